What follows belongs to an exercise in optimizing a design on an open flow for small area; a production flow would make more cautious choices. In this exercise RTL edits were held to simulation tests only and were not proved equivalent to the original. Runs are listed by start time; runs that overlapped did not see each other's results, and the first one shown may already differ from the original design. Some runs may be left out. An edit can pass the tests and still lose a function that they never use. Power is estimated from default activity; no workload was simulated.

<file path="design/flow/run.sh">
#!/bin/bash
# synth_recipe.tcl (not shown) runs the flow's synth.tcl, then flattens the netlist and writes it again
# the make line also repeats each setting of config.mk as NAME=value (left out here)
make -C /OpenROAD-flow-scripts/flow DESIGN_CONFIG=/design/flow/config.mk WORK_HOME=/design/flow/orfs CLKGATE_MAP_FILE= SYNTH_SCRIPT=/design/flow/synth_recipe.tcl finish
</file>
<file path="design/flow/config.mk">
export PLATFORM = sky130hd
export DESIGN_NAME = modbusSlave
export DESIGN_NICKNAME = modbusSlave
export VERILOG_FILES = /design/flow/design.v
export SDC_FILE = /design/flow/constraint.sdc
export NUM_CORES = 4
export LEC_CHECK = 0
export CAP_MARGIN = 20
export CORE_MARGIN = 2
export CORE_UTILIZATION = 40
export SLEW_MARGIN = 20
</file>
<file path="design/flow/constraint.sdc">
create_clock -name core_clock -period 10.0 [get_ports {clk}]
set_input_delay 2.0000 -clock core_clock [delete_from_list [all_inputs] [get_ports {clk}]]
set_output_delay 2.0000 -clock core_clock [all_outputs]
set_load 0.01 [all_outputs]
</file>
<file path="design/flow/design.v">
package modbusPkg;
    typedef enum logic [7:0] {
        readHolding   = 8'h03,
        readInput     = 8'h04,
        writeMultiple = 8'h10
    } funcCode;
    typedef enum logic [7:0] {
        illegalFunction = 8'h01,
        illegalAddress  = 8'h02,
        illegalValue    = 8'h03
    } excCode;
    typedef logic [15:0] regWord;
    typedef logic [6:0] bufIndex;  
    localparam logic [15:0] maxReadQty = 16'd125;
    localparam logic [15:0] maxWriteQty = 16'd123;
    localparam logic [15:0] crcInit = 16'hFFFF;
    localparam logic [15:0] crcPoly = 16'hA001;
endpackage
`timescale 1ns/1ps
module crc16 (
    input  logic        clk,
    input  logic        rst,
    input  logic        clear,
    input  logic        enable,
    input  logic [7:0]  dataIn,
    output logic [15:0] crc
);
    logic [15:0] nextCrc;
    always_comb begin
        nextCrc = crc ^ {8'h00, dataIn};
        for (int i = 0; i < 8; i++) begin
            nextCrc = nextCrc[0] ? ((nextCrc >> 1) ^ modbusPkg::crcPoly) : (nextCrc >> 1);
        end
    end
    always_ff @(posedge clk) begin
        if (rst || clear) begin
            crc <= modbusPkg::crcInit;
        end else if (enable) begin
            crc <= nextCrc;
        end
    end
endmodule
`timescale 1ns/1ps
module regBuffer (
    input  logic    clk,
    input  logic    wrEn,
    input  modbusPkg::bufIndex wrIndex,
    input  modbusPkg::regWord  wrData,
    input  modbusPkg::bufIndex rdIndex,
    output modbusPkg::regWord  rdData
);
    modbusPkg::regWord mem [128];
    always_ff @(posedge clk) begin
        if (wrEn) begin
            mem[wrIndex] <= wrData;
        end
        rdData <= mem[rdIndex];  
    end
endmodule
`timescale 1ns/1ps
module requestParser #(
    parameter logic [7:0] stationAddress = 8'h37,
    parameter int         holdingCount = 32,
    parameter int         inputCount = 32
) (
    input  logic        clk,
    input  logic        rst,
    input  logic [7:0]  rxData,
    input  logic        rxValid,
    input  logic        parityError,
    input  logic        silence,
    input  logic        busy,
    output logic        rxAck,
    output logic        reqValid,
    output modbusPkg::funcCode     reqFunc,
    output logic [15:0] reqStart,
    output logic [15:0] reqQty,
    output logic        reqError,
    output modbusPkg::excCode      reqExc,
    output logic        wrEn,
    output modbusPkg::bufIndex     wrIndex,
    output modbusPkg::regWord      wrData
);
    typedef enum logic [3:0] {
        pStation, pFunc, pAddrHi, pAddrLo, pQtyHi, pQtyLo, pByteCount,
        pDataHi, pDataLo, pCrcLo, pCrcHi, pWait
    } parseState;
    parseState   state;
    parseState   cur;
    logic [7:0]  funcByte;
    logic [7:0]  dataHi;
    logic [7:0]  crcLo;
    logic [15:0] start;
    logic [15:0] qty;
    logic [15:0] curQty;
    logic [16:0] rangeEnd;
    logic [15:0] crc;
    modbusPkg::bufIndex     wordCount;
    logic        isWrite;
    logic        qtyOk;
    logic        rangeOk;
    logic        crcClear;
    logic        crcEnable;
    assign cur = silence ? pStation : state;  
    assign isWrite = (funcByte == modbusPkg::writeMultiple);
    assign curQty = (cur == pQtyLo) ? {qty[15:8], rxData} : qty;
    assign qtyOk = (curQty != 16'd0) && (curQty <= (isWrite ? modbusPkg::maxWriteQty : modbusPkg::maxReadQty));
    assign rangeEnd = {1'b0, start} + {1'b0, curQty};
    assign rangeOk = rangeEnd <= ((funcByte == modbusPkg::readInput) ? 17'(inputCount) : 17'(holdingCount));
    assign wrEn = rxValid && !parityError && (cur == pDataLo);
    assign wrIndex = wordCount;
    assign wrData = {dataHi, rxData};
    assign crcClear = !rxValid && (cur == pStation || cur == pWait);
    assign crcEnable = rxValid && !(cur == pCrcLo || cur == pCrcHi || cur == pWait);
    crc16 rxCrc (
        .clk    (clk),
        .rst    (rst),
        .clear  (crcClear),
        .enable (crcEnable),
        .dataIn (rxData),
        .crc    (crc)
    );
    always_ff @(posedge clk) begin
        if (rst) begin
            state <= pStation;
            rxAck <= 1'b0;
            reqValid <= 1'b0;
        end else begin
            rxAck <= rxValid;
            reqValid <= 1'b0;
            if (!rxValid) begin
                state <= cur;
            end else if (parityError) begin
                state <= pWait;
            end else begin
                case (cur)
                    pStation: state <= (busy || rxData != stationAddress) ? pWait : pFunc;
                    pFunc: begin
                        funcByte <= rxData;
                        if (rxData == modbusPkg::readHolding || rxData == modbusPkg::readInput || rxData == modbusPkg::writeMultiple) begin
                            state <= pAddrHi;
                        end else begin
                            state <= pWait;
                            reqValid <= 1'b1;
                            reqError <= 1'b1;
                            reqExc <= modbusPkg::illegalFunction;
                            reqFunc <= modbusPkg::funcCode'(rxData);
                        end
                    end
                    pAddrHi: begin
                        start[15:8] <= rxData;
                        state <= pAddrLo;
                    end
                    pAddrLo: begin
                        start[7:0] <= rxData;
                        state <= pQtyHi;
                    end
                    pQtyHi: begin
                        qty[15:8] <= rxData;
                        state <= pQtyLo;
                    end
                    pQtyLo: begin
                        qty[7:0] <= rxData;
                        if (!qtyOk || (!isWrite && !rangeOk)) begin
                            state <= pWait;
                            reqValid <= 1'b1;
                            reqError <= 1'b1;
                            reqExc <= qtyOk ? modbusPkg::illegalAddress : modbusPkg::illegalValue;
                            reqFunc <= modbusPkg::funcCode'(funcByte);
                        end else begin
                            state <= isWrite ? pByteCount : pCrcLo;
                        end
                    end
                    pByteCount: begin
                        wordCount <= '0;
                        if ({1'b0, rxData} != {qty[7:0], 1'b0} || !rangeOk) begin
                            state <= pWait;
                            reqValid <= 1'b1;
                            reqError <= 1'b1;
                            reqFunc <= modbusPkg::funcCode'(funcByte);
                            if ({1'b0, rxData} != {qty[7:0], 1'b0}) begin
                                reqExc <= modbusPkg::illegalValue;
                            end else begin
                                reqExc <= modbusPkg::illegalAddress;
                            end
                        end else begin
                            state <= pDataHi;
                        end
                    end
                    pDataHi: begin
                        dataHi <= rxData;
                        state <= pDataLo;
                    end
                    pDataLo: begin
                        wordCount <= wordCount + 1'b1;
                        state <= (wordCount == qty[6:0] - 7'd1) ? pCrcLo : pDataHi;
                    end
                    pCrcLo: begin
                        crcLo <= rxData;
                        state <= pCrcHi;
                    end
                    pCrcHi: begin
                        state <= pWait;  
                        if ({rxData, crcLo} == crc) begin
                            reqValid <= 1'b1;
                            reqError <= 1'b0;
                            reqFunc <= modbusPkg::funcCode'(funcByte);
                            reqStart <= start;
                            reqQty <= qty;
                        end
                    end
                    default: state <= pWait;
                endcase
            end
        end
    end
endmodule
`timescale 1ns/1ps
module responseBuilder #(
    parameter int                   addrWidth = 24,
    parameter logic [7:0]           stationAddress = 8'h37,
    parameter logic [addrWidth-1:0] holdingOffset = 'hA00000,
    parameter logic [addrWidth-1:0] inputOffset = 'hB00000
) (
    input  logic                 clk,
    input  logic                 rst,
    input  logic                 reqValid,
    input  modbusPkg::funcCode              reqFunc,
    input  logic [15:0]          reqStart,
    input  logic [15:0]          reqQty,
    input  logic                 reqError,
    input  modbusPkg::excCode               reqExc,
    input  logic                 txAck,
    input  logic                 wordDone,
    input  modbusPkg::regWord               wordRdData,
    input  modbusPkg::regWord               rdData,
    output logic                 busy,
    output logic [7:0]           txData,
    output logic                 txReq,
    output logic                 wordStart,
    output logic                 wordWrite,
    output logic [addrWidth-1:0] wordAddr,
    output modbusPkg::regWord               wordData,
    output modbusPkg::bufIndex              rdIndex
);
    typedef enum logic [4:0] {
        bIdle, bWrFetch, bWrIssue, bWrBus, bRdBus,
        bStation, bFunc, bExc, bCount, bAddrHi, bAddrLo, bQtyHi, bQtyLo,
        bDataHi, bDataLo, bCrcLo, bCrcHi
    } buildState;
    buildState            state;
    modbusPkg::bufIndex              wordIdx;
    modbusPkg::regWord               rdWord;
    logic [15:0]          crc;
    logic [addrWidth-1:0] baseAddr;
    logic [addrWidth-1:0] issueAddr;
    logic                 isWrite;
    logic                 lastWord;
    assign isWrite = (reqFunc == modbusPkg::writeMultiple);
    assign lastWord = (wordIdx == reqQty[6:0]);
    assign baseAddr = (reqFunc == modbusPkg::readInput) ? inputOffset : holdingOffset;
    assign issueAddr = baseAddr + addrWidth'(reqStart) + addrWidth'(wordIdx);
    assign rdIndex = wordIdx;  
    assign busy = (state != bIdle);
    assign txReq = !(state == bIdle || state == bWrFetch || state == bWrIssue || state == bWrBus || state == bRdBus);
    always_comb begin
        case (state)
            bStation: txData = stationAddress;
            bFunc:    txData = reqError ? {1'b1, reqFunc[6:0]} : reqFunc;
            bExc:     txData = reqExc;
            bCount:   txData = {reqQty[6:0], 1'b0};
            bAddrHi:  txData = reqStart[15:8];
            bAddrLo:  txData = reqStart[7:0];
            bQtyHi:   txData = reqQty[15:8];
            bQtyLo:   txData = reqQty[7:0];
            bDataHi:  txData = rdWord[15:8];
            bDataLo:  txData = rdWord[7:0];
            bCrcLo:   txData = crc[7:0];
            bCrcHi:   txData = crc[15:8];
            default:  txData = 8'h00;
        endcase
    end
    crc16 txCrc (
        .clk    (clk),
        .rst    (rst),
        .clear  (state == bIdle),
        .enable (txReq && txAck && !(state == bCrcLo || state == bCrcHi)),
        .dataIn (txData),
        .crc    (crc)
    );
    always_ff @(posedge clk) begin
        if (rst) begin
            state <= bIdle;
            wordStart <= 1'b0;
        end else begin
            wordStart <= 1'b0;
            case (state)
                bIdle: begin
                    wordIdx <= '0;
                    if (reqValid) begin
                        state <= (!reqError && isWrite) ? bWrFetch : bStation;
                    end
                end
                bWrFetch: state <= bWrIssue;  
                bWrIssue: begin
                    wordStart <= 1'b1;
                    wordWrite <= 1'b1;
                    wordAddr <= issueAddr;
                    wordData <= rdData;
                    wordIdx <= wordIdx + 1'b1;
                    state <= bWrBus;
                end
                bWrBus: begin
                    if (wordDone) begin
                        state <= lastWord ? bStation : bWrIssue;
                    end
                end
                bRdBus: begin
                    if (wordDone) begin
                        rdWord <= wordRdData;
                        state <= bDataHi;
                    end
                end
                default: begin
                    if (txAck) begin
                        case (state)
                            bStation: state <= bFunc;
                            bFunc:    state <= reqError ? bExc : (isWrite ? bAddrHi : bCount);
                            bAddrHi:  state <= bAddrLo;
                            bAddrLo:  state <= bQtyHi;
                            bQtyHi:   state <= bQtyLo;
                            bDataHi:  state <= bDataLo;
                            bExc, bQtyLo: state <= bCrcLo;
                            bCrcLo:   state <= bCrcHi;
                            bCrcHi:   state <= bIdle;
                            bCount, bDataLo: begin
                                if (state == bDataLo && lastWord) begin
                                    state <= bCrcLo;
                                end else begin
                                    wordStart <= 1'b1;  
                                    wordWrite <= 1'b0;
                                    wordAddr <= issueAddr;
                                    wordIdx <= wordIdx + 1'b1;
                                    state <= bRdBus;
                                end
                            end
                            default: state <= bIdle;
                        endcase
                    end
                end
            endcase
        end
    end
endmodule
`timescale 1ns/1ps
module busMaster #(
    parameter int addrWidth = 24
) (
    input  logic                 clk,
    input  logic                 rst,
    input  logic                 wordStart,
    input  logic                 wordWrite,
    input  logic [addrWidth-1:0] wordAddr,
    input  modbusPkg::regWord               wordData,
    input  modbusPkg::regWord               wbDatIn,
    input  logic                 wbAck,
    output logic                 wordDone,
    output modbusPkg::regWord               wordRdData,
    output logic [addrWidth-1:0] wbAdr,
    output modbusPkg::regWord               wbDatOut,
    output logic                 wbCyc,
    output logic                 wbStb,
    output logic                 wbWe
);
    assign wbStb = wbCyc;  
    always_ff @(posedge clk) begin
        if (rst) begin
            wbCyc <= 1'b0;
            wbWe <= 1'b0;
            wordDone <= 1'b0;
        end else begin
            wordDone <= 1'b0;
            if (wbCyc) begin
                if (wbAck) begin
                    wbCyc <= 1'b0;
                    wbWe <= 1'b0;
                    wordDone <= 1'b1;
                end
            end else if (wordStart) begin
                wbCyc <= 1'b1;
                wbWe <= wordWrite;
            end
        end
    end
    always_ff @(posedge clk) begin
        if (wordStart && !wbCyc) begin
            wbAdr <= wordAddr;
            wbDatOut <= wordData;
        end
        if (wbCyc && wbAck) begin
            wordRdData <= wbDatIn;  
        end
    end
endmodule
`timescale 1ns/1ps
module modbusSlave #(
    parameter int                   addrWidth = 24,
    parameter logic [7:0]           stationAddress = 8'h37,
    parameter logic [addrWidth-1:0] holdingOffset = 'hA00000,
    parameter logic [addrWidth-1:0] inputOffset = 'hB00000,
    parameter int                   holdingCount = 200,
    parameter int                   inputCount = 160
) (
    input  logic                 clk,
    input  logic                 rst,
    input  logic [7:0]           rxData,
    input  logic                 rxValid,
    input  logic                 parityError,
    input  logic                 silence,
    output logic                 rxAck,
    output logic [7:0]           txData,
    output logic                 txReq,
    input  logic                 txAck,
    output logic [addrWidth-1:0] wbAdr,
    output modbusPkg::regWord               wbDatOut,
    input  modbusPkg::regWord               wbDatIn,
    output logic                 wbCyc,
    output logic                 wbStb,
    output logic                 wbWe,
    input  logic                 wbAck
);
    logic                 reqValid;
    modbusPkg::funcCode              reqFunc;
    logic [15:0]          reqStart;
    logic [15:0]          reqQty;
    logic                 reqError;
    modbusPkg::excCode               reqExc;
    logic                 busy;
    logic                 wrEn;
    modbusPkg::bufIndex              wrIndex;
    modbusPkg::regWord               wrData;
    modbusPkg::bufIndex              rdIndex;
    modbusPkg::regWord               rdData;
    logic                 wordStart;
    logic                 wordWrite;
    logic [addrWidth-1:0] wordAddr;
    modbusPkg::regWord               wordData;
    logic                 wordDone;
    modbusPkg::regWord               wordRdData;
    requestParser #(
        .stationAddress (stationAddress),
        .holdingCount   (holdingCount),
        .inputCount     (inputCount)
    ) parser (.*);
    responseBuilder #(
        .addrWidth      (addrWidth),
        .stationAddress (stationAddress),
        .holdingOffset  (holdingOffset),
        .inputOffset    (inputOffset)
    ) builder (.*);
    busMaster #(
        .addrWidth (addrWidth)
    ) master (.*);
    regBuffer writeBuf (.*);  
endmodule
</file>
==> results of run 1 <==
## routing by layer
layer,up-vias,GRT usage (%),part of all wire [%]
met1,23300,27.8,42
met4,2,6.06,2.9
met2,1666,31.2,49
met3,326,2.58,6.2
met5,-,0,0.0058
li1,17900,-,-
## Yosys cell counts, drive strengths merged (12+ instances only)
| cell type | number | area share (%) |
|---|---|---|
| xnor2 | 66 | 0.63 |
| mux2 | 29 | 0.36 |
| nand4 | 17 | 0.12 |
| nor4 | 12 | 0.082 |
| inv | 31 | 0.13 |
| edfxtp | 2262 | 75 |
| a21oi | 45 | 0.25 |
| nand2 | 97 | 0.40 |
| mux2i | 18 | 0.20 |
| clkbuf | 157 | 0.65 |
| dfxtp | 63 | 1.4 |
| ha | 33 | 0.45 |
| nand2b | 15 | 0.10 |
| nor2 | 200 | 0.82 |
| o211ai | 24 | 0.20 |
| nor3 | 22 | 0.14 |
| xor2 | 41 | 0.41 |
| a22oi | 12 | 0.099 |
| buf | 69 | 0.36 |
| or3 | 16 | 0.11 |
| nand3 | 31 | 0.17 |
| nor2b | 19 | 0.14 |
| mux4 | 672 | 17 |
| o21ai | 33 | 0.18 |
## kinds of logic after synthesis
logic type	Yosys count	share of synthesized area, %
buffers and inverters	257	1.14
XOR/XNOR	110	1.12
AND/OR/NAND/NOR	488	2.61
AO/OA/AOI/OAI	195	1.46
flip-flops	2325	76.0
multiplexers	719	17.2
other	2	0.00825
adder cells (fa/ha/maj)	35	0.497
## power by group
part | internal [mW] | switching [mW] | total (mW)
clock | 4.83 | 3.70 | 8.53
combinational | 2.54 | 2.95 | 5.50
sequential | 10.8 | 0.0752 | 10.8
## final timing paths
path,from,end,cells past startpoint
worst max-delay path,silence,parser.reqFunc[0],22
worst min-delay path,writeBuf.rdData[3],builder.wordData[3],0
worst max register to register,parser.state[2],parser.reqFunc[0],21
worst min register to register,writeBuf.rdData[3],builder.wordData[3],0
## critical path, cell delays in order
cell and delay, ns:
clkdlybuf4s50_1 0.57, nand2b_1 0.30, nor2_1 0.41, a21oi_1 0.17
inv_1 0.13, ha_1 0.18, inv_1 0.06, fa_1 0.42
nor2b_1 0.21, o2111ai_1 0.18, nand2_1 0.11, xor2_1 0.08
ha_1 0.32, nand2_1 0.06, nor4_1 0.20, a31oi_1 0.07
o21ai_0 0.23, o311ai_0 0.15, a2111oi_0 0.47, nand4b_1 0.29
o31ai_1 0.44, a21oi_1 0.36
## cell type report
| cell class | count | share of cell area (%) |
|---|---|---|
| Inverter | 31 | 0.112 |
| Multi-Input combinational cell | 1553 | 20.2 |
| Clock buffer | 274 | 5.67 |
| Sequential cell | 2325 | 66.6 |
| Tap cell | 3009 | 3.62 |
| Antenna cell | 2 | 0.00482 |
| Timing Repair Buffer | 274 | 2.30 |
| Clock inverter | 147 | 1.49 |
==> flow_metrics.tcl, run 1 <==
set metrics [dict create \
    rsz0062_at_grt "false" \
    nFillCells 18700 \
    grt-ovfl-total 0 \
    drcViolationCount 0 \
    finalSetupViolations 0 \
    ir_worst_vdd_mv 0.240 \
    ys_seq_area_share_pct 76.0 \
    place_congestion 0.859 \
    p_leak_nw 32.2 \
    worst_slack_ns 3.08 \
    cts_resized 0 \
    dr.first_iter.drc_count 5368 \
    crit_fanout 10 \
    num_rows 175 \
    ys.flop_type "edfxtp_1" \
    ys_seq_elements 2325 \
    mostFrequentLayoutCells "edfxtp_1 (2262), mux4_2 (672), clkbuf_16 (225)" \
    r2r_setup_slack_ns 3.91 \
    cts_root_buf "clkbuf_16" \
    dp_hpwl_microns 131000 \
    hold_class "register to register" \
    wl_per_cell_microns 29.6 \
    drive_gt1_share_pct 28.5 \
    final_core_util_pct 45.8 \
    synth_edf_count 2262 \
    critPathLaunchType "input pin" \
    synthDistinctLibCells 79 \
    relSlewSlack_pct 26.7 \
    worstPathRequired_ns 10.51 \
    fmax_mhz 145 \
    worstMarginPinSlew_ns 1.10 \
    cts_tree "built" \
    syn_inst 4131 \
    ys_async_sr_fraction_pct 0 \
    stdcell_count 7615 \
    synth_area_sq_mm 0.0911 \
    die_y_microns 481 \
    maxCapViolations 0 \
    power_mw 24.9 \
    final_common_cell "edfxtp_1" \
    dpl_cell_area_sq_mm 0.0964 \
    detail_route.vias_per_cell 5.67 \
    dpl_worst_slack_ns 2.25 \
    grt_use_total_pct 19.4 \
    start_util_pct 40.1 \
    port_buffers 77 \
    ant_nets 0 \
    final_cell_area_sq_mm 0.104 \
    regMostFlops "writeBuf.mem" \
    dieArea_sq_mm 0.231 \
    ios 84 \
    clk_latency_ns 0.87 \
    vias 43200 \
    largest_reg_flops 2048 \
    outcome "no timing/DRC/antenna violations" \
    grt_max_degree 130 \
    area_delta_synth_final_pct 14.1 \
    tns_ns 0 \
    finalHoldViolCount 0 \
    grt_pass1_wl_microns 322000 \
    power_density_mw_per_mm2 239 \
    postSynthAreaPerCell_sq_um 22.0 \
    arrival_ns 7.42 \
    clkSinkCount 2325 \
    grt_pass1_vias 43500 \
    cts.clk_slew.worst_paths_ns 0.06 \
    hold_buffers 0 \
    multi_input_area_sq_mm 0.0210 \
    totalWireLength_microns 225000 \
    post_cts_buffers 0 \
    fp.coreArea_sq_mm 0.227 \
    endpoint_kind "register" \
    place_inst 7185 \
    firstDrtPassIters 7 \
    slew_violations 0 \
    ctsLongestPathBuffers 3 \
    skew_ns 0.0343 \
    cts_buffers 223 \
    period_minus_slack_ns 6.92 \
    yosys_warnings 5 \
    fin_crit_sh_pct 69.2 \
    antenna_found_initial 19 \
    worstSetupPathType "input pin to register" \
    whs_ns 0.400 \
    layout.nets 4474 \
    h-tree-depth 4 \
    ff_latch_area_sq_mm 0.0692 \
    die_x_microns 481 \
]
==> run 2: changes to the inputs <==
==> design/flow/design.v (replaced) <==
package modbusPkg;
    typedef enum logic [7:0] {
        readHolding   = 8'h03,
        readInput     = 8'h04,
        writeMultiple = 8'h10
    } funcCode;
    typedef enum logic [7:0] {
        illegalFunction = 8'h01,
        illegalAddress  = 8'h02,
        illegalValue    = 8'h03
    } excCode;
    typedef logic [15:0] regWord;
    typedef logic [6:0] bufIndex;  
    localparam logic [15:0] maxReadQty = 16'd125;
    localparam logic [15:0] maxWriteQty = 16'd123;
    localparam logic [15:0] crcInit = 16'hFFFF;
    localparam logic [15:0] crcPoly = 16'hA001;
endpackage
`timescale 1ns/1ps
module modbusSlave (
    input  logic        clk,
    input  logic        rst,
    input  logic [7:0]  rxData,
    input  logic        rxValid,
    input  logic        parityError,
    input  logic        silence,
    output logic        rxAck,
    output logic [7:0]  txData,
    output logic        txReq,
    input  logic        txAck,
    output logic [23:0] wbAdr,
    output logic [15:0] wbDatOut,
    input  logic [15:0] wbDatIn,
    output logic        wbCyc,
    output logic        wbStb,
    output logic        wbWe,
    input  logic        wbAck
);
    localparam logic [3:0] R_STA = 4'd0, R_FUNC = 4'd1, R_AHI = 4'd2, R_ALO = 4'd3,
                           R_QHI = 4'd4, R_QLO = 4'd5, R_BC = 4'd6, R_DHI = 4'd7,
                           R_DLO = 4'd8, R_CLO = 4'd9, R_CHI = 4'd10, R_WAIT = 4'd11;
    localparam logic [4:0] T_IDLE = 5'd0, T_FLUSH = 5'd1, T_WFET = 5'd2, T_WBUS = 5'd3,
                           T_RBUS = 5'd4, T_STA = 5'd5, T_FUNC = 5'd6, T_EXC = 5'd7,
                           T_CNT = 5'd8, T_AHI = 5'd9, T_ALO = 5'd10, T_QHI = 5'd11,
                           T_QLO = 5'd12, T_DHI = 5'd13, T_DLO = 5'd14, T_CLO = 5'd15,
                           T_CHI = 5'd16;
    logic [3:0]  rstate;
    logic [3:0]  cur;
    logic [4:0]  tstate;
    logic [6:0]  func;
    logic [7:0]  startLo;
    logic [6:0]  qty;
    logic        hiBad;      
    logic        qtyHiBad;   
    logic [1:0]  exc;        
    logic [7:0]  dataHi;
    logic [6:0]  idx;
    logic [3:0]  phase;
    logic [15:0] crc;
    logic [15:0] crcNext;
    logic [7:0]  crcIn;
    logic [3:0][15:0] pend;
    logic [3:0]  pendV;
    logic        txBusy;
    logic        isWrite;
    logic        isInput;
    logic [6:0]  idxInc;
    logic        lastWord;
    logic        qtyOk;
    logic        rangeOk;
    logic [8:0]  rangeEnd;
    logic        decide;
    logic [1:0]  decideExc;
    logic        accept;
    assign txBusy   = (tstate != T_IDLE);
    assign isWrite  = func[4];
    assign isInput  = func[2];
    assign idxInc   = idx + 7'd1;
    assign lastWord = (idxInc == qty);
    assign cur      = silence ? R_STA : rstate;
    assign qtyOk    = !qtyHiBad && (rxData != 8'd0) && (rxData <= (isWrite ? 8'd123 : 8'd125));
    assign rangeEnd = {1'b0, startLo} + {1'b0, rxData};
    assign rangeOk  = !hiBad && (rangeEnd <= (isInput ? 9'd160 : 9'd200));
    assign crcIn = txBusy ? txData : rxData;
    always_comb begin
        crcNext = crc ^ {8'h00, crcIn};
        for (int i = 0; i < 8; i++) begin
            crcNext = crcNext[0] ? ((crcNext >> 1) ^ 16'hA001) : (crcNext >> 1);
        end
    end
    logic [1:0]  pk;
    logic [4:0]  pHi;        
    logic        wrNow;
    logic [8:0]  ringWe;
    logic [15:0] ringWd;
    logic [8:0][15:0] tail;
    logic [15:0] rdWord;
    assign pk     = phase[1:0];
    assign pHi    = idx[6:2] - {4'd0, (pk >= idx[1:0])};
    assign wrNow  = pendV[pk] && (pHi[1:0] == phase[3:2]);
    assign ringWd = pend[pk];
    always_comb begin
        for (int r = 0; r < 7; r++) ringWe[r] = wrNow && (pHi[4:2] == 3'(r));
        ringWe[7] = wrNow && (pHi[4:1] == 4'b1110);
        ringWe[8] = wrNow && (pHi == 5'b11110);
    end
    genvar g;
    for (g = 0; g < 9; g++) begin : ring
        localparam int L = (g < 7) ? 16 : ((g == 7) ? 8 : 4);
        logic [16*L-1:0] sr;
        always_ff @(posedge clk) begin
            sr <= {sr[16*L-17:0], ringWe[g] ? ringWd : sr[16*L-1 -: 16]};
        end
        assign tail[g] = sr[16*L-1 -: 16];
    end
    always_comb begin
        if (idx[6:4] == 3'd7) rdWord = idx[3] ? tail[8] : tail[7];
        else rdWord = tail[idx[6:4]];
    end
    assign txReq    = (tstate >= T_STA);
    assign wbCyc    = (tstate == T_WBUS) || (tstate == T_RBUS);
    assign wbStb    = wbCyc;
    assign wbWe     = isWrite;
    assign wbAdr    = {3'b101, isInput, 12'h000, startLo + {1'b0, idx}};
    assign wbDatOut = pend[0];
    always_comb begin
        case (tstate)
            T_STA:   txData = 8'h37;
            T_FUNC:  txData = {(exc != 2'd0), func};
            T_EXC:   txData = {6'd0, exc};
            T_CNT:   txData = {qty, 1'b0};
            T_ALO:   txData = startLo;
            T_QLO:   txData = {1'b0, qty};
            T_DHI:   txData = pend[0][15:8];
            T_DLO:   txData = pend[0][7:0];
            T_CLO:   txData = crc[7:0];
            T_CHI:   txData = crc[15:8];
            default: txData = 8'h00;
        endcase
    end
    always_comb begin
        decide = 1'b0;
        decideExc = 2'd0;
        accept = 1'b0;
        if (rxValid && !parityError) begin
            case (cur)
                R_FUNC: if (!(rxData == 8'h03 || rxData == 8'h04 || rxData == 8'h10)) begin
                    decide = 1'b1; decideExc = 2'd1;
                end
                R_QLO: if (!qtyOk) begin
                    decide = 1'b1; decideExc = 2'd3;
                end else if (!isWrite && !rangeOk) begin
                    decide = 1'b1; decideExc = 2'd2;
                end
                R_BC: if (rxData != {qty, 1'b0}) begin
                    decide = 1'b1; decideExc = 2'd3;
                end else if (hiBad) begin
                    decide = 1'b1; decideExc = 2'd2;
                end
                R_CHI: if (crcNext == 16'h0000) begin
                    decide = 1'b1; accept = 1'b1;
                end
                default: ;
            endcase
        end
    end
    always_ff @(posedge clk) begin
        rxAck <= rxValid;
        phase <= rst ? 4'd0 : phase + 4'd1;
        if (rst || decide || (silence && !txBusy)) begin
            crc <= 16'hFFFF;
        end else if (txBusy) begin
            if (txReq && txAck && !(tstate == T_CLO || tstate == T_CHI)) crc <= crcNext;
        end else if (rxValid) begin
            crc <= crcNext;
        end
        if (wrNow) pendV[pk] <= 1'b0;
        if (rst) begin
            rstate <= R_STA;
            pendV <= 4'd0;
        end else if (!rxValid) begin
            rstate <= cur;
        end else if (parityError) begin
            rstate <= R_WAIT;
        end else begin
            case (cur)
                R_STA:  rstate <= (txBusy || rxData != 8'h37) ? R_WAIT : R_FUNC;
                R_FUNC: begin
                    func <= rxData[6:0];
                    rstate <= decide ? R_WAIT : R_AHI;
                end
                R_AHI: begin
                    hiBad <= (rxData != 8'd0);
                    rstate <= R_ALO;
                end
                R_ALO: begin
                    startLo <= rxData;
                    rstate <= R_QHI;
                end
                R_QHI: begin
                    qtyHiBad <= (rxData != 8'd0);
                    rstate <= R_QLO;
                end
                R_QLO: begin
                    qty <= rxData[6:0];
                    hiBad <= !rangeOk;
                    rstate <= decide ? R_WAIT : (isWrite ? R_BC : R_CLO);
                end
                R_BC: begin
                    idx <= 7'd0;
                    rstate <= decide ? R_WAIT : R_DHI;
                end
                R_DHI: begin
                    dataHi <= rxData;
                    rstate <= R_DLO;
                end
                R_DLO: begin
                    pend[idx[1:0]] <= {dataHi, rxData};
                    pendV[idx[1:0]] <= 1'b1;
                    idx <= idxInc;
                    rstate <= lastWord ? R_CLO : R_DHI;
                end
                R_CLO:  rstate <= R_CHI;
                default: rstate <= R_WAIT;  
            endcase
        end
        if (rst) begin
            tstate <= T_IDLE;
        end else begin
            case (tstate)
                T_IDLE: if (decide) begin
                    exc <= decideExc;
                    if (accept && isWrite) begin
                        tstate <= T_FLUSH;
                    end else begin
                        tstate <= T_STA;
                        idx <= 7'd0;
                    end
                end
                T_FLUSH: if (pendV == 4'd0) begin
                    idx <= 7'd0;
                    tstate <= T_WFET;
                end
                T_WFET: if (phase == idx[3:0]) begin
                    pend[0] <= rdWord;
                    tstate <= T_WBUS;
                end
                T_WBUS: if (wbAck) begin
                    idx <= idxInc;
                    tstate <= lastWord ? T_STA : T_WFET;
                end
                T_RBUS: if (wbAck) begin
                    pend[0] <= wbDatIn;
                    tstate <= T_DHI;
                end
                default: if (txAck) begin
                    case (tstate)
                        T_STA:  tstate <= T_FUNC;
                        T_FUNC: tstate <= (exc != 2'd0) ? T_EXC : (isWrite ? T_AHI : T_CNT);
                        T_EXC:  tstate <= T_CLO;
                        T_CNT:  tstate <= T_RBUS;
                        T_AHI:  tstate <= T_ALO;
                        T_ALO:  tstate <= T_QHI;
                        T_QHI:  tstate <= T_QLO;
                        T_QLO:  tstate <= T_CLO;
                        T_DHI:  tstate <= T_DLO;
                        T_DLO: begin
                            idx <= idxInc;
                            tstate <= lastWord ? T_CLO : T_RBUS;
                        end
                        T_CLO:  tstate <= T_CHI;
                        default: tstate <= T_IDLE;
                    endcase
                end
            endcase
        end
    end
endmodule
==> run 2 against run 1 <==
Fmax grew 6.4%. Non-clock buffer count shrank 172. Largest power group unchanged. Die area shrank 42%. Design area shrank 41%. Register-to-register slack gained 0.58 ns. Global-route usage shrank 5.2 points. Via count shrank 45%. Sequential share of layout area grew 4.1 points. Largest cell class unchanged. Total power shrank 30%. Still clean. First-iteration DRC count shrank 65%.
==> flow_metrics.tcl, run 2 <==
set metrics [dict create \
    drive_gt1_share_pct 16.1 \
    worst_slack_ns 3.50 \
    fp.coreArea_sq_mm 0.129 \
    cts_root_buf "clkbuf_16" \
    final_common_cell "dfxtp_1" \
    cts_buffers 186 \
    path_buf_inv 2 \
    synth_most_common_cell "dfxtp_1" \
    wl_met2_microns 38000 \
    p_sw_mw 4.00 \
    port_buffers 68 \
    dr.max_layer_used "met4" \
    vias 23800 \
    h-tree-depth 4 \
    regMostFlops "ring.sr" \
    clk_latency_ns 0.78 \
    synth_edf_count 82 \
    outcome "no timing/DRC/antenna violations" \
    p_seq_share_pct 50.4 \
    dr.first_iter.drc_count 1905 \
    period_minus_slack_ns 6.50 \
    skew_ns 0.0312 \
    finalHoldViolCount 0 \
    die_y_microns 365 \
    mostFrequentLayoutCells "dfxtp_1 (2038), clkbuf_16 (192), mux2_2 (162)" \
    fmax_mhz 154 \
    yosysTopAreaCell "dfxtp_1" \
    wl_per_cell_microns 17.3 \
    synth.top_cell.area_share_pct 78.4 \
    drcViolationCount 0 \
    area_delta_synth_final_pct 17.7 \
    ys_seq_area_share_pct 83.2 \
    ir_worst_vdd_mv 0.163 \
    ctsLongestPathBuffers 3 \
    power_frac_comb_pct 7.2 \
    grt_pass1_vias 23400 \
    endpoint_kind "register" \
    slowest_stage "clkdlybuf4s50_1" \
    wl_met1_microns 46500 \
    power_density_mw_per_mm2 284 \
    max_stage_delay_ns 1.04 \
    finalSetupViolations 0 \
    fin_crit_sh_pct 65.0 \
    wl_met3_microns 6380 \
    largest_reg_flops 1984 \
    start_util_pct 40.3 \
    firstDrtPassIters 7 \
    switching_share_pct 23.0 \
    detail_route.vias_per_cell 4.40 \
    totalWireLength_microns 93800 \
    ant_nets 0 \
    worstPathRequired_ns 10.59 \
    worstMarginPinSlew_ns 1.08 \
    worstSetupPathType "input pin to register" \
    p_int_mw 13.4 \
    whs_ns 0.305 \
    critPathLaunchType "input pin" \
    antenna_found_initial 3 \
    power_frac_clock_pct 42.4 \
    synthDistinctLibCells 77 \
    crit_fanout 17 \
    slew_violations 0 \
    ys.flop_type "dfxtp_1" \
    ys_seq_elements 2123 \
    synth_area_sq_mm 0.0521 \
    dieArea_sq_mm 0.133 \
    dpl_worst_slack_ns 2.76 \
    cts_tree "built" \
    syn_inst 3328 \
    synth_common_cells "dfxtp_1 (2041), mux2_2 (162), nand2_1 (135)" \
    die_x_microns 365 \
    cts.clk_slew.worst_paths_ns 0.07 \
    grt_pass1_wl_microns 142000 \
    layout.nets 3576 \
    num_rows 132 \
    grt-ovfl-total 0 \
    power_mw 17.4 \
    cts_resized 0 \
    hold_class "register to register" \
    ys_async_sr_fraction_pct 0 \
    synth_area_leaders "dfxtp_1 (78%), edfxtp_1 (4.7%), mux2_2 (3.5%)" \
    ios 84 \
    yosys_warnings 1 \
    p_leak_nw 24.2 \
    grt_max_degree 56 \
    tns_ns 0 \
    place_inst 5064 \
    rsz0062_at_grt "false" \
    stdcell_count 5412 \
    maxCapViolations 0 \
    place_congestion 0.887 \
    clkSinkCount 2123 \
    relSlewSlack_pct 27.7 \
    arrival_ns 7.10 \
    grt_use_total_pct 14.2 \
    dp_hpwl_microns 56800 \
    post_cts_buffers 0 \
    cpLargestDelayFamily "compound AO/OA/AOI/OAI gates" \
    postSynthAreaPerCell_sq_um 15.7 \
    hold_buffers 0 \
    path_cells "clkdlybuf4s50_1, ha_1, inv_1, fa_1, nand2b_1, a21oi_1, o21ai_0, a21boi_0, a21oi_1, ha_1, nand2_1, nor4_1, o32ai_1, nand3_1, and4_1, nor2_1, a21o_1, a31o_4, a211oi_4, o211ai_1" \
]
==> run 2: cell types whose count changed in the layout (fill, tap and decap cells not counted), sizes merged, moves of 55 or more <==
cell / delta
dfxtp: +1978
inv: +55
o21ai: +56
mux4: -623
edfxtp: -2180
mux2: +133
nor2: -123
buf: -170
==> run 2: final cells by class <==
cell class | instances | area [sq um]
Timing Repair Buffer | 102 | 931
Multi-Input combinational cell | 1013 | 7950
Inverter | 84 | 315
Fill cell | 11000 | 68000
Clock inverter | 75 | 1010
Sequential cell | 2123 | 43300
Clock buffer | 271 | 5600
Antenna cell | 2 | 5.00
Tap cell | 1742 | 2180
==> run 2: per-layer routing <==
metal  up-vias  GRT usage (%)
met2       693           19.9
li1      11400              -
met4         0           5.93
met3       174           3.59
met1     11500           20.7
met5         -              0
==> run 2: worst register-to-register path: cells and delay by family (launching register included) <==
| family | cells | cell delay [ns] |
|---|---|---|
| AOI/OAI and AO/OA | 5 | 2.00 |
| xor gates and xnor gates | 5 | 1.25 |
| adders and majority gates | 1 | 0.31 |
| and+or+nand+nor | 4 | 0.92 |
| DFF | 1 | 0.87 |
==> run 2: cells by family after synthesis <==
group / synth area share [%]
flip-flops: 83.2
AND/OR/NAND/NOR: 3.43
adder cells (fa/ha/maj): 0.869
other: 0.0144
buffers and inverters: 1.76
AO/OA/AOI/OAI: 3.64
XOR/XNOR: 0.990
multiplexers: 6.14
==> run 2: path summary, 6_finish.rpt <==
check,start,to,slack (ns),cells past startpoint
hold / removal,ring[7].sr[110],ring[7].sr[126],0.31,0
hold reg to reg,ring[7].sr[110],ring[7].sr[126],0.31,0
setup reg to reg,tstate[4],crc[6],4.49,15
setup / recovery,rxData[0],crc[6],3.50,20
==> run 2: power by group through the flow <==
stage | combinational (mW) | clock [mW] | sequential, mW
finish | 1.25 | 7.38 | 8.78
CTS | 1.25 | 7.55 | 8.77
global route | 1.36 | 7.91 | 8.77
global placement | 1.23 | 0 | 8.96
detailed placement | 1.24 | 0 | 8.96
floorplan | 0.885 | 0 | 8.84
==> run 2: per-stage QoR <==
step | instance area (sq um) | utilization (%)
4_1_cts | 61300 | 47.4
6_report | 61300 | 47.4
3_3_place_gp | 54700 | 42.3
2_1_floorplan | 52100 | -
5_1_grt | 61300 | 47.4
3_5_place_dp | 54700 | 42.3
==> run 3: changes to the inputs <==
--- a/design/flow/config.mk
+++ b/design/flow/config.mk
@@ -5,7 +5,9 @@
 export SDC_FILE = /design/flow/constraint.sdc
 export NUM_CORES = 4
 export LEC_CHECK = 0
-export CAP_MARGIN = 20
+export CAP_MARGIN = 0
 export CORE_MARGIN = 2
 export CORE_UTILIZATION = 40
-export SLEW_MARGIN = 20
+export CTS_BUF_LIST = sky130_fd_sc_hd__clkbuf_8
+export CTS_CLUSTER_SIZE = 30
+export SLEW_MARGIN = 0
==> run 3 against run 2 <==
Wire length is 1.0% higher. Total power decreased by 4.6%. Sequential power is essentially flat. Area after synthesis is the same. Critical path type unchanged. Final cell count rose by 3.5%. Highest routed layer unchanged. Clock power fell by 11%. Count of clock-buffer cells in the layout grew 114. Setup slack improved by 0.18 ns. Synthesized cell count did not move. Hold slack got worse by 0.034 ns.
==> flow_metrics.tcl, run 3 <==
set metrics [dict create \
    fp.coreArea_sq_mm 0.129 \
    crit_fanout 17 \
    critPathLaunchType "input pin" \
    p_leak_nw 24.5 \
    r2r_start "tstate[4]" \
    num_rows 132 \
    totalWireLength_microns 94700 \
    yosys_warnings 1 \
    layout.nets 3708 \
    outcome "no timing/DRC/antenna violations" \
    maxCapViolations 0 \
    vias 24500 \
    grt_use_total_pct 14.4 \
    finalSetupViolations 0 \
    synth_area_sq_mm 0.0521 \
    power_density_mw_per_mm2 273 \
    synth.top_cell.area_share_pct 78.4 \
    crit_start "rxData[0]" \
    dpl_worst_slack_ns 2.76 \
    post_cts_buffers 0 \
    yosysTopAreaCell "dfxtp_1" \
    clkSinkCount 2123 \
    period_minus_slack_ns 6.32 \
    die_y_microns 365 \
    cts_buffers 318 \
    start_util_pct 40.3 \
    ys_async_sr_fraction_pct 0 \
    ys_seq_elements 2123 \
    synth_common_cells "dfxtp_1 (2041), mux2_2 (162), nand2_1 (135)" \
    antenna_found_initial 5 \
    ant_nets 0 \
    reg2reg_depth 15 \
    dieArea_sq_mm 0.133 \
    cts_resized 0 \
    final_cell_area_sq_mm 0.0608 \
    worst_slack_ns 3.68 \
    dpl_cell_area_sq_mm 0.0547 \
    worstMarginPinSlew_ns 1.07 \
    wl_per_cell_microns 16.9 \
    endpoint_kind "register" \
    regMostFlops "ring.sr" \
    grt-ovfl-total 0 \
    slew_violations 0 \
    r2r_setup_slack_ns 4.50 \
    detail_route.vias_per_cell 4.37 \
    ios 84 \
    grt_pass1_vias 24700 \
    fmax_mhz 158 \
    worstSetupPathType "input pin to register" \
    ctsLongestPathBuffers 4 \
    hold_buffers 0 \
    clk_latency_ns 0.94 \
    synth_most_common_cell "dfxtp_1" \
    die_x_microns 365 \
    drcViolationCount 0 \
    tns_ns 0 \
    mostFrequentLayoutCells "dfxtp_1 (2038), clkbuf_8 (385), inv_1 (193)" \
    place_congestion 0.887 \
    crit_end "crc[6]" \
    firstDrtPassIters 6 \
    synth_area_leaders "dfxtp_1 (78%), edfxtp_1 (4.7%), mux2_2 (3.5%)" \
    port_buffers 68 \
    grt_max_degree 56 \
    postSynthAreaPerCell_sq_um 15.7 \
    skew_ns 0.0625 \
    h-tree-depth 5 \
    finalHoldViolCount 0 \
    rsz0062_at_grt "false" \
    area_delta_synth_final_pct 16.7 \
    synth_edf_count 82 \
    ys_seq_area_share_pct 83.2 \
    nFillCells 11200 \
    ys.flop_type "dfxtp_1" \
    worstPathRequired_ns 10.72 \
    cts_root_buf "clkbuf_8" \
    arrival_ns 7.04 \
    r2r_end "crc[6]" \
    fin_crit_sh_pct 63.2 \
    ir_worst_vdd_mv 0.156 \
    cts.clk_slew.worst_paths_ns 0.07 \
    syn_inst 3328 \
    dr.first_iter.drc_count 1891 \
    synthDistinctLibCells 77 \
    drive_gt1_share_pct 18.2 \
    hold_class "register to register" \
    grt_pass1_wl_microns 144000 \
    dp_hpwl_microns 56800 \
    final_common_cell "dfxtp_1" \
    relSlewSlack_pct 28.5 \
    largest_reg_flops 1984 \
    cts_tree "built" \
]
==> run 3: cell counts after synthesis <==
Identical to the previous run, type by type.
==> run 3: power by group <==
group	switching, mW	internal (mW)	total, mW	leakage, nW
Combinational	0.767	0.488	1.26	3.71
Clock	2.98	3.60	6.57	3.57
Sequential	0.173	8.61	8.78	17.2
==> run 3: cells by family (layout without fill, tap and decap cells) <==
kind of cell             after synthesis  count (layout)  share of synthesized area, %
AO/OA/AOI/OAI                        296             296                          3.64
XOR/XNOR                              58              58                         0.990
adder cells (fa/ha/maj)               35              35                         0.869
buffers and inverters                205             724                          1.76
flip-flops                          2123            2123                          83.2
multiplexers                         238             238                          6.14
other                                  2              16                        0.0144
AND/OR/NAND/NOR                      371             371                          3.43
==> run 3: worst max-delay path, cell delays in order <==
cell and delay (ns):
clkdlybuf4s50_1 1.01, ha_1 0.32, inv_1 0.06, fa_1 0.39, nand2b_1 0.17, a21oi_1 0.17, o21ai_0 0.12, a21boi_0 0.23
a21oi_1 0.07, ha_1 0.33, nand2_1 0.06, nor4_1 0.24, o32ai_1 0.15, nand3_1 0.10, and4_1 0.23, nor2_1 0.08
a21o_1 0.18, a31o_4 0.26, a211oi_4 0.67, o211ai_1 0.18
==> run 3: stage by stage <==
step                      total power, mW  std cells  hold slack, ns  util (%)
after floorplan                      9.73       3341           0.310         -
after global placement               10.2       5064           0.310      42.3
after detailed placement             10.2       5064           0.312      42.3
after CTS                            16.8       5602           0.269      47.0
after global routing                 17.3       5603           0.279      47.0
final                                16.6       5603           0.271      47.0
==> run 3: worst min-delay path by stage <==
stage          cells past startpoint              end            start
6_report                           0  ring[0].sr[142]  ring[0].sr[126]
5_1_grt                            0  ring[0].sr[142]  ring[0].sr[126]
4_1_cts                            0  ring[0].sr[142]  ring[0].sr[126]
3_5_place_dp                       0  ring[0].sr[162]  ring[0].sr[146]
3_3_place_gp                       0  ring[4].sr[168]  ring[4].sr[152]
2_1_floorplan                      0  ring[0].sr[100]   ring[0].sr[84]
==> run 3: final cells by class <==
| cell class | count | area (sq um) | share of cell area (%) |
|---|---|---|---|
| antenna | 1 | 2.50 | 0.00412 |
| clock inverter | 153 | 787 | 1.29 |
| sequential | 2123 | 43300 | 71.3 |
| clock buffer | 385 | 5300 | 8.72 |
| tap | 1742 | 2180 | 3.59 |
| timing repair buffer | 102 | 931 | 1.53 |
| multi-input combinational | 1013 | 7950 | 13.1 |
| inverter | 84 | 315 | 0.519 |
==> run 3: layer usage <==
layer	routed length, microns	track usage, %	vias up
li1	-	-	11700
met5	0	0	-
met2	38500	20.0	774
met4	2800	6.34	0
met1	46600	20.5	11800
met3	6920	4.47	195
==> run 4: changes to the inputs <==
==> design/flow/flow/run.sh (new file) <==
#!/bin/bash
# Standard ORFS layout with a leaner clock tree (no dummy loads, small clusters of clkbuf_4)
# and plain buf_1 port buffers. Each step's full log stays under orfs/logs; make's output
# goes to flow_make.log.
set -euo pipefail
export CTS_ARGS="-sink_clustering_enable -repair_clock_nets -dont_use_dummy_load -buf_list sky130_fd_sc_hd__clkbuf_4 -sink_clustering_size 10 -sink_clustering_max_diameter 40"
export BUFFER_PORTS_ARGS="-buffer_cell sky130_fd_sc_hd__buf_1"
bash standard.sh > flow_make.log 2>&1
==> design/flow/standard.sh (new file) <==
#!/bin/bash
# synth_recipe.tcl (not shown) runs the flow's synth.tcl, then flattens the netlist and writes it again
# the make line also repeats each setting of config.mk as NAME=value (left out here)
make -C /OpenROAD-flow-scripts/flow DESIGN_CONFIG=/design/flow/config.mk WORK_HOME=/design/flow/orfs CLKGATE_MAP_FILE= SYNTH_SCRIPT=/design/flow/synth_recipe.tcl "${@:-finish}"
==> design/flow/config.mk (replaced) <==
export PLATFORM = sky130hd
export DESIGN_NAME = modbusSlave
export DESIGN_NICKNAME = modbusSlave
export VERILOG_FILES = /design/flow/design.v
export SDC_FILE = /design/flow/constraint.sdc
export NUM_CORES = 4
export LEC_CHECK = 0
export CAP_MARGIN = 20
export CORE_MARGIN = 2
export CORE_UTILIZATION = 60
export PLACE_DENSITY = 0.72
export SLEW_MARGIN = 20
removed: design/flow/run.sh
==> run 4 against run 3 <==
Clock power shrank 48%. Combinational power shrank 3%. Setup slack gained 0.60 ns. Synthesized cell count is the same. Register-to-register slack lost 0.20 ns. Largest cell class unchanged. Hold slack lost 0.017 ns. Total power shrank 19%. Sequential share of layout area grew 6.9 points.
==> flow_metrics.tcl, run 4 <==
set metrics [dict create \
    r2r_end "crc[0]" \
    grt_pass1_wl_microns 146000 \
    vias 23800 \
    place_congestion 0.896 \
    post_cts_buffers 0 \
    dp_hpwl_microns 60000 \
    regMostFlops "ring.sr" \
    grt_max_degree 56 \
    period_minus_slack_ns 5.72 \
    die_y_microns 299 \
    layout.nets 3633 \
    clkSinkCount 2123 \
    totalWireLength_microns 95200 \
    hold_buffers 0 \
    ys_seq_elements 2123 \
    start_util_pct 60.3 \
    finalHoldViolCount 0 \
    crit_start "tstate[3]" \
    slew_violations 0 \
    power_density_mw_per_mm2 242 \
    endpoint_kind "output pin" \
    drcViolationCount 0 \
    dr.first_iter.drc_count 1407 \
    r2r_setup_slack_ns 4.30 \
    dieArea_sq_mm 0.0892 \
    clk_latency_ns 1.15 \
    p_leak_nw 21.8 \
    grt_use_total_pct 21.9 \
    r2r_start "tstate[3]" \
    port_buffers 68 \
    place_inst 4479 \
    met2_usage_pct 31.5 \
    ant_nets 0 \
    outcome "no timing/DRC/antenna violations" \
    arrival_ns 3.72 \
    grt-ovfl-total 0 \
    ys.flop_type "dfxtp_1" \
    tns_ns 0 \
    mostFrequentLayoutCells "dfxtp_1 (2038), clkbuf_4 (241), mux2_2 (162)" \
    worstMarginPinSlew_ns 1.11 \
    relSlewSlack_pct 25.4 \
    worstPathRequired_ns 8.00 \
    area_delta_synth_final_pct 6.35 \
    cts_root_buf "clkbuf_4" \
    synth_edf_count 82 \
    ys_async_sr_fraction_pct 0 \
    cts_resized 0 \
    maxCapViolations 0 \
    synthDistinctLibCells 77 \
    skew_ns 0.118 \
    antenna_found_initial 8 \
    yosysTopAreaCell "dfxtp_1" \
    worstSetupPathType "register to output pin" \
    die_x_microns 299 \
    firstDrtPassIters 6 \
    yosys_warnings 1 \
    hold_class "register to register" \
    cts.clk_slew.worst_paths_ns 0.09 \
    grt_util_met1_pct 30.8 \
    synth_area_sq_mm 0.0521 \
    fmax_mhz 175 \
    ctsLongestPathBuffers 3 \
    stdcell_count 4726 \
    wl_per_cell_microns 20.1 \
    synth.top_cell.area_share_pct 78.4 \
    cts_tree "built" \
    finalSetupViolations 0 \
    critPathLaunchType "register" \
    h-tree-depth 4 \
    syn_inst 3328 \
    ys_seq_area_share_pct 83.2 \
    detail_route.vias_per_cell 5.05 \
    synth_most_common_cell "dfxtp_1" \
    ios 84 \
    crit_fanout 26 \
    num_rows 108 \
    use_met3_pct 6.14 \
    grt.busiest_layer "met2" \
    cts_buffers 241 \
    rsz0062_at_grt "false" \
    grt_pass1_vias 25100 \
    fp.coreArea_sq_mm 0.0863 \
    largest_reg_flops 1984 \
    fin_crit_sh_pct 57.2 \
    crit_end "txData[2]" \
    postSynthAreaPerCell_sq_um 15.7 \
    drive_gt1_share_pct 14.4 \
    synth_area_leaders "dfxtp_1 (78%), edfxtp_1 (4.7%), mux2_2 (3.5%)" \
    final_common_cell "dfxtp_1" \
    ir_worst_vdd_mv 0.174 \
    synth_common_cells "dfxtp_1 (2041), mux2_2 (162), nand2_1 (135)" \
    reg2reg_depth 15 \
    worstHoldStart "ring[3].sr[59]" \
]
[run 4: changes by cell type in the layout (fill, tap and decap cells not counted), sizes merged]
| cell | before | now |
|---|---|---|
| bufinv | 5 | 0 |
| buf | 35 | 103 |
| clkbuf | 385 | 242 |
| inv | 198 | 82 |
| clkinvlp | 2 | 0 |
| diode | 1 | 6 |
| clkinv | 32 | 2 |
| clkdlybuf4s50 | 67 | 0 |
[run 4: how the worst min path moves through the flow]
stage | to | slack (ns) | depth (start not counted)
finish | ring[3].sr[75] | 0.25 | 0
global route | ring[3].sr[75] | 0.27 | 0
CTS | ring[3].sr[75] | 0.26 | 0
detailed placement | ring[0].sr[198] | 0.31 | 0
global placement | ring[1].sr[156] | 0.31 | 0
floorplan | ring[0].sr[100] | 0.31 | 0
[run 4: worst max-delay path: stages (launching register included)]
cell,delay (ns)
dfxtp_1,0.97
or3_1,0.38
nor2_1,0.18
a2111oi_0,0.59
nand2_1,0.28
buf_1,0.21
[run 4: per-layer routing]
metal,vias to the layer above,part of all wire (%),wire [microns]
met4,8,3.8,3590
li1,11500,-,-
met2,699,42,40100
met1,11500,48,45300
met3,214,6.4,6140
met5,-,0.053,50
[run 4: power by group]
part	switching (mW)	internal, mW
Combinational	0.796	0.426
Sequential	0.169	8.59
Clock	2.34	1.10
[run 4: cell families after synthesis]
family,Yosys count,synth area share [%]
flops,2123,83.2
buf+inv,205,1.76
mux,238,6.14
other cells,2,0.0144
xor+xnor,58,0.990
fa+ha+maj,35,0.869
simple gates,371,3.43
compound gates,296,3.64
[run 4: layout make-up]
class | instances | area [sq um]
Clock buffer | 241 | 1810
Inverter | 84 | 315
Sequential cell | 2123 | 43300
Multi-Input combinational cell | 1013 | 7960
Antenna cell | 6 | 15.0
Timing Repair Buffer | 104 | 527
Tap cell | 1155 | 1450
Fill cell | 6124 | 30900
[run 4: per-stage QoR]
step | hold WS [ns] | setup WS, ns | instance area, sq um | total power, mW | utilization (%)
6_report | 0.254 | 4.28 | 55400 | 13.4 | 64.2
3_5_place_dp | 0.312 | 3.50 | 53600 | 10.2 | 62.0
3_3_place_gp | 0.310 | 3.52 | 53600 | 10.2 | 62.0
2_1_floorplan | 0.310 | 4.46 | 52100 | 9.73 | -
5_1_grt | 0.270 | 3.92 | 55400 | 14.0 | 64.2
4_1_cts | 0.255 | 4.23 | 55400 | 13.6 | 64.1
==> run 5: changes to the inputs <==
--- a/design/flow/config.mk
+++ b/design/flow/config.mk
@@ -7,6 +7,5 @@
 export LEC_CHECK = 0
 export CAP_MARGIN = 20
 export CORE_MARGIN = 2
-export CORE_UTILIZATION = 60
-export PLACE_DENSITY = 0.72
+export CORE_UTILIZATION = 40
 export SLEW_MARGIN = 20
==> run 5 against run 4 <==
Combinational power hardly changed. Wire length is 3.7% lower. Final cell count is 12% higher. Global-route usage is 7.9 points lower. Sequential power hardly changed. First-iteration DRC count is 31% higher. Clock power hardly changed. Area after synthesis stayed put. Setup slack better by 0.19 ns. Critical path type is now register to register. Largest power group unchanged.
==> flow_metrics.tcl, run 5 <==
set metrics [dict create \
    outcome "no timing/DRC/antenna violations" \
    cts.clk_slew.worst_paths_ns 0.10 \
    wl_per_cell_microns 17.3 \
    vias 23900 \
    synth_edf_count 82 \
    maxCapViolations 0 \
    reg2reg_depth 15 \
    dpl_worst_slack_ns 3.51 \
    period_minus_slack_ns 5.53 \
    finalHoldViolCount 0 \
    worstPathRequired_ns 10.94 \
    cts_buffers 239 \
    h-tree-depth 4 \
    ys_async_sr_fraction_pct 0 \
    synth_compound_area_share_pct 3.64 \
    area_delta_synth_final_pct 7.70 \
    relSlewSlack_pct 28.0 \
    critPathLaunchType "register" \
    cts_root_buf "clkbuf_4" \
    ctsLongestPathBuffers 3 \
    hold_buffers 0 \
    synth_common_cells "dfxtp_1 (2041), mux2_2 (162), nand2_1 (135)" \
    worstSetupPathType "register to register" \
    synth_area_leaders "dfxtp_1 (78%), edfxtp_1 (4.7%), mux2_2 (3.5%)" \
    num_rows 132 \
    die_x_microns 365 \
    synth-xor-area-share_pct 0.990 \
    die_y_microns 365 \
    power_density_mw_per_mm2 239 \
    fmax_mhz 181 \
    ys.flop_type "dfxtp_1" \
    crit_fanout 32 \
    synth-simple-area-share_pct 3.43 \
    arrival_ns 6.48 \
    ys_seq_area_share_pct 83.2 \
    cp_num_cells 15 \
    p_sw_mw 3.29 \
    postSynthAreaPerCell_sq_um 15.7 \
    synth_comb_area_leader "multiplexers" \
    largest_reg_flops 1984 \
    synth_most_common_cell "dfxtp_1" \
    grt_pass1_wl_microns 140000 \
    dr.first_iter.drc_count 1845 \
    mostFrequentLayoutCells "dfxtp_1 (2038), clkbuf_4 (239), mux2_2 (162)" \
    path_cells "buf_4, or3_1, nor3_2, a21oi_1, xnor2_1, xnor2_1, xor2_1, xnor2_1, ha_1, xor2_1, nor3_1, and4b_1, a31o_4, a211oi_4, o21ai_0" \
    layout.nets 3630 \
    slew_violations 0 \
    skew_ns 0.124 \
    ir_worst_vdd_mv 0.129 \
    tns_ns 0 \
    yosys_warnings 1 \
    fin_crit_sh_pct 55.3 \
    rsz0062_at_grt "false" \
    dieArea_sq_mm 0.133 \
    synth_area_sq_mm 0.0521 \
    synth_fa_ha_area_share_pct 0.869 \
    synthMuxAreaShare_pct 6.14 \
    detail_route.vias_per_cell 4.49 \
    grt_max_degree 56 \
    ff_latch_area_sq_mm 0.0433 \
    nFillCells 11600 \
    fp.coreArea_sq_mm 0.129 \
    port_buffers 68 \
    endpoint_kind "register" \
    ios 84 \
    p_leak_nw 21.8 \
    yosysTopAreaCell "dfxtp_1" \
    grt_pass1_vias 23200 \
    cts_resized 0 \
    cpLargestDelayFamily "simple AND/OR/NAND/NOR gates" \
    drcViolationCount 0 \
    start_util_pct 40.3 \
    ys_seq_elements 2123 \
    synthDistinctLibCells 77 \
    clk_latency_ns 1.12 \
    place_congestion 0.868 \
    final_common_cell "dfxtp_1" \
    ant_nets 0 \
    synth.top_cell.area_share_pct 78.4 \
    slowest_stage "nor3_2" \
    grt-ovfl-total 0 \
    clkSinkCount 2123 \
    power_frac_clock_pct 25.7 \
    hold_depth 0 \
    multi_input_area_sq_mm 0.00796 \
    drive_gt1_share_pct 14.4 \
    switching_share_pct 24.5 \
    finalSetupViolations 0 \
    power_frac_comb_pct 9.0 \
    p_seq_share_pct 65.4 \
    syn_inst 3328 \
    path_common_cell "xnor2_1" \
    antenna_found_initial 6 \
    worstMarginPinSlew_ns 1.08 \
    totalWireLength_microns 91700 \
    cts_tree "built" \
    firstDrtPassIters 7 \
    max_stage_delay_ns 0.75 \
    worst_slack_ns 4.47 \
    p_int_mw 10.1 \
    dp_hpwl_microns 57000 \
    regMostFlops "ring.sr" \
    hold_class "register to register" \
    grt_use_total_pct 14.0 \
    post_cts_buffers 0 \
    path_buf_inv 1 \
]
-- run 5: kinds of logic after synthesis --
group,Yosys count
buffers and inverters,205
XOR/XNOR,58
adder cells (fa/ha/maj),35
AO/OA/AOI/OAI,296
other,2
flip-flops,2123
AND/OR/NAND/NOR,371
multiplexers,238
-- run 5: worst paths after layout --
kind,startpoint,endpoint,slack [ns]
hold / removal,ring[3].sr[151],ring[3].sr[167],0.22
setup reg to reg,tstate[1],crc[0],4.47
setup / recovery,tstate[1],crc[0],4.47
hold reg to reg,ring[3].sr[151],ring[3].sr[167],0.22
-- run 5: layout make-up --
class	instances	share of cell area, %
diodes	6	0.0268
well taps	1742	3.88
multi-input cells	1013	14.2
flip-flops and latches	2123	77.2
repair buffers	103	0.925
inverters	84	0.562
clock buffers	239	3.20
-- run 5: stage by stage --
stage | cells | hold WS (ns) | cell area [sq um] | total power [mW] | util (%)
after global placement | 5065 | 0.310 | 54300 | 10.1 | 42.0
after CTS | 5304 | 0.188 | 56100 | 13.6 | 43.4
after floorplan | 3341 | 0.310 | 52100 | 9.73 | -
after detailed placement | 5065 | 0.312 | 54300 | 10.1 | 42.0
final | 5310 | 0.217 | 56100 | 13.4 | 43.4
after global routing | 5309 | 0.206 | 56100 | 14.0 | 43.4
-- run 5: power groups by stage --
stage	clock [mW]	combinational, mW	sequential, mW
detailed placement	0	1.20	8.94
finish	3.44	1.20	8.75
CTS	3.64	1.20	8.75
floorplan	0	0.885	8.84
global route	3.97	1.30	8.76
global placement	0	1.17	8.94
-- run 5: metal layers --
metal	up-vias	GRT usage, %	wire, microns
li1	11500	-	-
met1	11500	20.7	46300
met2	669	19.5	37200
met3	191	3.48	5910
met4	0	5.36	2260
met5	-	0	0
==> run 6: changes to the inputs <==
--- a/design/flow/design.v
+++ b/design/flow/design.v
@@ -39,14 +39,13 @@
     localparam logic [3:0] R_STA = 4'd0, R_FUNC = 4'd1, R_AHI = 4'd2, R_ALO = 4'd3,
                            R_QHI = 4'd4, R_QLO = 4'd5, R_BC = 4'd6, R_DHI = 4'd7,
                            R_DLO = 4'd8, R_CLO = 4'd9, R_CHI = 4'd10, R_WAIT = 4'd11;
-    localparam logic [4:0] T_IDLE = 5'd0, T_FLUSH = 5'd1, T_WFET = 5'd2, T_WBUS = 5'd3,
-                           T_RBUS = 5'd4, T_STA = 5'd5, T_FUNC = 5'd6, T_EXC = 5'd7,
-                           T_CNT = 5'd8, T_AHI = 5'd9, T_ALO = 5'd10, T_QHI = 5'd11,
-                           T_QLO = 5'd12, T_DHI = 5'd13, T_DLO = 5'd14, T_CLO = 5'd15,
-                           T_CHI = 5'd16;
+    localparam logic [3:0] T_IDLE = 4'd0, T_WFET = 4'd1, T_WBUS = 4'd2, T_RBUS = 4'd3,
+                           T_STA = 4'd4, T_FUNC = 4'd5, T_EXC = 4'd6, T_CNT = 4'd7,
+                           T_AHI = 4'd8, T_ALO = 4'd9, T_QHI = 4'd10, T_QLO = 4'd11,
+                           T_DHI = 4'd12, T_DLO = 4'd13, T_CLO = 4'd14, T_CHI = 4'd15;
     logic [3:0]  rstate;
     logic [3:0]  cur;
-    logic [4:0]  tstate;
+    logic [3:0]  tstate;
     logic [6:0]  func;
     logic [7:0]  startLo;
     logic [6:0]  qty;
@@ -60,7 +59,12 @@
     logic [15:0] crcNext;
     logic [7:0]  crcIn;
     logic [3:0][15:0] pend;
-    logic [3:0]  pendV;
+    logic [3:0]  pendV;      
+    logic [1:0]  pSel;
+    logic [15:0] pOut;
+    logic [15:0] pIn;
+    logic        pLoad;
+    logic [6:0]  idxDec;
     logic        txBusy;
     logic        isWrite;
     logic        isInput;
@@ -76,6 +80,7 @@
     assign isWrite  = func[4];
     assign isInput  = func[2];
     assign idxInc   = idx + 7'd1;
+    assign idxDec   = idx - 7'd1;
     assign lastWord = (idxInc == qty);
     assign cur      = silence ? R_STA : rstate;
     assign qtyOk    = !qtyHiBad && (rxData != 8'd0) && (rxData <= (isWrite ? 8'd123 : 8'd125));
@@ -91,22 +96,23 @@
     logic [1:0]  pk;
     logic [4:0]  pHi;        
     logic        wrNow;
-    logic [8:0]  ringWe;
+    logic [7:0]  ringWe;
     logic [15:0] ringWd;
-    logic [8:0][15:0] tail;
+    logic [7:0][15:0] tail;
     logic [15:0] rdWord;
     assign pk     = phase[1:0];
     assign pHi    = idx[6:2] - {4'd0, (pk >= idx[1:0])};
-    assign wrNow  = pendV[pk] && (pHi[1:0] == phase[3:2]);
-    assign ringWd = pend[pk];
+    assign wrNow  = !txBusy && pendV[pk] && (pHi[1:0] == phase[3:2]);
+    assign pSel   = txBusy ? idx[1:0] : pk;
+    assign pOut   = pend[pSel];
+    assign ringWd = pOut;
     always_comb begin
         for (int r = 0; r < 7; r++) ringWe[r] = wrNow && (pHi[4:2] == 3'(r));
         ringWe[7] = wrNow && (pHi[4:1] == 4'b1110);
-        ringWe[8] = wrNow && (pHi == 5'b11110);
     end
     genvar g;
-    for (g = 0; g < 9; g++) begin : ring
-        localparam int L = (g < 7) ? 16 : ((g == 7) ? 8 : 4);
+    for (g = 0; g < 8; g++) begin : ring
+        localparam int L = (g < 7) ? 16 : 8;
         logic [16*L-1:0] sr;
         always_ff @(posedge clk) begin
             sr <= {sr[16*L-17:0], ringWe[g] ? ringWd : sr[16*L-1 -: 16]};
@@ -114,15 +120,14 @@
         assign tail[g] = sr[16*L-1 -: 16];
     end
     always_comb begin
-        if (idx[6:4] == 3'd7) rdWord = idx[3] ? tail[8] : tail[7];
-        else rdWord = tail[idx[6:4]];
+        rdWord = tail[idx[6:4]];
     end
     assign txReq    = (tstate >= T_STA);
     assign wbCyc    = (tstate == T_WBUS) || (tstate == T_RBUS);
     assign wbStb    = wbCyc;
     assign wbWe     = isWrite;
     assign wbAdr    = {3'b101, isInput, 12'h000, startLo + {1'b0, idx}};
-    assign wbDatOut = pend[0];
+    assign wbDatOut = pOut;
     always_comb begin
         case (tstate)
             T_STA:   txData = 8'h37;
@@ -131,13 +136,17 @@
             T_CNT:   txData = {qty, 1'b0};
             T_ALO:   txData = startLo;
             T_QLO:   txData = {1'b0, qty};
-            T_DHI:   txData = pend[0][15:8];
-            T_DLO:   txData = pend[0][7:0];
+            T_DHI:   txData = pOut[15:8];
+            T_DLO:   txData = pOut[7:0];
             T_CLO:   txData = crc[7:0];
             T_CHI:   txData = crc[15:8];
             default: txData = 8'h00;
         endcase
     end
+    assign pIn   = !txBusy ? {dataHi, rxData} : (isWrite ? rdWord : wbDatIn);
+    assign pLoad = (rxValid && !parityError && !txBusy && cur == R_DLO)
+                || (tstate == T_WFET && !pendV[idx[1:0]] && phase == idx[3:0])
+                || (tstate == T_RBUS && wbAck);
     always_comb begin
         decide = 1'b0;
         decideExc = 2'd0;
@@ -175,6 +184,7 @@
             crc <= crcNext;
         end
         if (wrNow) pendV[pk] <= 1'b0;
+        if (pLoad) pend[idx[1:0]] <= pIn;
         if (rst) begin
             rstate <= R_STA;
             pendV <= 4'd0;
@@ -208,6 +218,7 @@
                 end
                 R_BC: begin
                     idx <= 7'd0;
+                    pendV <= 4'd0;
                     rstate <= decide ? R_WAIT : R_DHI;
                 end
                 R_DHI: begin
@@ -215,7 +226,6 @@
                     rstate <= R_DLO;
                 end
                 R_DLO: begin
-                    pend[idx[1:0]] <= {dataHi, rxData};
                     pendV[idx[1:0]] <= 1'b1;
                     idx <= idxInc;
                     rstate <= lastWord ? R_CLO : R_DHI;
@@ -231,26 +241,23 @@
                 T_IDLE: if (decide) begin
                     exc <= decideExc;
                     if (accept && isWrite) begin
-                        tstate <= T_FLUSH;
+                        idx <= idxDec;
+                        pendV <= 4'b1111;
+                        tstate <= T_WFET;
                     end else begin
                         tstate <= T_STA;
                         idx <= 7'd0;
                     end
                 end
-                T_FLUSH: if (pendV == 4'd0) begin
-                    idx <= 7'd0;
-                    tstate <= T_WFET;
-                end
-                T_WFET: if (phase == idx[3:0]) begin
-                    pend[0] <= rdWord;
+                T_WFET: if (pendV[idx[1:0]] || phase == idx[3:0]) begin
                     tstate <= T_WBUS;
                 end
                 T_WBUS: if (wbAck) begin
-                    idx <= idxInc;
-                    tstate <= lastWord ? T_STA : T_WFET;
+                    pendV[idx[1:0]] <= 1'b0;
+                    idx <= idxDec;
+                    tstate <= (idx == 7'd0) ? T_STA : T_WFET;
                 end
                 T_RBUS: if (wbAck) begin
-                    pend[0] <= wbDatIn;
                     tstate <= T_DHI;
                 end
                 default: if (txAck) begin
==> run 6 against run 5 <==
Still clean on timing, DRC and antenna. Die area is 1.9% lower. Clock power decreased by 2%. Synthesized cell count shrank 2.3%. Count of clock-buffer cells in the layout fell by 2. Clock skew increased by 0.012 ns.
==> flow_metrics.tcl, run 6 <==
set metrics [dict create \
    final_cell_area_sq_mm 0.0550 \
    ys_seq_area_share_pct 82.6 \
    antenna_found_initial 3 \
    clk_latency_ns 1.12 \
    cts_resized 0 \
    tns_ns 0 \
    largest_reg_flops 1920 \
    worstPathRequired_ns 8.00 \
    critPathLaunchType "register" \
    final_common_cell "dfxtp_1" \
    cpLargestDelayFamily "buffers and inverters" \
    whs_ns 0.243 \
    ctsLongestPathBuffers 3 \
    dpl_cell_area_sq_mm 0.0532 \
    num_rows 131 \
    syn_inst 3250 \
    dpl_worst_slack_ns 2.83 \
    cts_root_buf "clkbuf_4" \
    hold_class "register to register" \
    cts.clk_slew.worst_paths_ns 0.09 \
    endpoint_kind "output pin" \
    drive_gt1_share_pct 13.9 \
    ys.flop_type "dfxtp_1" \
    firstDrtPassIters 5 \
    cts_buffers 237 \
    outcome "no timing/DRC/antenna violations" \
    start_util_pct 40.1 \
    relSlewSlack_pct 33.9 \
    totalWireLength_microns 91400 \
    ys_async_sr_fraction_pct 0 \
    stdcell_count 5159 \
    layout.nets 3561 \
    yosys_warnings 1 \
    cts_tree "built" \
    place_congestion 0.893 \
    skew_ns 0.136 \
    path_buf_inv 3 \
    dp_hpwl_microns 55600 \
    finalSetupViolations 0 \
    slew_violations 0 \
    arrival_ns 4.59 \
    path_common_cell "buf_4" \
    ant_nets 0 \
    grt_pass1_wl_microns 140000 \
    crit_fanout 34 \
    place_inst 4918 \
    dr.first_iter.drc_count 1710 \
    worst_slack_ns 3.41 \
    drcViolationCount 0 \
    mostFrequentLayoutCells "dfxtp_1 (1956), clkbuf_4 (237), mux2_2 (131)" \
    hold_buffers 0 \
    ys_seq_elements 2058 \
    power_mw 13.6 \
    fin_crit_sh_pct 65.9 \
    wl_per_cell_microns 17.7 \
    p_leak_nw 21.6 \
    die_x_microns 361 \
    dieArea_sq_mm 0.131 \
    synth_area_sq_mm 0.0511 \
    maxCapViolations 0 \
    h-tree-depth 4 \
    vias 23600 \
    max_stage_delay_ns 0.76 \
    ios 84 \
    synth_edf_count 98 \
    grt_max_degree 65 \
    synth_common_cells "dfxtp_1 (1960), mux2_2 (131), edfxtp_1 (98)" \
    area_delta_synth_final_pct 7.76 \
    grt_use_total_pct 14.1 \
    synth_area_leaders "dfxtp_1 (77%), edfxtp_1 (5.8%), mux2_2 (2.9%)" \
    yosysTopAreaCell "dfxtp_1" \
    fp.coreArea_sq_mm 0.127 \
    post_cts_buffers 0 \
    postSynthAreaPerCell_sq_um 15.7 \
    synth_most_common_cell "dfxtp_1" \
    regMostFlops "ring.sr" \
    path_cells "buf_4, or4_1, o21ai_4, buf_4, mux2i_1, nor2_1, a31oi_1, buf_1" \
    clkSinkCount 2058 \
    worstSetupPathType "register to output pin" \
    synth.top_cell.area_share_pct 76.8 \
    final_core_util_pct 43.3 \
    rsz0062_at_grt "false" \
    ir_worst_vdd_mv 0.109 \
    grt-ovfl-total 0 \
    fmax_mhz 152 \
    period_minus_slack_ns 6.59 \
    detail_route.vias_per_cell 4.57 \
    power_density_mw_per_mm2 248 \
    grt_pass1_vias 23300 \
    port_buffers 68 \
    synthDistinctLibCells 94 \
    finalHoldViolCount 0 \
    die_y_microns 361 \
    worstMarginPinSlew_ns 0.991 \
    slowest_stage "or4_1" \
]
run 6: changes by cell type in the layout (fill, tap and decap cells not counted), sizes merged, moves of 28 or more:
| cell | change |
|---|---|
| mux2i | +28 |
| o22ai | +49 |
| nand2 | -43 |
| dfxtp | -81 |
| mux2 | -31 |
| o21ai | -51 |
run 6: where the power goes:
group / internal, mW / total, mW / switching (mW)
clock network: 1.08 / 3.37 / 2.29
registers: 8.33 / 8.42 / 0.0909
logic: 0.606 / 1.85 / 1.25
run 6: cells by family after synthesis:
family	Yosys count	share of synthesized area [%]
muxes	229	5.86
xor gates and xnor gates	61	1.06
adders and majority gates	35	0.887
and+or+nand+nor	347	3.53
DFF	2058	82.6
AOI/OAI and AO/OA	311	4.32
other	2	0.0147
buffers and inverters	207	1.72
run 6: worst paths after layout:
path / startpoint / end / slack (ns) / cells after the start
worst max register to register: tstate[2] / idx[1] / 3.66 / 21
worst min-delay path: ring[3].sr[75] / ring[3].sr[91] / 0.24 / 0
worst max-delay path: tstate[2] / wbDatOut[15] / 3.41 / 8
worst min register to register: ring[3].sr[75] / ring[3].sr[91] / 0.24 / 0
run 6: layer usage:
layer  vias to the layer above  routed length [microns]  track usage, %  part of all wire, %
met3                       167                     5950            3.38                  6.5
met2                       709                    38100            20.3                   42
li1                      11400                        -               -                    -
met1                     11300                    44600            20.3                   49
met5                         -                        0               0                    0
met4                         0                     2790            6.00                  3.0
run 6: final cells by class:
cell class,count,area [sq um]
Clock buffer,237,1780
Multi-Input combinational cell,998,8080
Tap cell,1662,2080
Fill cell,11400,72200
Sequential cell,2058,42200
Timing Repair Buffer,106,541
Inverter,94,353
Antenna cell,4,10.0
==> run 7: changes to the inputs <==
==> design/flow/design.v (replaced) <==
package modbusPkg;
    typedef enum logic [7:0] {
        readHolding   = 8'h03,
        readInput     = 8'h04,
        writeMultiple = 8'h10
    } funcCode;
    typedef enum logic [7:0] {
        illegalFunction = 8'h01,
        illegalAddress  = 8'h02,
        illegalValue    = 8'h03
    } excCode;
    typedef logic [15:0] regWord;
    typedef logic [6:0] bufIndex;  
    localparam logic [15:0] maxReadQty = 16'd125;
    localparam logic [15:0] maxWriteQty = 16'd123;
    localparam logic [15:0] crcInit = 16'hFFFF;
    localparam logic [15:0] crcPoly = 16'hA001;
endpackage
`timescale 1ns/1ps
module modbusSlave (
    input  logic        clk,
    input  logic        rst,
    input  logic [7:0]  rxData,
    input  logic        rxValid,
    input  logic        parityError,
    input  logic        silence,
    output logic        rxAck,
    output logic [7:0]  txData,
    output logic        txReq,
    input  logic        txAck,
    output logic [23:0] wbAdr,
    output logic [15:0] wbDatOut,
    input  logic [15:0] wbDatIn,
    output logic        wbCyc,
    output logic        wbStb,
    output logic        wbWe,
    input  logic        wbAck
);
    localparam logic [4:0] R_STA = 5'd0, R_FUNC = 5'd1, R_AHI = 5'd2, R_ALO = 5'd3,
                           R_QHI = 5'd4, R_QLO = 5'd5, R_BC = 5'd6, R_DHI = 5'd7,
                           R_DLO = 5'd8, R_CLO = 5'd9, R_CHI = 5'd10, R_WAIT = 5'd11,
                           T_WFET = 5'd12, T_WBUS = 5'd13, T_RBUS = 5'd14,
                           T_STA = 5'd16, T_FUNC = 5'd17, T_EXC = 5'd18, T_CNT = 5'd19,
                           T_AHI = 5'd20, T_ALO = 5'd21, T_QHI = 5'd22, T_QLO = 5'd23,
                           T_DHI = 5'd24, T_DLO = 5'd25, T_CLO = 5'd26, T_CHI = 5'd27;
    logic [4:0]  st;
    logic [4:0]  cur;
    logic [6:0]  func;
    logic [7:0]  startLo;
    logic [6:0]  qty;
    logic        hiBad;      
    logic        qtyHiBad;   
    logic [1:0]  exc;        
    logic [7:0]  dataHi;
    logic [6:0]  idx;
    logic [3:0]  phase;
    logic [15:0] crc;
    logic [15:0] crcNext;
    logic [7:0]  crcIn;
    logic [3:0][15:0] pend;
    logic [3:0]  pendV;      
    logic [1:0]  pSel;
    logic [15:0] pOut;
    logic [15:0] pIn;
    logic        pLoad;
    logic        txBusy;
    logic        isWrite;
    logic        isInput;
    logic [6:0]  idxInc;
    logic [6:0]  idxDec;
    logic        lastWord;
    logic        qtyOk;
    logic        rangeOk;
    logic [8:0]  rangeEnd;
    logic        decide;
    logic [1:0]  decideExc;
    logic        accept;
    logic        rxByte;
    assign txBusy   = st[4] || (st[3] && st[2]);
    assign isWrite  = func[4];
    assign isInput  = func[2];
    assign idxInc   = idx + 7'd1;
    assign idxDec   = idx - 7'd1;
    assign lastWord = (idxInc == qty);
    assign cur      = (silence && !txBusy) ? R_STA : st;   
    assign rxByte   = rxValid && !parityError && !txBusy;
    assign qtyOk    = !qtyHiBad && (rxData != 8'd0) && (rxData <= (isWrite ? 8'd123 : 8'd125));
    assign rangeEnd = {1'b0, startLo} + {1'b0, rxData};
    assign rangeOk  = !hiBad && (rangeEnd <= (isInput ? 9'd160 : 9'd200));
    assign crcIn = txBusy ? txData : rxData;
    always_comb begin
        crcNext = crc ^ {8'h00, crcIn};
        for (int i = 0; i < 8; i++) begin
            crcNext = crcNext[0] ? ((crcNext >> 1) ^ 16'hA001) : (crcNext >> 1);
        end
    end
    logic [1:0]  pk;
    logic [4:0]  pHi;        
    logic        wrNow;
    logic [7:0]  ringWe;
    logic [15:0] ringWd;
    logic [7:0][15:0] tail;
    logic [15:0] rdWord;
    assign pk     = phase[1:0];
    assign pHi    = idx[6:2] - {4'd0, (pk >= idx[1:0])};
    assign wrNow  = !txBusy && pendV[pk] && (pHi[1:0] == phase[3:2]);
    assign pSel   = txBusy ? idx[1:0] : pk;
    assign pOut   = pend[pSel];
    assign ringWd = pOut;
    always_comb begin
        for (int r = 0; r < 7; r++) ringWe[r] = wrNow && (pHi[4:2] == 3'(r));
        ringWe[7] = wrNow && (pHi[4:1] == 4'b1110);
    end
    genvar g;
    for (g = 0; g < 8; g++) begin : ring
        localparam int L = (g < 7) ? 16 : 8;
        logic [16*L-1:0] sr;
        always_ff @(posedge clk) begin
            sr <= {sr[16*L-17:0], ringWe[g] ? ringWd : sr[16*L-1 -: 16]};
        end
        assign tail[g] = sr[16*L-1 -: 16];
    end
    assign rdWord = tail[idx[6:4]];
    assign txReq    = st[4];
    assign wbCyc    = (st == T_WBUS) || (st == T_RBUS);
    assign wbStb    = wbCyc;
    assign wbWe     = isWrite;
    assign wbAdr    = {3'b101, isInput, 12'h000, startLo + {1'b0, idx}};
    assign wbDatOut = pOut;
    always_comb begin
        case (st)
            T_STA:   txData = 8'h37;
            T_FUNC:  txData = {(exc != 2'd0), func};
            T_EXC:   txData = {6'd0, exc};
            T_CNT:   txData = {qty, 1'b0};
            T_ALO:   txData = startLo;
            T_QLO:   txData = {1'b0, qty};
            T_DHI:   txData = pOut[15:8];
            T_DLO:   txData = pOut[7:0];
            T_CLO:   txData = crc[7:0];
            T_CHI:   txData = crc[15:8];
            default: txData = 8'h00;
        endcase
    end
    assign pIn   = !txBusy ? {dataHi, rxData} : (isWrite ? rdWord : wbDatIn);
    assign pLoad = (rxByte && cur == R_DLO)
                || (st == T_WFET && !pendV[idx[1:0]] && phase == idx[3:0])
                || (st == T_RBUS && wbAck);
    always_comb begin
        decide = 1'b0;
        decideExc = 2'd0;
        accept = 1'b0;
        if (rxByte) begin
            case (cur)
                R_FUNC: if (!(rxData == 8'h03 || rxData == 8'h04 || rxData == 8'h10)) begin
                    decide = 1'b1; decideExc = 2'd1;
                end
                R_QLO: if (!qtyOk) begin
                    decide = 1'b1; decideExc = 2'd3;
                end else if (!isWrite && !rangeOk) begin
                    decide = 1'b1; decideExc = 2'd2;
                end
                R_BC: if (rxData != {qty, 1'b0}) begin
                    decide = 1'b1; decideExc = 2'd3;
                end else if (hiBad) begin
                    decide = 1'b1; decideExc = 2'd2;
                end
                R_CHI: if (crcNext == 16'h0000) begin
                    decide = 1'b1; accept = 1'b1;
                end
                default: ;
            endcase
        end
    end
    always_ff @(posedge clk) begin
        rxAck <= rxValid;
        phase <= rst ? 4'd0 : phase + 4'd1;
        if (rst || decide || (silence && !txBusy)) begin
            crc <= 16'hFFFF;
        end else if (txBusy) begin
            if (txReq && txAck && !(st == T_CLO || st == T_CHI)) crc <= crcNext;
        end else if (rxValid) begin
            crc <= crcNext;
        end
        if (wrNow) pendV[pk] <= 1'b0;
        if (pLoad) pend[idx[1:0]] <= pIn;
        if (rxByte) begin
            case (cur)
                R_FUNC: func <= rxData[6:0];
                R_AHI:  hiBad <= (rxData != 8'd0);
                R_ALO:  startLo <= rxData;
                R_QHI:  qtyHiBad <= (rxData != 8'd0);
                R_QLO: begin
                    qty <= rxData[6:0];
                    hiBad <= !rangeOk;
                end
                R_DHI:  dataHi <= rxData;
                default: ;
            endcase
        end
        if (rst) begin
            st <= R_STA;
            pendV <= 4'd0;
        end else if (!txBusy) begin
            if (!rxValid) begin
                st <= cur;
            end else if (parityError) begin
                st <= R_WAIT;
            end else if (decide) begin
                exc <= decideExc;
                if (accept && isWrite) begin
                    idx <= idxDec;
                    pendV <= 4'b1111;
                    st <= T_WFET;
                end else begin
                    idx <= 7'd0;
                    st <= T_STA;
                end
            end else begin
                case (cur)
                    R_STA:  st <= (rxData != 8'h37) ? R_WAIT : R_FUNC;
                    R_FUNC: st <= R_AHI;
                    R_AHI:  st <= R_ALO;
                    R_ALO:  st <= R_QHI;
                    R_QHI:  st <= R_QLO;
                    R_QLO:  st <= isWrite ? R_BC : R_CLO;
                    R_BC: begin
                        idx <= 7'd0;
                        pendV <= 4'd0;
                        st <= R_DHI;
                    end
                    R_DHI:  st <= R_DLO;
                    R_DLO: begin
                        pendV[idx[1:0]] <= 1'b1;
                        idx <= idxInc;
                        st <= lastWord ? R_CLO : R_DHI;
                    end
                    R_CLO:  st <= R_CHI;
                    default: st <= R_WAIT;  
                endcase
            end
        end else begin
            case (st)
                T_WFET: if (pendV[idx[1:0]] || phase == idx[3:0]) begin
                    st <= T_WBUS;
                end
                T_WBUS: if (wbAck) begin
                    pendV[idx[1:0]] <= 1'b0;
                    idx <= idxDec;
                    st <= (idx == 7'd0) ? T_STA : T_WFET;
                end
                T_RBUS: if (wbAck) begin
                    st <= T_DHI;
                end
                default: if (txAck) begin
                    case (st)
                        T_STA:  st <= T_FUNC;
                        T_FUNC: st <= (exc != 2'd0) ? T_EXC : (isWrite ? T_AHI : T_CNT);
                        T_EXC:  st <= T_CLO;
                        T_CNT:  st <= T_RBUS;
                        T_AHI:  st <= T_ALO;
                        T_ALO:  st <= T_QHI;
                        T_QHI:  st <= T_QLO;
                        T_QLO:  st <= T_CLO;
                        T_DHI:  st <= T_DLO;
                        T_DLO: begin
                            idx <= idxInc;
                            st <= lastWord ? T_CLO : T_RBUS;
                        end
                        T_CLO:  st <= T_CHI;
                        default: st <= R_WAIT;  
                    endcase
                end
            endcase
        end
    end
endmodule
--- a/design/flow/config.mk
+++ b/design/flow/config.mk
@@ -5,6 +5,7 @@
 export SDC_FILE = /design/flow/constraint.sdc
 export NUM_CORES = 4
 export LEC_CHECK = 0
+export ABC_AREA = 1
 export CAP_MARGIN = 20
 export CORE_MARGIN = 2
 export CORE_UTILIZATION = 40
==> run 7 against run 6 <==
Sequential share of layout area up 0.62 points. Critical endpoint is now wbDatOut[4]. Clock skew is 0.024 ns lower. Synthesized cell count increased by 17%. Final cell count rose by 10%. Setup slack better by 0.53 ns. Non-clock buffer count fell by 14. Still clean on timing, DRC and antenna. Largest cell class unchanged.
==> flow_metrics.tcl, run 7 <==
set metrics [dict create \
    synth.top_cell.area_share_pct 76.9 \
    grt-ovfl-total 0 \
    ios 84 \
    finalHoldViolCount 0 \
    ctsLongestPathBuffers 3 \
    period_minus_slack_ns 6.05 \
    hold_class "register to register" \
    p_seq_share_pct 64.0 \
    drive_gt1_share_pct 7.78 \
    regMostFlops "ring.sr" \
    fmax_mhz 165 \
    largest_reg_flops 1920 \
    dp_hpwl_microns 61400 \
    grt_pass1_vias 24800 \
    tns_ns 0 \
    power_frac_comb_pct 12.3 \
    grt_use_total_pct 15.0 \
    power_frac_clock_pct 23.7 \
    num_rows 130 \
    worst_slack_ns 3.95 \
    firstDrtPassIters 6 \
    cts_tree "built" \
    skew_ns 0.112 \
    path_buf_inv 3 \
    critPathLaunchType "register" \
    detail_route.vias_per_cell 4.52 \
    drcViolationCount 0 \
    totalWireLength_microns 97000 \
    die_x_microns 360 \
    endpoint_kind "output pin" \
    ys_seq_elements 2055 \
    start_util_pct 40.4 \
    ant_nets 0 \
    cts_buffers 234 \
    wl_per_cell_microns 17.1 \
    synthDistinctLibCells 50 \
    switching_share_pct 26.9 \
    relSlewSlack_pct 21.7 \
    p_sw_mw 3.82 \
    yosysTopAreaCell "dfxtp_1" \
    synth_area_leaders "dfxtp_1 (77%), edfxtp_1 (6.2%), nand2_1 (3.7%)" \
    layout.nets 4094 \
    dieArea_sq_mm 0.130 \
    vias 25700 \
    antenna_found_initial 3 \
    worstMarginPinSlew_ns 1.17 \
    p_int_mw 10.4 \
    synth_common_cells "dfxtp_1 (1950), nand2_1 (494), o21ai_0 (254)" \
    clk_latency_ns 1.17 \
    dpl_worst_slack_ns 3.51 \
    cts_resized 0 \
    h-tree-depth 4 \
    outcome "no timing/DRC/antenna violations" \
    final_common_cell "dfxtp_1" \
    rsz0062_at_grt "false" \
    slowest_stage "dfxtp_1" \
    stdcell_count 5681 \
    place_inst 5441 \
    synth_most_common_cell "dfxtp_1" \
    place_congestion 0.931 \
    cts.clk_slew.worst_paths_ns 0.10 \
    port_buffers 68 \
    crit_fanout 55 \
    ys_async_sr_fraction_pct 0 \
    clkSinkCount 2055 \
    ys.flop_type "dfxtp_1" \
    ir_worst_vdd_mv 0.144 \
    cts_root_buf "clkbuf_4" \
    nFillCells 11600 \
    synth_area_sq_mm 0.0508 \
    arrival_ns 4.05 \
    fin_crit_sh_pct 60.5 \
    grt_pass1_wl_microns 147000 \
    postSynthAreaPerCell_sq_um 13.4 \
    path_common_cell "nand2_1" \
    path_cells "inv_2, nand2_8, nand2_4, nand2_2, nand2_1, nand3_1, nand2_1, inv_1, buf_1" \
    fp.coreArea_sq_mm 0.126 \
    area_delta_synth_final_pct 7.52 \
    hold_buffers 0 \
    synth_edf_count 105 \
    p_leak_nw 22.1 \
    dr.first_iter.drc_count 1913 \
    worstSetupPathType "register to output pin" \
    maxCapViolations 0 \
    mostFrequentLayoutCells "dfxtp_1 (1950), nand2_1 (494), o21ai_0 (254)" \
    slew_violations 0 \
    grt_max_degree 65 \
    ys_seq_area_share_pct 83.1 \
    post_cts_buffers 0 \
    finalSetupViolations 0 \
    worstPathRequired_ns 8.00 \
    power_density_mw_per_mm2 260 \
    max_stage_delay_ns 0.63 \
    cpLargestDelayFamily "simple AND/OR/NAND/NOR gates" \
    yosys_warnings 1 \
    die_y_microns 360 \
    syn_inst 3796 \
]
-- run 7: cell types whose count changed in the layout (fill, tap and decap cells not counted), sizes merged, moves of 55 or more --
cell   change
nand3    +113
nor2      +98
mux2     -131
o21ai    +218
mux2i     -55
inv      +109
nand2    +419
-- run 7: cell type report --
type	instances	area, sq um	share of cell area (%)
Sequential cell	2055	42200	77.3
Timing Repair Buffer	92	435	0.798
Antenna cell	6	15.0	0.0275
Tap cell	1650	2060	3.78
Multi-Input combinational cell	1436	7350	13.5
Inverter	208	781	1.43
Clock buffer	234	1760	3.22
-- run 7: kinds of logic after synthesis --
kind of cell,Yosys count,share of synthesized area (%)
AND/OR/NAND/NOR,889,7.47
buffers and inverters,318,2.60
adder cells (fa/ha/maj),36,0.917
flip-flops,2055,83.1
AO/OA/AOI/OAI,459,5.26
other,2,0.0148
XOR/XNOR,37,0.638
-- run 7: routing by layer --
metal / vias up / global-route usage [%] / routed length (microns) / share of wire [%]
met5: - / 0 / 9 / 0.0093
met4: 2 / 6.79 / 3120 / 3.2
met3: 198 / 2.85 / 5320 / 5.5
met2: 691 / 22.2 / 41300 / 43
met1: 12200 / 21.3 / 47300 / 49
li1: 12600 / - / - / -
-- run 7: per-stage QoR --
stage | hold slack (ns) | area [sq um] | total power, mW | util, %
final | 0.267 | 54600 | 14.2 | 43.4
after global routing | 0.264 | 54600 | 14.9 | 43.4
after CTS | 0.270 | 54600 | 14.4 | 43.4
after detailed placement | 0.312 | 52800 | 11.0 | 42.0
after global placement | 0.310 | 52800 | 11.0 | 42.0
after floorplan | 0.310 | 50800 | 10.3 | -
-- run 7: final timing paths --
check | start | slack [ns] | cells after the start | endpoint
setup reg to reg | st[4] | 4.16 | 25 | idx[5]
setup / recovery | st[4] | 3.95 | 9 | wbDatOut[4]
hold / removal | ring[5].sr[62] | 0.27 | 0 | ring[5].sr[78]
hold reg to reg | ring[5].sr[62] | 0.27 | 0 | ring[5].sr[78]
-- run 7: power groups by stage --
stage	Combinational, mW	Sequential, mW	Clock (mW)
5_1_grt	1.92	9.15	3.86
3_5_place_dp	1.74	9.27	0
3_3_place_gp	1.75	9.26	0
4_1_cts	1.75	9.09	3.53
2_1_floorplan	1.13	9.18	0
6_report	1.74	9.08	3.37
==> run 8: changes to the inputs <==
--- a/design/flow/design.v
+++ b/design/flow/design.v
@@ -45,7 +45,8 @@
                            T_DHI = 5'd24, T_DLO = 5'd25, T_CLO = 5'd26, T_CHI = 5'd27;
     logic [4:0]  st;
     logic [4:0]  cur;
-    logic [6:0]  func;
+    logic        isWrite;    
+    logic        isInput;    
     logic [7:0]  startLo;
     logic [6:0]  qty;
     logic        hiBad;      
@@ -64,28 +65,24 @@
     logic [15:0] pIn;
     logic        pLoad;
     logic        txBusy;
-    logic        isWrite;
-    logic        isInput;
     logic [6:0]  idxInc;
     logic [6:0]  idxDec;
     logic        lastWord;
     logic        qtyOk;
     logic        rangeOk;
-    logic [8:0]  rangeEnd;
+    logic [8:0]  rangeEnd;   
     logic        decide;
     logic [1:0]  decideExc;
     logic        accept;
     logic        rxByte;
     assign txBusy   = st[4] || (st[3] && st[2]);
-    assign isWrite  = func[4];
-    assign isInput  = func[2];
     assign idxInc   = idx + 7'd1;
     assign idxDec   = idx - 7'd1;
     assign lastWord = (idxInc == qty);
     assign cur      = (silence && !txBusy) ? R_STA : st;   
     assign rxByte   = rxValid && !parityError && !txBusy;
     assign qtyOk    = !qtyHiBad && (rxData != 8'd0) && (rxData <= (isWrite ? 8'd123 : 8'd125));
-    assign rangeEnd = {1'b0, startLo} + {1'b0, rxData};
+    assign rangeEnd = {1'b0, startLo} + {1'b0, txBusy ? {1'b0, idx} : rxData};
     assign rangeOk  = !hiBad && (rangeEnd <= (isInput ? 9'd160 : 9'd200));
     assign crcIn = txBusy ? txData : rxData;
     always_comb begin
@@ -125,12 +122,13 @@
     assign wbCyc    = (st == T_WBUS) || (st == T_RBUS);
     assign wbStb    = wbCyc;
     assign wbWe     = isWrite;
-    assign wbAdr    = {3'b101, isInput, 12'h000, startLo + {1'b0, idx}};
+    assign wbAdr    = {3'b101, isInput, 12'h000, rangeEnd[7:0]};
     assign wbDatOut = pOut;
     always_comb begin
         case (st)
             T_STA:   txData = 8'h37;
-            T_FUNC:  txData = {(exc != 2'd0), func};
+            T_FUNC:  txData = (exc == 2'd1) ? {1'b1, startLo[6:0]}
+                                            : {exc[1], 2'b00, isWrite, 1'b0, isInput, {2{!isWrite && !isInput}}};
             T_EXC:   txData = {6'd0, exc};
             T_CNT:   txData = {qty, 1'b0};
             T_ALO:   txData = startLo;
@@ -186,7 +184,11 @@
         if (pLoad) pend[idx[1:0]] <= pIn;
         if (rxByte) begin
             case (cur)
-                R_FUNC: func <= rxData[6:0];
+                R_FUNC: begin
+                    isWrite <= rxData[4];
+                    isInput <= rxData[2];
+                    startLo <= rxData;
+                end
                 R_AHI:  hiBad <= (rxData != 8'd0);
                 R_ALO:  startLo <= rxData;
                 R_QHI:  qtyHiBad <= (rxData != 8'd0);
==> run 8 against run 7 <==
Still clean on timing, DRC and antenna. Design area is 0.30% lower. Critical endpoint is now wbAdr[6]. Hold slack got worse by 0.039 ns. Sequential cell count shrank 5. Clock power about the same. Largest cell class unchanged. Critical path depth rose by 4. Total power increased by 3.5%. Wire length up 2.9%. Final cell count about the same. Sequential power increased by 1%. Via count increased by 0.49%.
==> flow_metrics.tcl, run 8 <==
set metrics [dict create \
    relSlewSlack_pct 29.6 \
    start_util_pct 40.3 \
    grt_max_degree 65 \
    grt-ovfl-total 0 \
    fmax_mhz 151 \
    die_y_microns 360 \
    h-tree-depth 4 \
    totalWireLength_microns 99900 \
    synth_area_leaders "dfxtp_1 (77%), edfxtp_1 (5.9%), nand2_1 (2.8%)" \
    die_x_microns 360 \
    syn_inst 3802 \
    finalHoldViolCount 0 \
    yosys_warnings 1 \
    hold_class "register to register" \
    synth_edf_count 100 \
    port_buffers 68 \
    arrival_ns 4.64 \
    ys_seq_elements 2050 \
    fp.coreArea_sq_mm 0.126 \
    ys_async_sr_fraction_pct 0 \
    worst_slack_ns 3.36 \
    firstDrtPassIters 6 \
    largest_reg_flops 1920 \
    whs_ns 0.228 \
    tns_ns 0 \
    cts.clk_slew.worst_paths_ns 0.10 \
    cts_tree "built" \
    cts_resized 0 \
    wl_per_cell_microns 17.6 \
    cts_buffers 236 \
    rsz0062_at_grt "false" \
    grt_pass1_vias 25000 \
    mostFrequentLayoutCells "dfxtp_1 (1950), nand2_1 (379), clkbuf_4 (236)" \
    slew_violations 0 \
    dr.first_iter.drc_count 1967 \
    outcome "no timing/DRC/antenna violations" \
    layout.nets 4085 \
    worstPathRequired_ns 8.00 \
    postSynthAreaPerCell_sq_um 13.3 \
    worstSetupPathType "register to output pin" \
    synth.top_cell.area_share_pct 77.1 \
    antenna_found_initial 8 \
    area_delta_synth_final_pct 7.52 \
    finalSetupViolations 0 \
    yosysTopAreaCell "dfxtp_1" \
    ios 84 \
    vias 25800 \
    power_density_mw_per_mm2 270 \
    maxCapViolations 0 \
    num_rows 130 \
    final_core_util_pct 43.3 \
    critPathLaunchType "register" \
    endpoint_kind "output pin" \
    synth_common_cells "dfxtp_1 (1950), nand2_1 (379), nor2_1 (238)" \
    clk_latency_ns 1.12 \
    fin_crit_sh_pct 66.4 \
    detail_route.vias_per_cell 4.55 \
    synth_area_sq_mm 0.0506 \
    dieArea_sq_mm 0.129 \
    ys.flop_type "dfxtp_1" \
    ys_seq_area_share_pct 83.0 \
    final_common_cell "dfxtp_1" \
    period_minus_slack_ns 6.64 \
    ctsLongestPathBuffers 3 \
    grt_use_total_pct 15.5 \
    post_cts_buffers 0 \
    dpl_worst_slack_ns 3.33 \
    ant_nets 0 \
    synth_most_common_cell "dfxtp_1" \
    hold_buffers 0 \
    place_congestion 0.949 \
    skew_ns 0.133 \
    cts_root_buf "clkbuf_4" \
    p_leak_nw 22.2 \
    synthDistinctLibCells 55 \
    grt_pass1_wl_microns 150000 \
    drive_gt1_share_pct 8.18 \
    worstMarginPinSlew_ns 1.06 \
    ir_worst_vdd_mv 0.126 \
    dp_hpwl_microns 64000 \
    clkSinkCount 2050 \
    regMostFlops "ring.sr" \
    drcViolationCount 0 \
    crit_fanout 53 \
    power_mw 14.7 \
]
## run 8: logic make-up (layout without fill, tap and decap cells)
kind of cell | count (synthesis) | in the layout | share of synthesized area [%]
fa+ha+maj | 28 | 28 | 0.707
flops | 2050 | 2050 | 83.0
simple gates | 879 | 879 | 7.54
other cells | 2 | 17 | 0.0148
compound gates | 452 | 452 | 5.23
xor+xnor | 28 | 28 | 0.484
buf+inv | 363 | 572 | 2.97
## run 8: path summary, 6_finish.rpt
check / cells after the start / end / startpoint / slack (ns)
max reg2reg: 26 / idx[5] / st[4] / 3.65
min: 0 / ring[2].sr[254] / ring[2].sr[238] / 0.23
max: 13 / wbAdr[6] / st[4] / 3.36
min reg2reg: 0 / ring[2].sr[254] / ring[2].sr[238] / 0.23
## run 8: power by group
group	switching (mW)	internal (mW)	leakage (nW)
clock network	2.29	1.08	1.09
registers	0.222	8.95	16.7
logic	1.62	0.528	4.42
total	4.13	10.6	22.2
## run 8: per-stage QoR
stage               cells  cell area [sq um]
floorplan            3815              50700
global placement     5438              52700
detailed placement   5438              52700
CTS                  5674              54400
global route         5676              54400
finish               5676              54400
## run 8: metal layers
layer / wire length [microns] / global-route usage (%) / vias to the layer above
met2: 40200 / 21.6 / 829
met1: 48000 / 21.9 / 12100
li1: - / - / 12700
met5: 0 / 0 / -
met3: 8010 / 4.80 / 213
met4: 3710 / 6.80 / 0
## run 8: cell type report
type | count | area [sq um]
fill | 11600 | 71100
inverter | 242 | 916
antenna | 2 | 5.00
clock buffer | 236 | 1770
timing repair buffer | 94 | 450
tap | 1650 | 2060
sequential | 2050 | 42000
multi-input combinational | 1402 | 7180
## run 8: worst max-delay path, cell delays in order (launching register included)
cell and delay (ns):
dfxtp_1 0.78, inv_4 0.21, nand2_8 0.39, nand2_4 0.35, nand2_1 0.16, inv_1 0.06
ha_1 0.20, fa_1 0.41, a31oi_1 0.29, o21ai_0 0.12, a21o_1 0.19, xnor2_1 0.12
inv_1 0.07, buf_1 0.16
==> run 9: changes to the inputs <==
--- a/design/flow/design.v
+++ b/design/flow/design.v
@@ -102,11 +102,18 @@
     assign pHi    = idx[6:2] - {4'd0, (pk >= idx[1:0])};
     assign wrNow  = !txBusy && pendV[pk] && (pHi[1:0] == phase[3:2]);
     assign pSel   = txBusy ? idx[1:0] : pk;
-    assign pOut   = pend[pSel];
+    always_comb begin
+        pOut = '0;
+        for (int k = 0; k < 4; k++) pOut = pOut | ({16{pSel == 2'(k)}} & pend[k]);
+    end
     assign ringWd = pOut;
-    always_comb begin
-        for (int r = 0; r < 7; r++) ringWe[r] = wrNow && (pHi[4:2] == 3'(r));
-        ringWe[7] = wrNow && (pHi[4:1] == 4'b1110);
+    logic [2:0]  rSelIdx;
+    logic [7:0]  rSel;
+    assign rSelIdx = txBusy ? idx[6:4] : pHi[4:2];
+    always_comb begin
+        for (int r = 0; r < 8; r++) rSel[r] = (rSelIdx == 3'(r));
+        for (int r = 0; r < 7; r++) ringWe[r] = wrNow && rSel[r];
+        ringWe[7] = wrNow && rSel[7] && !pHi[1];
     end
     genvar g;
     for (g = 0; g < 8; g++) begin : ring
@@ -117,7 +124,10 @@
         end
         assign tail[g] = sr[16*L-1 -: 16];
     end
-    assign rdWord = tail[idx[6:4]];
+    always_comb begin
+        rdWord = '0;
+        for (int r = 0; r < 8; r++) rdWord = rdWord | ({16{rSel[r]}} & tail[r]);
+    end
     assign txReq    = st[4];
     assign wbCyc    = (st == T_WBUS) || (st == T_RBUS);
     assign wbStb    = wbCyc;
==> run 9 against run 8 <==
Wire length down 1.8%. Clock skew down 0.035 ns. Hold slack better by 0.033 ns. Largest cell class unchanged. Core utilization down 0.080 points. First-iteration DRC count up 0.20%. Via count down 2.2%. Combinational power down 21%. Critical path type unchanged. Critical path depth up 4.
==> flow_metrics.tcl, run 9 <==
set metrics [dict create \
    relSlewSlack_pct 22.7 \
    antenna_found_initial 7 \
    outcome "no timing/DRC/antenna violations" \
    nFillCells 11500 \
    ys_async_sr_fraction_pct 0 \
    grt_max_degree 65 \
    port_buffers 68 \
    maxCapViolations 0 \
    grt_use_total_pct 15.4 \
    max_stage_delay_ns 0.62 \
    grt_pass1_wl_microns 149000 \
    ys_seq_elements 2050 \
    final_core_util_pct 43.3 \
    fmax_mhz 148 \
    clk_latency_ns 1.17 \
    arrival_ns 4.77 \
    ir_worst_vdd_mv 0.146 \
    cts_root_buf "clkbuf_4" \
    cts_tree "built" \
    synth_common_cells "dfxtp_1 (1950), nand2_1 (488), inv_1 (196)" \
    grt_pass1_vias 24500 \
    cts.clk_slew.worst_paths_ns 0.10 \
    fin_crit_sh_pct 67.7 \
    period_minus_slack_ns 6.77 \
    largest_reg_flops 1920 \
    worstPathRequired_ns 8.00 \
    vias 25300 \
    syn_inst 3680 \
    crit_fanout 21 \
    wl_per_cell_microns 17.6 \
    synth_most_common_cell "dfxtp_1" \
    endpoint_kind "output pin" \
    path_common_cell "nand2_1" \
    clkSinkCount 2050 \
    drcViolationCount 0 \
    ctsLongestPathBuffers 3 \
    tns_ns 0 \
    worstSetupPathType "register to output pin" \
    ys.flop_type "dfxtp_1" \
    synth_comb_area_leader "simple AND/OR/NAND/NOR gates" \
    p_leak_nw 21.7 \
    dpl_cell_area_sq_mm 0.0524 \
    hold_buffers 0 \
    synthDistinctLibCells 55 \
    final_cell_area_sq_mm 0.0541 \
    yosysTopAreaCell "dfxtp_1" \
    start_util_pct 40.2 \
    synth-xor-area-share_pct 0.540 \
    die_x_microns 358 \
    finalSetupViolations 0 \
    synth.top_cell.area_share_pct 77.7 \
    synth_area_sq_mm 0.0502 \
    regMostFlops "ring.sr" \
    drive_gt1_share_pct 8.62 \
    h-tree-depth 4 \
    hold_class "register to register" \
    cts_resized 0 \
    ant_nets 0 \
    cpLargestDelayFamily "buffers and inverters" \
    fp.coreArea_sq_mm 0.125 \
    finalHoldViolCount 0 \
    synth_compound_area_share_pct 5.09 \
    rsz0062_at_grt "false" \
    final_common_cell "dfxtp_1" \
    mostFrequentLayoutCells "dfxtp_1 (1950), nand2_1 (488), clkbuf_4 (234)" \
    yosys_warnings 1 \
    place_congestion 0.941 \
    path_buf_inv 5 \
    synthMuxAreaShare_pct 0 \
    power_mw 13.9 \
    layout.nets 3992 \
    worstMarginPinSlew_ns 1.16 \
    slowest_stage "inv_1" \
    ys_seq_area_share_pct 83.7 \
    post_cts_buffers 0 \
    synth-simple-area-share_pct 7.33 \
    area_delta_synth_final_pct 7.72 \
    postSynthAreaPerCell_sq_um 13.7 \
    totalWireLength_microns 98000 \
    die_y_microns 358 \
    ios 84 \
    slew_violations 0 \
    synth_fa_ha_area_share_pct 0.712 \
    firstDrtPassIters 6 \
    grt-ovfl-total 0 \
    path_cells "clkinv_2, nand2_4, inv_1, nand2_1, nand2_1, inv_1, ha_1, fa_1, nand2_1, nand2_1, a21oi_1, nor2_1, o21ai_0, nand2_1, xnor2_1, inv_1, buf_1" \
    skew_ns 0.0980 \
    synth_area_leaders "dfxtp_1 (78%), edfxtp_1 (6.0%), nand2_1 (3.6%)" \
    power_density_mw_per_mm2 258 \
    cts_buffers 234 \
    dp_hpwl_microns 62000 \
    num_rows 130 \
    critPathLaunchType "register" \
    dieArea_sq_mm 0.128 \
    detail_route.vias_per_cell 4.52 \
    dr.first_iter.drc_count 1971 \
    synth_edf_count 100 \
]
==> run 9: cells by family (layout without fill, tap and decap cells) <==
kind of cell	Yosys count	count (layout)
xor gates and xnor gates	31	31
other	2	19
AOI/OAI and AO/OA	417	417
buffers and inverters	308	546
adders and majority gates	28	28
DFF	2050	2050
and+or+nand+nor	844	844
==> run 9: final timing paths <==
path	startpoint	to	slack, ns	cells past startpoint
setup / recovery	st[4]	wbAdr[6]	3.23	17
hold / removal	ring[1].sr[126]	ring[1].sr[142]	0.26	0
setup reg to reg	st[4]	crc[3]	3.55	30
hold reg to reg	ring[1].sr[126]	ring[1].sr[142]	0.26	0
==> run 9: final cells by class <==
cell class | count | area (sq um) | share of cell area [%]
flip-flops and latches | 2050 | 42000 | 77.7
inverters | 211 | 793 | 1.47
multi-input cells | 1335 | 6950 | 12.8
well taps | 1650 | 2060 | 3.81
diodes | 4 | 10.0 | 0.0185
repair buffers | 101 | 503 | 0.929
clock buffers | 234 | 1760 | 3.25
==> run 9: power by group <==
| part | switching [mW] | internal, mW |
|---|---|---|
| combinational | 1.25 | 0.447 |
| clock | 2.30 | 1.07 |
| sequential | 0.165 | 8.71 |
==> run 9: metrics by stage <==
stage	std cells	hold WS, ns	setup WS, ns
detailed placement	5347	0.312	2.88
global route	5585	0.258	2.80
finish	5585	0.261	3.23
global placement	5347	0.310	2.80
CTS	5581	0.262	3.07
floorplan	3693	0.310	4.32
==> run 9: per-layer routing <==
| metal | track usage, % | wire length (microns) | vias up |
|---|---|---|---|
| met2 | 21.9 | 41000 | 720 |
| met3 | 3.49 | 5780 | 208 |
| li1 | - | - | 12300 |
| met4 | 6.79 | 3170 | 6 |
| met1 | 22.3 | 48000 | 12000 |
| met5 | 0 | 34 | - |

-- re-timing with driven ports --
In the flow no input, the clock included, has a driving cell. The finished layouts below were timed again as built, in two steps. Step 1 sets driving cells, clkbuf_16 on the clock port and buf_2 on the other inputs (assumed; they add their load-dependent delay and slew). Step 2 adds t to the input delays and takes it off the output delays; t is the mean of the earliest and latest rising clock arrival at the registers after step 1. Input paths then give back, and output paths get back, about the clock's delay inside the block. a / b / c = no drivers / after step 1 / after step 2; a / b = the first two.
run	t, ns	setup slack, ns	worst setup path at the end	slew at the worst register clock pin (ns)
run 1	0.953	3.085 / 3.138 / 2.185	input to register	0.07 / 0.07
run 2	0.835	3.498 / 3.536 / 2.700	input to register	0.07 / 0.07
run 3	0.980	3.681 / 3.714 / 2.734	input to register	0.07 / 0.07
run 4	1.149	4.283 / 4.224 / 3.420	input to register	0.11 / 0.11
run 5	1.144	4.468 / 4.453 / 3.511	input to register	0.12 / 0.12
run 6	1.105	3.412 / 3.343 / 2.814	input to register	0.11 / 0.11
run 7	1.179	3.946 / 3.876 / 3.413	input to register	0.11 / 0.11
run 8	1.133	3.363 / 3.302 / 3.277	input to register	0.11 / 0.11
run 9	1.181	3.231 / 3.164 / 2.795	input to register	0.11 / 0.11
After both steps every run listed still meets setup and hold. The setup slack of run 5, which loses most, moves by -0.015 ns with the drivers and by -0.957 ns with both steps.
